Context: an optimization exercise on an open-source flow, tuned for small area and a short achievable clock period. The choices shown serve that exercise and are no tape-out recipe.
Only simulation tests tie the RTL to the original design; equivalence was not proved.
Runs are listed by start time; runs that overlapped did not see each other's results, and the first one shown may already differ from the original design.
Not every run is shown, and edits may drop behaviour that the tests do not exercise.

==> design/flow/design.v <==
package risc_pkg;
    localparam int INSTR_W = 12;
    localparam int DATA_W  = 8;
    localparam int FILE_AW = 5;
    localparam logic [FILE_AW-1:0] STATUS_ADDR = 5'd3;
    localparam logic [FILE_AW-1:0] IN0_ADDR    = 5'd5;
    localparam logic [FILE_AW-1:0] IN1_ADDR    = 5'd6;
    localparam logic [FILE_AW-1:0] OUT0_ADDR   = 5'd7;
    localparam logic [FILE_AW-1:0] OUT1_ADDR   = 5'd8;
    localparam int Z_BIT = 2;
    localparam int C_BIT = 0;
    localparam logic [9:0] CTRL_ADDR = 10'h200;   
    typedef enum logic [4:0] {
        ALU_NOP, ALU_ADD, ALU_SUB, ALU_AND, ALU_OR, ALU_XOR,
        ALU_COM, ALU_INC, ALU_DEC, ALU_ROR, ALU_ROL, ALU_SWAP,
        ALU_PASS_A, ALU_PASS_B, ALU_ZERO, ALU_BSF, ALU_BCF
    } alu_op_e;
    typedef enum logic [1:0] {PC_NEXT, PC_GOTO, PC_RET} pc_ctl_e;
    typedef enum logic [1:0] {STK_NOP, STK_PUSH, STK_POP} stk_op_e;
    typedef enum logic [1:0] {BR_NONE, BR_ON_ZERO, BR_ON_NONZERO} branch_e;
    typedef enum logic {A_W, A_BIT_MASK} a_sel_e;
    typedef enum logic {B_FILE, B_LITERAL} b_sel_e;
endpackage
`timescale 1ns/10ps
module host_ctrl #(
    parameter int PC_W = 9
) (
    input  logic                          clk,
    input  logic                          rst,
    input  logic                          wb_cyc,
    input  logic                          wb_stb,
    input  logic                          wb_we,
    input  logic [9:0]                    wb_adr,
    input  logic [risc_pkg::INSTR_W-1:0]  wb_dat_w,
    output logic [risc_pkg::INSTR_W-1:0]  wb_dat_r,
    output logic                          wb_ack,
    output logic                          prog_we,
    output logic [PC_W-1:0]               prog_addr,
    output logic [risc_pkg::INSTR_W-1:0]  prog_data,
    output logic                          core_rst
);
    logic req;        
    logic done;       
    logic run;
    logic ctrl_sel;
    assign req       = wb_cyc && wb_stb && !wb_ack && !done;
    assign ctrl_sel  = (wb_adr == risc_pkg::CTRL_ADDR);
    assign prog_we   = req && wb_we && (wb_adr < risc_pkg::CTRL_ADDR);
    assign prog_addr = wb_adr[PC_W-1:0];
    assign prog_data = wb_dat_w;
    assign wb_dat_r  = ctrl_sel ? risc_pkg::INSTR_W'(run) : '0;
    assign core_rst  = rst || !run;   
    always_ff @(posedge clk)
    begin
        if (rst)
        begin
            wb_ack <= 1'b0;
            done   <= 1'b0;
            run    <= 1'b0;
        end
        else
        begin
            wb_ack <= req;
            done   <= wb_cyc && wb_stb && (wb_ack || done);
            if (req && wb_we && ctrl_sel)
                run <= wb_dat_w[0];
        end
    end
endmodule
`timescale 1ns/10ps
module program_ram #(
    parameter int PC_W = 9
) (
    input  logic                          clk,
    input  logic                          prog_we,
    input  logic [PC_W-1:0]               prog_addr,
    input  logic [risc_pkg::INSTR_W-1:0]  prog_data,
    input  logic [PC_W-1:0]               fetch_addr,
    output logic [risc_pkg::INSTR_W-1:0]  instr
);
    logic [risc_pkg::INSTR_W-1:0] mem [2**PC_W];
    always_ff @(posedge clk)
    begin
        if (prog_we)
            mem[prog_addr] <= prog_data;
        instr <= mem[fetch_addr];   
    end
endmodule
`timescale 1ns/10ps
module pc_stack #(
    parameter int PC_W        = 9,
    parameter int STACK_DEPTH = 2
) (
    input  logic               clk,
    input  logic               core_rst,
    input  risc_pkg::pc_ctl_e  pc_ctl,
    input  risc_pkg::stk_op_e  stk_op,
    input  logic [PC_W-1:0]    jump_target,
    input  logic               skip,
    output logic [PC_W-1:0]    fetch_addr
);
    logic [PC_W-1:0] pc;         
    logic [PC_W-1:0] pc_inc;
    logic [PC_W-1:0] stack [STACK_DEPTH];
    assign pc_inc = pc + 1'b1;
    always_comb
    begin
        if (core_rst)
            fetch_addr = '0;
        else if (skip)
            fetch_addr = pc_inc;   
        else
        begin
            case (pc_ctl)
                risc_pkg::PC_GOTO: fetch_addr = jump_target;
                risc_pkg::PC_RET:  fetch_addr = stack[0];
                default: fetch_addr = pc_inc;
            endcase
        end
    end
    always_ff @(posedge clk)
    begin
        if (core_rst)
            pc <= '0;
        else
            pc <= fetch_addr;
    end
    always_ff @(posedge clk)
    begin
        if (!core_rst && !skip)
        begin
            case (stk_op)
                risc_pkg::STK_PUSH:
                begin
                    stack[0] <= pc_inc;
                    for (int i = 1; i < STACK_DEPTH; i++)
                        stack[i] <= stack[i-1];
                end
                risc_pkg::STK_POP:
                begin
                    for (int i = 0; i < STACK_DEPTH - 1; i++)
                        stack[i] <= stack[i+1];
                end
                default:
                begin
                end
            endcase
        end
    end
endmodule
`timescale 1ns/10ps
module instr_decode #(
    parameter int PC_W = 9
) (
    input  logic                          clk,
    input  logic                          core_rst,
    input  logic [risc_pkg::INSTR_W-1:0]  instr,
    input  logic                          zero,
    output risc_pkg::pc_ctl_e             pc_ctl,
    output risc_pkg::stk_op_e             stk_op,
    output logic [PC_W-1:0]               jump_target,
    output logic                          skip,
    output risc_pkg::alu_op_e             alu_op,
    output risc_pkg::a_sel_e              a_sel,
    output risc_pkg::b_sel_e              b_sel,
    output logic [2:0]                    bit_sel,
    output logic [risc_pkg::DATA_W-1:0]   literal,
    output logic                          w_we,
    output logic [risc_pkg::FILE_AW-1:0]  file_addr,
    output logic                          file_we,
    output logic                          z_we,
    output logic                          c_we
);
    risc_pkg::alu_op_e     alu_op_d;
    risc_pkg::a_sel_e      a_sel_d;
    risc_pkg::b_sel_e      b_sel_d;
    risc_pkg::branch_e     branch_d;
    risc_pkg::branch_e     branch_q;
    logic        w_we_d;
    logic        file_we_d;
    logic        z_we_d;
    logic        c_we_d;
    logic [3:0]  byte_op;
    logic        dest_f;       
    logic [8:0]  target;
    assign byte_op     = instr[9:6];
    assign dest_f      = instr[5];
    assign jump_target = PC_W'(target);
    always_comb
    begin
        pc_ctl    = risc_pkg::PC_NEXT;
        stk_op    = risc_pkg::STK_NOP;
        target    = instr[8:0];
        alu_op_d  = risc_pkg::ALU_NOP;
        a_sel_d   = risc_pkg::A_W;
        b_sel_d   = risc_pkg::B_FILE;
        branch_d  = risc_pkg::BR_NONE;
        w_we_d    = 1'b0;
        file_we_d = 1'b0;
        z_we_d    = 1'b0;
        c_we_d    = 1'b0;
        case (instr[11:10])
            2'b00:
            begin
                case (byte_op)
                    4'b0000: alu_op_d = dest_f ? risc_pkg::ALU_PASS_A : risc_pkg::ALU_NOP;   
                    4'b0001: alu_op_d = risc_pkg::ALU_ZERO;                        
                    4'b0010: alu_op_d = risc_pkg::ALU_SUB;
                    4'b0011: alu_op_d = risc_pkg::ALU_DEC;
                    4'b0100: alu_op_d = risc_pkg::ALU_OR;
                    4'b0101: alu_op_d = risc_pkg::ALU_AND;
                    4'b0110: alu_op_d = risc_pkg::ALU_XOR;
                    4'b0111: alu_op_d = risc_pkg::ALU_ADD;
                    4'b1000: alu_op_d = risc_pkg::ALU_PASS_B;                      
                    4'b1001: alu_op_d = risc_pkg::ALU_COM;
                    4'b1010: alu_op_d = risc_pkg::ALU_INC;
                    4'b1011: alu_op_d = risc_pkg::ALU_DEC;                         
                    4'b1100: alu_op_d = risc_pkg::ALU_ROR;
                    4'b1101: alu_op_d = risc_pkg::ALU_ROL;
                    4'b1110: alu_op_d = risc_pkg::ALU_SWAP;
                    default: alu_op_d = risc_pkg::ALU_INC;                         
                endcase
                w_we_d    = !dest_f && (byte_op != 4'b0000);
                file_we_d = dest_f;
                z_we_d    = (byte_op >= 4'b0001) && (byte_op <= 4'b1010);
                c_we_d    = (byte_op == 4'b0010) || (byte_op == 4'b0111) ||
                            (byte_op == 4'b1100) || (byte_op == 4'b1101);
                if (byte_op == 4'b1011 || byte_op == 4'b1111)
                    branch_d = risc_pkg::BR_ON_ZERO;
            end
            2'b01:
            begin
                a_sel_d   = risc_pkg::A_BIT_MASK;
                alu_op_d  = instr[9] ? risc_pkg::ALU_AND : (instr[8] ? risc_pkg::ALU_BSF : risc_pkg::ALU_BCF);
                file_we_d = !instr[9];
                if (instr[9])
                    branch_d = instr[8] ? risc_pkg::BR_ON_NONZERO : risc_pkg::BR_ON_ZERO;
            end
            2'b10:
            begin
                case (instr[9:8])
                    2'b00:
                    begin
                        pc_ctl   = risc_pkg::PC_RET;   
                        stk_op   = risc_pkg::STK_POP;
                        alu_op_d = risc_pkg::ALU_PASS_B;
                        b_sel_d  = risc_pkg::B_LITERAL;
                        w_we_d   = 1'b1;
                    end
                    2'b01:
                    begin
                        pc_ctl = risc_pkg::PC_GOTO;    
                        stk_op = risc_pkg::STK_PUSH;
                        target = {1'b0, instr[7:0]};
                    end
                    default: pc_ctl = risc_pkg::PC_GOTO;
                endcase
            end
            default:
            begin
                b_sel_d = risc_pkg::B_LITERAL;
                w_we_d  = 1'b1;
                z_we_d  = (instr[9:8] != 2'b00);
                case (instr[9:8])
                    2'b00:   alu_op_d = risc_pkg::ALU_PASS_B;
                    2'b01:   alu_op_d = risc_pkg::ALU_OR;
                    2'b10:   alu_op_d = risc_pkg::ALU_AND;
                    default: alu_op_d = risc_pkg::ALU_XOR;
                endcase
            end
        endcase
    end
    always_ff @(posedge clk)
    begin
        if (core_rst || skip)
        begin
            alu_op   <= risc_pkg::ALU_NOP;
            branch_q <= risc_pkg::BR_NONE;
            w_we     <= 1'b0;
            file_we  <= 1'b0;
            z_we     <= 1'b0;
            c_we     <= 1'b0;
        end
        else
        begin
            alu_op   <= alu_op_d;
            branch_q <= branch_d;
            w_we     <= w_we_d;
            file_we  <= file_we_d;
            z_we     <= z_we_d;
            c_we     <= c_we_d;
        end
        a_sel     <= a_sel_d;
        b_sel     <= b_sel_d;
        bit_sel   <= instr[7:5];
        literal   <= instr[7:0];
        file_addr <= instr[4:0];
    end
    always_comb
    begin
        case (branch_q)
            risc_pkg::BR_ON_ZERO:    skip = zero;
            risc_pkg::BR_ON_NONZERO: skip = !zero;
            default:       skip = 1'b0;
        endcase
    end
endmodule
`timescale 1ns/10ps
module alu (
    input  logic                         clk,
    input  logic                         core_rst,
    input  risc_pkg::alu_op_e            alu_op,
    input  risc_pkg::a_sel_e             a_sel,
    input  risc_pkg::b_sel_e             b_sel,
    input  logic [2:0]                   bit_sel,
    input  logic [risc_pkg::DATA_W-1:0]  literal,
    input  logic [risc_pkg::DATA_W-1:0]  file_data,
    input  logic                         carry_in,
    input  logic                         w_we,
    output logic [risc_pkg::DATA_W-1:0]  result,
    output logic                         carry_out,
    output logic                         zero
);
    logic [risc_pkg::DATA_W-1:0] w_reg;
    logic [risc_pkg::DATA_W-1:0] op_a;
    logic [risc_pkg::DATA_W-1:0] op_b;
    assign op_a = (a_sel == risc_pkg::A_W) ? w_reg : (risc_pkg::DATA_W'(1) << bit_sel);
    assign op_b = (b_sel == risc_pkg::B_FILE) ? file_data : literal;
    assign zero = (result == '0);
    always_comb
    begin
        carry_out = carry_in;
        case (alu_op)
            risc_pkg::ALU_ADD:    {carry_out, result} = {1'b0, op_b} + {1'b0, op_a};
            risc_pkg::ALU_SUB:    {carry_out, result} = {1'b1, op_b} - {1'b0, op_a};   
            risc_pkg::ALU_AND:    result = op_a & op_b;
            risc_pkg::ALU_OR:     result = op_a | op_b;
            risc_pkg::ALU_XOR:    result = op_a ^ op_b;
            risc_pkg::ALU_COM:    result = ~op_b;
            risc_pkg::ALU_INC:    result = op_b + 1'b1;
            risc_pkg::ALU_DEC:    result = op_b - 1'b1;
            risc_pkg::ALU_ROR:    {carry_out, result} = {op_b[0], carry_in, op_b[risc_pkg::DATA_W-1:1]};
            risc_pkg::ALU_ROL:    {carry_out, result} = {op_b, carry_in};
            risc_pkg::ALU_SWAP:   result = {op_b[3:0], op_b[7:4]};
            risc_pkg::ALU_PASS_A: result = op_a;
            risc_pkg::ALU_PASS_B: result = op_b;
            risc_pkg::ALU_BSF:    result = op_a | op_b;
            risc_pkg::ALU_BCF:    result = ~op_a & op_b;
            default:    result = '0;
        endcase
    end
    always_ff @(posedge clk)
    begin
        if (core_rst)
            w_reg <= '0;
        else if (w_we)
            w_reg <= result;
    end
endmodule
`timescale 1ns/10ps
module file_regs (
    input  logic                          clk,
    input  logic                          core_rst,
    input  logic [risc_pkg::FILE_AW-1:0]  file_addr,
    input  logic                          file_we,
    input  logic                          z_we,
    input  logic                          c_we,
    input  logic [risc_pkg::DATA_W-1:0]   result,
    input  logic                          carry_out,
    input  logic                          zero,
    input  logic [risc_pkg::DATA_W-1:0]   in0,
    input  logic [risc_pkg::DATA_W-1:0]   in1,
    output logic [risc_pkg::DATA_W-1:0]   file_data,
    output logic                          carry_in,
    output logic [risc_pkg::DATA_W-1:0]   out0,
    output logic [risc_pkg::DATA_W-1:0]   out1
);
    localparam int GPR_BASE = risc_pkg::OUT1_ADDR + 1;
    logic [risc_pkg::DATA_W-1:0] gpr [GPR_BASE:2**risc_pkg::FILE_AW-1];
    logic [risc_pkg::DATA_W-1:0] status;
    logic              is_gpr;
    assign is_gpr   = (file_addr >= GPR_BASE);
    assign carry_in = status[risc_pkg::C_BIT];
    always_comb
    begin
        case (file_addr)
            risc_pkg::STATUS_ADDR: file_data = status;
            risc_pkg::IN0_ADDR:    file_data = in0;
            risc_pkg::IN1_ADDR:    file_data = in1;
            risc_pkg::OUT0_ADDR:   file_data = out0;
            risc_pkg::OUT1_ADDR:   file_data = out1;
            default:     file_data = is_gpr ? gpr[file_addr] : '0;
        endcase
    end
    always_ff @(posedge clk)
    begin
        if (file_we && is_gpr)
            gpr[file_addr] <= result;
    end
    always_ff @(posedge clk)
    begin
        if (core_rst)
        begin
            status <= '0;
            out0   <= '0;
            out1   <= '0;
        end
        else
        begin
            if (file_we && file_addr == risc_pkg::STATUS_ADDR)
                status <= result;   
            else
            begin
                if (z_we)
                    status[risc_pkg::Z_BIT] <= zero;
                if (c_we)
                    status[risc_pkg::C_BIT] <= carry_out;
            end
            if (file_we && file_addr == risc_pkg::OUT0_ADDR)
                out0 <= result;
            if (file_we && file_addr == risc_pkg::OUT1_ADDR)
                out1 <= result;
        end
    end
endmodule
`timescale 1ns/10ps
module risc_top #(
    parameter int PC_W        = 9,
    parameter int STACK_DEPTH = 2
) (
    input  logic                          clk,
    input  logic                          rst,
    input  logic                          wb_cyc,
    input  logic                          wb_stb,
    input  logic                          wb_we,
    input  logic [9:0]                    wb_adr,
    input  logic [risc_pkg::INSTR_W-1:0]  wb_dat_w,
    output logic [risc_pkg::INSTR_W-1:0]  wb_dat_r,
    output logic                          wb_ack,
    input  logic [risc_pkg::DATA_W-1:0]   in0,
    input  logic [risc_pkg::DATA_W-1:0]   in1,
    output logic [risc_pkg::DATA_W-1:0]   out0,
    output logic [risc_pkg::DATA_W-1:0]   out1
);
    logic                 prog_we;
    logic [PC_W-1:0]      prog_addr;
    logic [risc_pkg::INSTR_W-1:0]   prog_data;
    logic                 core_rst;
    logic [PC_W-1:0]      fetch_addr;
    logic [risc_pkg::INSTR_W-1:0]   instr;
    risc_pkg::pc_ctl_e              pc_ctl;
    risc_pkg::stk_op_e              stk_op;
    logic [PC_W-1:0]      jump_target;
    logic                 skip;
    risc_pkg::alu_op_e              alu_op;
    risc_pkg::a_sel_e               a_sel;
    risc_pkg::b_sel_e               b_sel;
    logic [2:0]           bit_sel;
    logic [risc_pkg::DATA_W-1:0]    literal;
    logic                 w_we;
    logic [risc_pkg::FILE_AW-1:0]   file_addr;
    logic                 file_we;
    logic                 z_we;
    logic                 c_we;
    logic [risc_pkg::DATA_W-1:0]    file_data;
    logic [risc_pkg::DATA_W-1:0]    result;
    logic                 carry_in;
    logic                 carry_out;
    logic                 zero;
    host_ctrl #(.PC_W(PC_W)) i_host_ctrl (.*);
    program_ram #(.PC_W(PC_W)) i_program_ram (.*);
    pc_stack #(
        .PC_W        (PC_W),
        .STACK_DEPTH (STACK_DEPTH)
    ) i_pc_stack (.*);
    instr_decode #(.PC_W(PC_W)) i_instr_decode (.*);
    alu i_alu (.*);
    file_regs i_file_regs (.*);
endmodule
==> design/flow/run.sh <==
#!/bin/bash
# synth_recipe.tcl (not shown) runs the flow's synth.tcl, then flattens the netlist and writes it again
# the make line also repeats each setting of config.mk as NAME=value (left out here)
make -C /OpenROAD-flow-scripts/flow DESIGN_CONFIG=/design/flow/config.mk WORK_HOME=/design/flow/orfs CLKGATE_MAP_FILE= SYNTH_SCRIPT=/design/flow/synth_recipe.tcl finish
==> design/flow/config.mk <==
export PLATFORM = sky130hd
export DESIGN_NAME = risc_top
export DESIGN_NICKNAME = risc_top
export VERILOG_FILES = /design/flow/design.v
export SDC_FILE = /design/flow/constraint.sdc
export NUM_CORES = 8
export LEC_CHECK = 0
export CAP_MARGIN = 20
export CORE_MARGIN = 2
export CORE_UTILIZATION = 40
export SLEW_MARGIN = 20
export SYNTH_MEMORY_MAX_BITS = 8192
==> design/flow/constraint.sdc <==
create_clock -name core_clock -period 9.0 [get_ports {clk}]
set_input_delay 1.8000 -clock core_clock [delete_from_list [all_inputs] [get_ports {clk}]]
set_output_delay 1.8000 -clock core_clock [all_outputs]
set_load 0.01 [all_outputs]
==> results of run 1 <==
## placed cells by master, fill, tap and decap left out, types with 162 or more instances in the layout
cell / count
a21oi_1: 640
a31oi_1: 210
o21ai_0: 169
clkinv_1: 162
nand2_1: 5843
clkbuf_16: 662
nor2_1: 508
nand3_1: 2405
and3_1: 454
edfxtp_1: 6346
buf_12: 283
mux2i_1: 229
a311oi_1: 539
buf_4: 1966
## final timing paths
path                               start                      to
max                               in1[5]  i_program_ram.instr[6]
min                     i_host_ctrl.done      i_host_ctrl.wb_ack
max reg2reg  i_instr_decode.file_addr[1]  i_program_ram.instr[6]
min reg2reg             i_host_ctrl.done      i_host_ctrl.wb_ack
## routing by layer
layer  wire (um)  vias to the layer above  share of wire
li1            -                    77500              -
met1      343000                    90000           0.40
met2      386000                    10100           0.45
met3       91800                     1623           0.11
met4       42000                       32          0.049
met5         610                        -        0.00071
## cell type report
| type | instances | area (sq um) |
|---|---|---|
| clock buffer | 818 | 17200 |
| tap | 8613 | 10800 |
| sequential | 6423 | 192000 |
| clock inverter | 368 | 3390 |
| fill | 56200 | 339000 |
| inverter | 61 | 313 |
| timing repair buffer | 2324 | 21300 |
| multi-input combinational | 12300 | 61200 |
| antenna | 27 | 67.6 |
## synth_stat cells, drive strengths merged, types with 11 or more instances
| master | n |
|---|---|
| o32ai | 13 |
| a22oi | 41 |
| clkbuf | 443 |
| ha | 33 |
| mux2 | 16 |
| nor2 | 675 |
| a221oi | 17 |
| a32oi | 55 |
| nand2 | 5860 |
| nor4b | 11 |
| o221ai | 13 |
| nor2b | 29 |
| nor3b | 11 |
| or3 | 22 |
| nand3 | 2412 |
| o21ai | 182 |
| or4 | 38 |
| and3 | 454 |
| nor3 | 122 |
| a2111oi | 13 |
| a31oi | 212 |
| mux2i | 232 |
| a21oi | 641 |
| a211oi | 68 |
| mux4 | 13 |
| nand2b | 20 |
| o22ai | 51 |
| buf | 968 |
| a311oi | 540 |
| nand4 | 131 |
| o211ai | 26 |
| and4 | 13 |
| a41oi | 22 |
| o2111ai | 34 |
| edfxtp | 6346 |
| inv | 59 |
| dfxtp | 77 |
| nor4 | 64 |
## logic make-up (layout without fill, tap and decap cells)
| logic type | count (synthesis) | count (layout) | share of synthesized area |
|---|---|---|---|
| other | 1 | 38 | 0.0000145 |
| and+or+nand+nor | 9891 | 9891 | 0.164 |
| muxes | 261 | 261 | 0.0108 |
| DFF | 6423 | 6423 | 0.741 |
| buffers and inverters | 1472 | 3571 | 0.0271 |
| adders and majority gates | 36 | 36 | 0.00182 |
| AOI/OAI and AO/OA | 2052 | 2052 | 0.0546 |
| xor gates and xnor gates | 17 | 17 | 0.000574 |
## per-stage QoR
step,util,TNS [ns],worst slack (ns),instances
after floorplan,-,0,0.994,20200
after global placement,0.441,-13.08,-1.61,29700
after detailed placement,0.442,-11.20,-1.28,29700
after CTS,0.474,0,0.0108,30800
after global routing,0.475,-0.00135,-0.00135,30900
final,0.475,0,0.0959,30900
## critical path, delay by kind of cell
family / cells / cell delay, ns
adders and majority gates: 1 / 0.34
AOI/OAI and AO/OA: 12 / 3.17
buffers and inverters: 11 / 2.30
and+or+nand+nor: 9 / 2.01
muxes: 1 / 0.22
## timing repair
action | 4_1_cts | 5_1_grt
cloned | 0 | 1
hold endpoints to repair | 0 | 0
resized for setup | 16 | 43
setup buffers | 1 | 22
pin swaps | 2 | 12
hold buffers | 0 | 0
setup endpoints to repair | 11 | 12
==> results.txt, run 1 <==
CTS clk-pin slew, worst paths=0.06 ns; Critical Path AT=just under 10 ns; max reg flops=6144; RSZ-0062 raised after global routing=true; Seq/Total Area, Yosys=0.741; Initial Util=0.402; CTS buffer count=658; CTS Buffer Depth=4; post-route minimum period=8.90 ns; H-tree levels=6; Hold WS=roughly 0.42 ns; number of global-route vias before repair=168000; Placement Cell Area=0.285 sq mm; Final nets=21800; GR Overflow Total=0; Avg Cell Area, Syn=12.9 sq um; CP required=10.02 ns; Post-synth ARST share=0; fraction of layout cells with a size suffix above 1=0.155; top cell type's share of synthesized area=0.735; Largest regs=i_program_ram.mem: 6144 flops, i_file_regs.gpr: 184 flops, i_pc_stack.stack: 18 flops; Hold Path Stages=1; crit-path max cell delay=approximately 0.68 ns; clk sinks=6423; Yosys top cell by area=edfxtp_1; Top FF cell, synth=edfxtp_1; EDFF count, synth=6346; core area=0.646 sq mm; type of the most critical hold path=reg -> reg; routed vias=179000; Max Cap Viol=0; CP endpoint kind=register; drt first-iter violations=26200; fin area=slightly above 0.3 sq mm; Synth cell types=around 100; met2 Use GR=0.387; gr busiest metal=met2; Rows=just under 300; Chip Height=809 um; pins over their slew limit=0; WL/cell=27.9 um; CP Launch Type=primary input; Syn-to-layout area delta=18.2%; Reg2Reg Setup Slack=0.1 ns; Slew headroom=0.207; status=no timing/DRC/antenna violations; largest net degree at the start of global routing=between 150 and 200; met1 Track Usage GR=0.355; drt total wl=863000 um; CTS tree=built; Max Freq=112 MHz; antenna violations before repair=57; M3 GR Usage=0.0507; synth warn=7; Tcrit/Tclk final=0.989; port bufs=60; via density per instance=5.80; Die W=809 um; drt pass-1 iters=7; root buf cell=clkbuf_16; Mapped Area=between 0.2 and 0.3 sq mm; CP Class=in -> reg; Critical Path Most Common Cell=buf_4; final setup violation count=0; post-detail-place hpwl=approximately 550000 um; IO Pins=72; FF+latch count, synth=between 6000 and 7000; register with the most flip-flops=i_program_ram.mem; GRT Util Overall=0.254; Hold Fails Final Rpt=0; Antenna Nets Post-Route=0; Clock Latency Late Sink=1.14 ns; skew final=0.0793 ns; top post-synthesis cells by area=edfxtp_1, nand2_1, nand3_1, a311oi_1, buf_2; DRC violations left=0; Die Area=0.655 sq mm; Synth Instances=roughly 20000; Crit-path slowest cell=a2111oi_0; critical-path maximum fanout=9; Final Wtd Congestion=between 0.9 and 1; Reg2Reg Depth=35; worst slew pin tran=1.19 ns; first-pass GRT wire length=1230000 um
Power of run 1 is not shown: the default activity estimate is doubtful for this run.
==> run 2, diff against run 1 <==
==> design/flow/design.v (replaced) <==
package risc_pkg;
    localparam int INSTR_W = 12;
    localparam int DATA_W  = 8;
    localparam int FILE_AW = 5;
    localparam logic [FILE_AW-1:0] STATUS_ADDR = 5'd3;
    localparam logic [FILE_AW-1:0] IN0_ADDR    = 5'd5;
    localparam logic [FILE_AW-1:0] IN1_ADDR    = 5'd6;
    localparam logic [FILE_AW-1:0] OUT0_ADDR   = 5'd7;
    localparam logic [FILE_AW-1:0] OUT1_ADDR   = 5'd8;
    localparam int Z_BIT = 2;
    localparam int C_BIT = 0;
    localparam logic [9:0] CTRL_ADDR = 10'h200;   
    typedef enum logic [4:0] {
        ALU_NOP, ALU_ADD, ALU_SUB, ALU_AND, ALU_OR, ALU_XOR,
        ALU_COM, ALU_INC, ALU_DEC, ALU_ROR, ALU_ROL, ALU_SWAP,
        ALU_PASS_A, ALU_PASS_B, ALU_ZERO, ALU_BSF, ALU_BCF
    } alu_op_e;
    typedef enum logic [1:0] {PC_NEXT, PC_GOTO, PC_RET} pc_ctl_e;
    typedef enum logic [1:0] {STK_NOP, STK_PUSH, STK_POP} stk_op_e;
    typedef enum logic [1:0] {BR_NONE, BR_ON_ZERO, BR_ON_NONZERO} branch_e;
    typedef enum logic {A_W, A_BIT_MASK} a_sel_e;
    typedef enum logic {B_FILE, B_LITERAL} b_sel_e;
endpackage
`timescale 1ns/10ps
module host_ctrl (
    input  logic        clk,
    input  logic        rst,
    input  logic        wb_cyc,
    input  logic        wb_stb,
    input  logic        wb_we,
    input  logic [9:0]  wb_adr,
    input  logic [11:0] wb_dat_w,
    output logic [11:0] wb_dat_r,
    output logic        wb_ack,
    output logic        prog_we,
    output logic        core_rst
);
    logic req;        
    logic done;       
    logic run;
    logic ctrl_sel;
    assign req      = wb_cyc && wb_stb && !wb_ack && !done;
    assign ctrl_sel = (wb_adr == risc_pkg::CTRL_ADDR);
    assign prog_we  = req && wb_we && !wb_adr[9];
    logic [4:0] z;      
    logic [1:0] nz;
    h_nor2  i_z0 (.a(wb_adr[0]), .b(wb_adr[1]), .y(z[0]));
    h_nor2  i_z1 (.a(wb_adr[2]), .b(wb_adr[3]), .y(z[1]));
    h_nor2  i_z2 (.a(wb_adr[4]), .b(wb_adr[5]), .y(z[2]));
    h_nor2  i_z3 (.a(wb_adr[6]), .b(wb_adr[7]), .y(z[3]));
    h_nor2b i_z4 (.a(wb_adr[8]), .b_n(wb_adr[9]), .y(z[4]));
    h_nand3 i_n0 (.a(z[0]), .b(z[1]), .c(z[2]), .y(nz[0]));
    h_nand3 i_n1 (.a(z[3]), .b(z[4]), .c(run), .y(nz[1]));
    h_nor2  i_r  (.a(nz[0]), .b(nz[1]), .y(wb_dat_r[0]));
    assign wb_dat_r[11:1] = '0;
    assign core_rst = rst || !run;   
    always_ff @(posedge clk)
    begin
        if (rst)
        begin
            wb_ack <= 1'b0;
            done   <= 1'b0;
            run    <= 1'b0;
        end
        else
        begin
            wb_ack <= req;
            done   <= wb_cyc && wb_stb && (wb_ack || done);
            if (req && wb_we && ctrl_sel)
                run <= wb_dat_w[0];
        end
    end
endmodule
module h_nor2 (
    input  logic a, b,
    output logic y
);
    assign y = !(a || b);
endmodule
module h_nor2b (
    input  logic a, b_n,
    output logic y
);
    assign y = !a && b_n;
endmodule
module h_nand3 (
    input  logic a, b, c,
    output logic y
);
    assign y = !(a && b && c);
endmodule
`timescale 1ns/10ps
module program_ram (
    input  logic        clk,
    input  logic        prog_we,
    input  logic [8:0]  prog_addr,
    input  logic [11:0] prog_data,
    input  logic [8:0]  rd_addr,      
    input  logic [31:0] sl_n_next,    
    input  logic [15:0] sh_n_next,    
    output logic        q0_next,
    output logic [11:0] raw,          
    output logic [11:0] m1,           
    output logic [11:0] m0,           
    output logic [11:0] instr
);
    logic [1:0]   q;
    logic [11:0]  ra [256];
    logic [11:0]  rb [256];
    logic [11:0]  ra_next [256];
    logic         nv, ov;
    logic [8:0]   na, oa;
    logic [11:0]  nd, od;
    logic         n_commit;
    logic         pol_next;
    logic [11:0]  dn_bus, do_bus;
    logic [255:0] cn, co, hold;
    logic         sel_a;
    logic         pol;
    always_ff @(posedge clk)
        q <= q + 2'd1;
    assign q0_next = !q[0];
    logic [15:0] nh_n, nl_n, oh_n, ol_n;
    logic        o_same;
    assign n_commit = nv && (na[0] != q[0]);
    always_ff @(posedge clk)
    begin
        nv <= prog_we;
        na <= prog_addr;
        nd <= prog_data;
        ov <= nv && !n_commit;
        oa <= na;
        od <= nd;
        for (int i = 0; i < 16; i++)
        begin
            nh_n[i] <= !(prog_we && prog_addr[0] == q[0] && prog_addr[8:5] == 4'(i));
            nl_n[i] <= !(prog_addr[4:1] == 4'(i));
            oh_n[i] <= !(nv && !n_commit && na[8:5] == 4'(i));
            ol_n[i] <= nl_n[i];
        end
        o_same <= prog_we && prog_addr[0] == q[0] && nv && !n_commit &&
                  prog_addr[8:1] == na[8:1];
    end
    assign pol_next = q[1] ^ q[0];
    assign dn_bus   = ~(nd ^ {12{pol_next}});
    assign do_bus   = ~((o_same ? nd : od) ^ {12{pol_next}});
    always_comb
    begin
        for (int p = 0; p < 256; p++)
        begin
            cn[p]   = !(nh_n[p/16] || nl_n[p%16]);
            co[p]   = !(oh_n[p/16] || ol_n[p%16]);
            hold[p] = !(cn[p] || co[p]);
        end
    end
    for (genvar p = 0; p < 256; p++)
    begin : g_pair
        aoi222x12 i_in (
            .a1({12{cn[p]}}), .a2(dn_bus), .b1({12{co[p]}}), .b2(do_bus),
            .c1({12{hold[p]}}), .c2(rb[p]), .y(ra_next[p])
        );
    end
    always_ff @(posedge clk)
    begin
        for (int p = 0; p < 256; p++)
        begin
            ra[p] <= ra_next[p];
            rb[p] <= ra[p];
        end
    end
    logic [15:0]  sh_n;
    logic [31:0]  sl_n;
    logic [511:0] wl;
    logic [11:0]  rd_slot [512];
    logic [11:0]  l1 [171];
    logic [11:0]  l2 [43];
    logic [11:0]  l3 [21];
    logic [11:0]  l4 [10];
    logic [11:0]  l5 [5];
    logic [11:0]  l6 [2];
    logic         hit;
    always_ff @(posedge clk)
    begin
        sh_n <= sh_n_next;
        sl_n <= sl_n_next;
    end
    assign sel_a = (rd_addr[0] == q[0]);
    assign pol   = sel_a ? q[1] : !(q[1] ^ q[0]);
    always_comb
    begin
        for (int i = 0; i < 512; i++)
            wl[i] = !(sh_n[i/32] || sl_n[i%32]);
        for (int p = 0; p < 256; p++)
        begin
            rd_slot[2*p]   = ra[p];
            rd_slot[2*p+1] = rb[p];
        end
    end
    for (genvar g = 0; g < 170; g++)
    begin : g_l1
        aoi222x12 i_l1 (
            .a1({12{wl[3*g]}}), .a2(rd_slot[3*g]),
            .b1({12{wl[3*g+1]}}), .b2(rd_slot[3*g+1]),
            .c1({12{wl[3*g+2]}}), .c2(rd_slot[3*g+2]),
            .y(l1[g])
        );
    end
    aoi22x12 i_l1_last (
        .a1({12{wl[510]}}), .a2(rd_slot[510]), .b1({12{wl[511]}}), .b2(rd_slot[511]), .y(l1[170])
    );
    for (genvar g = 0; g < 42; g++)
    begin : g_l2
        nand4x12 i_l2 (.a(l1[4*g]), .b(l1[4*g+1]), .c(l1[4*g+2]), .d(l1[4*g+3]), .y(l2[g]));
    end
    nand3x12 i_l2_last (.a(l1[168]), .b(l1[169]), .c(l1[170]), .y(l2[42]));
    for (genvar g = 0; g < 20; g++)
    begin : g_l3
        nor2x12 i_l3 (.a(l2[2*g]), .b(l2[2*g+1]), .y(l3[g]));
    end
    nor3x12 i_l3_last (.a(l2[40]), .b(l2[41]), .c(l2[42]), .y(l3[20]));
    for (genvar g = 0; g < 9; g++)
    begin : g_l4
        nand2x12 i_l4 (.a(l3[2*g]), .b(l3[2*g+1]), .y(l4[g]));
    end
    nand3x12 i_l4_last (.a(l3[18]), .b(l3[19]), .c(l3[20]), .y(l4[9]));
    for (genvar g = 0; g < 5; g++)
    begin : g_l5
        nor2x12 i_l5 (.a(l4[2*g]), .b(l4[2*g+1]), .y(l5[g]));
    end
    nand3x12 i_l6_0 (.a(l5[0]), .b(l5[1]), .c(l5[2]), .y(l6[0]));
    nand2x12 i_l6_1 (.a(l5[3]), .b(l5[4]), .y(l6[1]));
    nor2x12 i_l7 (.a(l6[0]), .b(l6[1]), .y(raw));
    assign hit = ov && (oa == rd_addr);
    assign m1  = hit ? od : {12{pol}};
    assign m0  = hit ? od : {12{!pol}};
    mux2x12 i_out (.s(raw), .d1(m1), .d0(m0), .y(instr));
endmodule
module aoi222x12 (
    input  logic [11:0] a1, a2, b1, b2, c1, c2,
    output logic [11:0] y
);
    assign y = ~((a1 & a2) | (b1 & b2) | (c1 & c2));
endmodule
module aoi22x12 (
    input  logic [11:0] a1, a2, b1, b2,
    output logic [11:0] y
);
    assign y = ~((a1 & a2) | (b1 & b2));
endmodule
module nor4x12 (
    input  logic [11:0] a, b, c, d,
    output logic [11:0] y
);
    assign y = ~(a | b | c | d);
endmodule
module nand4x12 (
    input  logic [11:0] a, b, c, d,
    output logic [11:0] y
);
    assign y = ~(a & b & c & d);
endmodule
module nor3x12 (
    input  logic [11:0] a, b, c,
    output logic [11:0] y
);
    assign y = ~(a | b | c);
endmodule
module nand3x12 (
    input  logic [11:0] a, b, c,
    output logic [11:0] y
);
    assign y = ~(a & b & c);
endmodule
module mux2x12 (
    input  logic [11:0] s,
    input  logic [11:0] d1,
    input  logic [11:0] d0,
    output logic [11:0] y
);
    assign y = (s & d1) | (~s & d0);
endmodule
module nor2x12 (
    input  logic [11:0] a, b,
    output logic [11:0] y
);
    assign y = ~(a | b);
endmodule
module nand2x12 (
    input  logic [11:0] a, b,
    output logic [11:0] y
);
    assign y = ~(a & b);
endmodule
`timescale 1ns/10ps
module pc_stack (
    input  logic        clk,
    input  logic        core_rst,
    input  logic [11:0] instr,
    input  logic [11:8] raw,          
    input  logic [11:8] m1,
    input  logic [11:8] m0,
    input  logic        skip,
    input  logic        q0_next,      
    output logic [8:0]  pc,
    output logic [31:0] sl_n_next,    
    output logic [15:0] sh_n_next     
);
    logic [8:0]  pc_inc;
    logic [8:0]  s0, s1;           
    logic        st_push, st_pop;
    logic [8:0]  st_val;
    logic [8:0]  top;              
    logic [8:0]  lit_target;
    logic [8:0]  seq_pc;           
    logic        take, ret;
    logic        sel_seq, sel_lit, sel_top;
    logic [8:0]  pc_n_next;
    assign lit_target = {instr[9] & instr[8], instr[7:0]};
    assign pc_inc     = pc + 1'b1;
    assign seq_pc     = core_rst ? 9'd0 : pc_inc;
    assign top        = st_push ? st_val : (st_pop ? s1 : s0);
    logic en;
    logic [3:0] t_tab, r_tab;
    assign en = !skip && !core_rst;
    assign t_tab[3] = en && m1[11] && !m1[10];
    assign t_tab[2] = en && m1[11] && !m0[10];
    assign t_tab[1] = en && m0[11] && !m1[10];
    assign t_tab[0] = en && m0[11] && !m0[10];
    assign r_tab[3] = !m1[9] && !m1[8];
    assign r_tab[2] = !m1[9] && !m0[8];
    assign r_tab[1] = !m0[9] && !m1[8];
    assign r_tab[0] = !m0[9] && !m0[8];
    mux4x1 i_take (.s1(raw[11]), .s0(raw[10]), .d(t_tab), .y(take));
    mux4x1 i_ret  (.s1(raw[9]),  .s0(raw[8]),  .d(r_tab), .y(ret));
    assign sel_seq = !take;
    assign sel_lit = take && !ret;
    assign sel_top = take && ret;
    aoi222xn #(.W(9)) i_sel_pc (
        .a1({9{sel_seq}}), .a2(seq_pc), .b1({9{sel_lit}}), .b2(lit_target),
        .c1({9{sel_top}}), .c2(top), .y(pc_n_next)
    );
    always_ff @(posedge clk)
        pc <= ~pc_n_next;
    logic [31:0] l_seq, l_lit, l_top;
    logic [15:0] h_seq, h_lit, h_top;
    always_comb
    begin
        for (int i = 0; i < 32; i++)
        begin
            l_seq[i] = ({seq_pc[4:1], seq_pc[0] ^ q0_next} == 5'(i));
            l_lit[i] = ({instr[4:1], instr[0] ^ q0_next} == 5'(i));
            l_top[i] = ({top[4:1], top[0] ^ q0_next} == 5'(i));
        end
        for (int i = 0; i < 16; i++)
        begin
            h_seq[i] = (seq_pc[8:5] == 4'(i));
            h_lit[i] = (lit_target[8:5] == 4'(i));
            h_top[i] = (top[8:5] == 4'(i));
        end
    end
    aoi222xn #(.W(32)) i_sel_l (
        .a1({32{sel_seq}}), .a2(l_seq), .b1({32{sel_lit}}), .b2(l_lit),
        .c1({32{sel_top}}), .c2(l_top), .y(sl_n_next)
    );
    aoi222xn #(.W(16)) i_sel_h (
        .a1({16{sel_seq}}), .a2(h_seq), .b1({16{sel_lit}}), .b2(h_lit),
        .c1({16{sel_top}}), .c2(h_top), .y(sh_n_next)
    );
    always_ff @(posedge clk)
    begin
        if (st_push)
        begin
            s0 <= st_val;
            s1 <= s0;
        end
        else if (st_pop)
            s0 <= s1;
        st_push <= (instr[11:8] == 4'b1001) && !skip && !core_rst;
        st_pop  <= (instr[11:8] == 4'b1000) && !skip && !core_rst;
        st_val  <= pc_inc;
    end
endmodule
module aoi222xn #(
    parameter int W = 8
) (
    input  logic [W-1:0] a1, a2, b1, b2, c1, c2,
    output logic [W-1:0] y
);
    logic [W-1:0] na, nb, nc;
    nand2xn #(.W(W)) i_na (.a(a1), .b(a2), .y(na));
    nand2xn #(.W(W)) i_nb (.a(b1), .b(b2), .y(nb));
    nand2xn #(.W(W)) i_nc (.a(c1), .b(c2), .y(nc));
    and3xn  #(.W(W)) i_y  (.a(na), .b(nb), .c(nc), .y(y));
endmodule
module nand2xn #(
    parameter int W = 8
) (
    input  logic [W-1:0] a, b,
    output logic [W-1:0] y
);
    assign y = ~(a & b);
endmodule
module and3xn #(
    parameter int W = 8
) (
    input  logic [W-1:0] a, b, c,
    output logic [W-1:0] y
);
    assign y = a & b & c;
endmodule
module mux4x1 (
    input  logic       s1,
    input  logic       s0,
    input  logic [3:0] d,
    output logic       y
);
    assign y = d[{s1, s0}];
endmodule
`timescale 1ns/10ps
module instr_decode (
    input  logic        clk,
    input  logic        core_rst,
    input  logic [11:0] instr,
    input  logic        skip,
    output logic [16:0] opv,          
    output logic        a_mask,       
    output logic        b_lit,        
    output logic [7:0]  literal,      
    output logic        w_we,
    output logic        file_we,
    output logic        z_we,
    output logic        c_we,
    output logic        br_dec,       
    output logic        br_inc,       
    output logic        br_bc,        
    output logic        br_bs,        
    output logic [31:0] fsel,         
    output logic [7:0]  bitmask       
);
    risc_pkg::alu_op_e alu_op_d;
    logic        a_mask_d;
    logic        b_lit_d;
    logic        w_we_d;
    logic        file_we_d;
    logic        z_we_d;
    logic        c_we_d;
    logic [3:0]  byte_op;
    logic        dest_f;
    logic        run_d;       
    assign run_d = !(core_rst || skip);
    always_ff @(posedge clk)
    begin
        for (int i = 0; i < 32; i++)
            fsel[i] <= (instr[4:0] == 5'(i));
        for (int i = 0; i < 8; i++)
            bitmask[i] <= (instr[7:5] == 3'(i));
        br_dec  <= run_d && (instr[11:6] == 6'b001011);
        br_inc  <= run_d && (instr[11:6] == 6'b001111);
        br_bc   <= run_d && (instr[11:8] == 4'b0110);
        br_bs   <= run_d && (instr[11:8] == 4'b0111);
        for (int k = 0; k < 17; k++)
            opv[k] <= run_d && (alu_op_d == risc_pkg::alu_op_e'(k));
        w_we    <= run_d && w_we_d;
        file_we <= run_d && file_we_d;
        z_we    <= run_d && z_we_d;
        c_we    <= run_d && c_we_d;
        a_mask  <= a_mask_d;
        b_lit   <= b_lit_d;
        literal <= instr[7:0];
    end
    assign byte_op = instr[9:6];
    assign dest_f  = instr[5];
    always_comb
    begin
        alu_op_d  = risc_pkg::ALU_NOP;
        a_mask_d  = 1'b0;
        b_lit_d   = 1'b0;
        w_we_d    = 1'b0;
        file_we_d = 1'b0;
        z_we_d    = 1'b0;
        c_we_d    = 1'b0;
        case (instr[11:10])
            2'b00:
            begin
                case (byte_op)
                    4'b0000: alu_op_d = risc_pkg::ALU_PASS_A;                      
                    4'b0001: alu_op_d = risc_pkg::ALU_ZERO;                        
                    4'b0010: alu_op_d = risc_pkg::ALU_SUB;
                    4'b0011: alu_op_d = risc_pkg::ALU_DEC;
                    4'b0100: alu_op_d = risc_pkg::ALU_OR;
                    4'b0101: alu_op_d = risc_pkg::ALU_AND;
                    4'b0110: alu_op_d = risc_pkg::ALU_XOR;
                    4'b0111: alu_op_d = risc_pkg::ALU_ADD;
                    4'b1000: alu_op_d = risc_pkg::ALU_PASS_B;                      
                    4'b1001: alu_op_d = risc_pkg::ALU_COM;
                    4'b1010: alu_op_d = risc_pkg::ALU_INC;
                    4'b1011: alu_op_d = risc_pkg::ALU_DEC;                         
                    4'b1100: alu_op_d = risc_pkg::ALU_ROR;
                    4'b1101: alu_op_d = risc_pkg::ALU_ROL;
                    4'b1110: alu_op_d = risc_pkg::ALU_SWAP;
                    default: alu_op_d = risc_pkg::ALU_INC;                         
                endcase
                w_we_d    = !dest_f && (byte_op != 4'b0000);
                file_we_d = dest_f;
                z_we_d    = (byte_op >= 4'b0001) && (byte_op <= 4'b1010);
                c_we_d    = (byte_op == 4'b0010) || (byte_op == 4'b0111) ||
                            (byte_op == 4'b1100) || (byte_op == 4'b1101);
            end
            2'b01:
            begin
                a_mask_d  = 1'b1;
                alu_op_d  = instr[8] ? risc_pkg::ALU_BSF : risc_pkg::ALU_BCF;
                file_we_d = !instr[9];
            end
            2'b10:
            begin
                if (instr[9:8] == 2'b00)
                begin
                    alu_op_d = risc_pkg::ALU_PASS_B;                               
                    b_lit_d  = 1'b1;
                    w_we_d   = 1'b1;
                end
            end
            default:
            begin
                b_lit_d = 1'b1;
                w_we_d  = 1'b1;
                z_we_d  = (instr[9:8] != 2'b00);
                case (instr[9:8])
                    2'b00:   alu_op_d = risc_pkg::ALU_PASS_B;
                    2'b01:   alu_op_d = risc_pkg::ALU_OR;
                    2'b10:   alu_op_d = risc_pkg::ALU_AND;
                    default: alu_op_d = risc_pkg::ALU_XOR;
                endcase
            end
        endcase
    end
endmodule
`timescale 1ns/10ps
module alu (
    input  logic              clk,
    input  logic              core_rst,
    input  logic [16:0]       opv,
    input  logic              a_mask,
    input  logic              b_lit,
    input  logic [7:0]        literal,
    input  logic [7:0]        bitmask,
    input  logic [7:0]        file_data,
    input  logic              carry_in,
    input  logic              w_we,
    output logic [7:0]        result,
    output logic              carry_out,
    output logic              zero
);
    logic [7:0] w_reg;
    logic [7:0] x;         
    logic [7:0] y;         
    logic [7:0] addend;
    logic       cin;
    logic [8:0] sum;
    logic [7:0] zk;        
    logic       arith;
    logic       zl;
    logic       o_add, o_sub, o_inc, o_dec, o_and, o_or, o_xor, o_com;
    logic       o_ror, o_rol, o_swap, o_pa, o_pb, o_zero, o_bsf, o_bcf;
    assign o_add  = opv[risc_pkg::ALU_ADD];
    assign o_sub  = opv[risc_pkg::ALU_SUB];
    assign o_inc  = opv[risc_pkg::ALU_INC];
    assign o_dec  = opv[risc_pkg::ALU_DEC];
    assign o_and  = opv[risc_pkg::ALU_AND];
    assign o_or   = opv[risc_pkg::ALU_OR];
    assign o_xor  = opv[risc_pkg::ALU_XOR];
    assign o_com  = opv[risc_pkg::ALU_COM];
    assign o_ror  = opv[risc_pkg::ALU_ROR];
    assign o_rol  = opv[risc_pkg::ALU_ROL];
    assign o_swap = opv[risc_pkg::ALU_SWAP];
    assign o_pa   = opv[risc_pkg::ALU_PASS_A];
    assign o_pb   = opv[risc_pkg::ALU_PASS_B];
    assign o_zero = opv[risc_pkg::ALU_ZERO];
    assign o_bsf  = opv[risc_pkg::ALU_BSF];
    assign o_bcf  = opv[risc_pkg::ALU_BCF];
    assign x = b_lit ? literal : file_data;
    assign y = a_mask ? bitmask : w_reg;
    assign arith  = o_add || o_sub || o_inc || o_dec;
    assign addend = ({8{o_add}} & w_reg) | ({8{o_sub}} & ~w_reg) | {8{o_dec}};
    assign cin    = o_sub || o_inc;
    assign zk     = ({8{o_add}} & (8'd0 - w_reg)) | ({8{o_sub}} & w_reg) |
                    ({8{o_inc}} & 8'hFF) | {7'd0, o_dec};
    assign sum    = {1'b0, x} + {1'b0, addend} + 9'(cin);
    assign result = ({8{arith}}  & sum[7:0]) |
                    ({8{o_and}}  & (y & x)) |
                    ({8{o_or || o_bsf}} & (y | x)) |
                    ({8{o_xor}}  & (y ^ x)) |
                    ({8{o_com}}  & ~x) |
                    ({8{o_ror}}  & {carry_in, x[7:1]}) |
                    ({8{o_rol}}  & {x[6:0], carry_in}) |
                    ({8{o_swap}} & {x[3:0], x[7:4]}) |
                    ({8{o_pa}}   & y) |
                    ({8{o_pb}}   & x) |
                    ({8{o_bcf}}  & (~y & x));
    assign carry_out = ((o_add || o_sub) && sum[8]) || (o_ror && x[0]) || (o_rol && x[7]) ||
                       (!(o_add || o_sub || o_ror || o_rol) && carry_in);
    assign zl = (o_and && ((y & x) == '0)) || (o_or && ((y | x) == '0)) ||
                (o_xor && (y == x)) || (o_com && (x == 8'hFF)) ||
                (o_pb && (x == '0)) || o_zero;
    assign zero = arith ? (x == zk) : zl;
    always_ff @(posedge clk)
    begin
        if (core_rst)
            w_reg <= '0;
        else if (w_we)
            w_reg <= result;
    end
endmodule
`timescale 1ns/10ps
module file_regs (
    input  logic        clk,
    input  logic        core_rst,
    input  logic [31:0] fsel,         
    input  logic        file_we,
    input  logic        z_we,
    input  logic        c_we,
    input  logic [7:0]  result,
    input  logic        carry_out,
    input  logic        zero,
    input  logic [7:0]  in0,
    input  logic [7:0]  in1,
    output logic [7:0]  file_data,
    output logic [7:0]  fd_rest,      
    output logic        sel_in0,
    output logic        sel_in1,
    output logic        carry_in,
    output logic [7:0]  out0,
    output logic [7:0]  out1
);
    logic [7:0] gpr [9:31];
    logic [7:0] status;
    logic       is_gpr;
    assign carry_in = status[risc_pkg::C_BIT];
    assign sel_in0 = fsel[risc_pkg::IN0_ADDR];
    assign sel_in1 = fsel[risc_pkg::IN1_ADDR];
    always_comb
    begin
        fd_rest = ({8{fsel[risc_pkg::STATUS_ADDR]}} & status) |
                  ({8{fsel[risc_pkg::OUT0_ADDR]}} & out0) |
                  ({8{fsel[risc_pkg::OUT1_ADDR]}} & out1);
        for (int k = 9; k < 32; k++)
            fd_rest = fd_rest | ({8{fsel[k]}} & gpr[k]);
    end
    assign file_data = fd_rest | ({8{sel_in0}} & in0) | ({8{sel_in1}} & in1);
    always_ff @(posedge clk)
    begin
        for (int k = 9; k < 32; k++)
            if (file_we && fsel[k])
                gpr[k] <= result;
    end
    always_ff @(posedge clk)
    begin
        if (core_rst)
        begin
            status <= '0;
            out0   <= '0;
            out1   <= '0;
        end
        else
        begin
            if (file_we && fsel[risc_pkg::STATUS_ADDR])
                status <= result;   
            else
            begin
                if (z_we)
                    status[risc_pkg::Z_BIT] <= zero;
                if (c_we)
                    status[risc_pkg::C_BIT] <= carry_out;
            end
            if (file_we && fsel[risc_pkg::OUT0_ADDR])
                out0 <= result;
            if (file_we && fsel[risc_pkg::OUT1_ADDR])
                out1 <= result;
        end
    end
endmodule
`timescale 1ns/10ps
module risc_top (
    input  logic        clk,
    input  logic        rst,
    input  logic        wb_cyc,
    input  logic        wb_stb,
    input  logic        wb_we,
    input  logic [9:0]  wb_adr,
    input  logic [11:0] wb_dat_w,
    output logic [11:0] wb_dat_r,
    output logic        wb_ack,
    input  logic [7:0]  in0,
    input  logic [7:0]  in1,
    output logic [7:0]  out0,
    output logic [7:0]  out1
);
    logic              prog_we;
    logic              core_rst;
    logic [8:0]        pc;
    logic [11:0]       instr;
    logic [11:0]       raw, m1, m0;
    logic [31:0]       sl_n_next;
    logic [15:0]       sh_n_next;
    logic              q0_next;
    logic [7:0]        fd_rest;
    logic              sel_in0, sel_in1;
    logic              skip;
    logic [16:0]       opv;
    logic              a_mask, b_lit;
    logic [7:0]        literal;
    logic              w_we, file_we, z_we, c_we;
    logic              br_dec, br_inc, br_bc, br_bs;
    logic [31:0]       fsel;
    logic [7:0]        bitmask;
    logic [7:0]        file_data;
    logic [7:0]        result;
    logic              carry_in, carry_out, zero;
    host_ctrl i_host_ctrl (
        .clk, .rst, .wb_cyc, .wb_stb, .wb_we, .wb_adr, .wb_dat_w,
        .wb_dat_r, .wb_ack, .prog_we, .core_rst
    );
    program_ram i_program_ram (
        .clk, .prog_we, .prog_addr(wb_adr[8:0]), .prog_data(wb_dat_w),
        .rd_addr(pc), .sl_n_next, .sh_n_next, .q0_next, .raw, .m1, .m0, .instr
    );
    pc_stack i_pc_stack (
        .clk, .core_rst, .instr, .raw(raw[11:8]), .m1(m1[11:8]), .m0(m0[11:8]), .skip, .q0_next, .pc, .sl_n_next, .sh_n_next
    );
    instr_decode i_instr_decode (
        .clk, .core_rst, .instr, .skip,
        .opv, .a_mask, .b_lit, .literal, .w_we, .file_we, .z_we, .c_we,
        .br_dec, .br_inc, .br_bc, .br_bs, .fsel, .bitmask
    );
    alu i_alu (
        .clk, .core_rst, .opv, .a_mask, .b_lit, .literal, .bitmask, .file_data,
        .carry_in, .w_we, .result, .carry_out, .zero
    );
    file_regs i_file_regs (
        .clk, .core_rst, .fsel, .file_we, .z_we, .c_we,
        .result, .carry_out, .zero, .in0, .in1, .file_data, .fd_rest, .sel_in0, .sel_in1, .carry_in, .out0, .out1
    );
    logic skip_rest, skip_in0, skip_in1;
    assign skip_rest = (br_dec && fd_rest == 8'h01) || (br_inc && fd_rest == 8'hFF) ||
                       (br_bc && !(|(fd_rest & bitmask))) || (br_bs && (|(fd_rest & bitmask)));
    assign skip_in0  = (br_dec && in0 == 8'h01) || (br_inc && in0 == 8'hFF) ||
                       (br_bc && !(|(in0 & bitmask))) || (br_bs && (|(in0 & bitmask)));
    assign skip_in1  = (br_dec && in1 == 8'h01) || (br_inc && in1 == 8'hFF) ||
                       (br_bc && !(|(in1 & bitmask))) || (br_bs && (|(in1 & bitmask)));
    assign skip      = sel_in0 ? skip_in0 : (sel_in1 ? skip_in1 : skip_rest);
endmodule
==> design/flow/flow/run.sh (new file) <==
#!/bin/bash
# The standard layout, with the port buffers made from a plain buffer
# (buf_4) instead of the delay cell buffer_ports picks by default. Every
# input and output port still gets its own buffer.
set -euo pipefail
bash standard.sh "BUFFER_PORTS_ARGS=-buffer_cell sky130_fd_sc_hd__buf_4" finish > standard.log 2>&1
==> design/flow/standard.sh (new file) <==
#!/bin/bash
# synth_recipe.tcl (not shown) runs the flow's synth.tcl, then flattens the netlist and writes it again
# the make line also repeats each setting of config.mk as NAME=value (left out here)
make -C /OpenROAD-flow-scripts/flow DESIGN_CONFIG=/design/flow/config.mk WORK_HOME=/design/flow/orfs CLKGATE_MAP_FILE= SYNTH_SCRIPT=/design/flow/synth_recipe.tcl "${@:-finish}"
--- a/design/flow/config.mk
+++ b/design/flow/config.mk
@@ -10,3 +10,8 @@
 export CORE_UTILIZATION = 40
+export CTS_CLUSTER_DIAMETER = 100
+export CTS_CLUSTER_SIZE = 26
+export SETUP_SLACK_MARGIN = 4.5
 export SLEW_MARGIN = 20
+export SYNTH_HIERARCHICAL = 1
 export SYNTH_MEMORY_MAX_BITS = 8192
+export SYNTH_MINIMUM_KEEP_SIZE = 0
removed: design/flow/run.sh
==> run 2 against run 1 <==
Largest cell class unchanged. Still clean on timing, DRC and antenna. Non-clock buffer count fell by 1396. Die area fell by 20%. First-iteration DRC count grew 100%. Clock skew is 0.0076 ns higher. Synthesized area down 20%. Via count is 0.35% higher. Critical endpoint is now i_program_ram.sl_n[18]. Cell area fell by 24%. Sequential share of layout area shrank 5.0 points. Register-to-register slack better by 4.2 ns. Setup slack better by 4.2 ns. Flip-flop and latch count is 207 higher.
==> results.txt, run 2 <==
Critical Path AT=5.60 ns (-4.33 ns); Chip Height=723 um (-11%); Crit-path slowest cell=a222oi_1; Hold WS=0.316 ns (-0.103 ns); Final nets=16900 (-23%); Die Area=0.523 sq mm (-20%); CTS tree=built; Mapped Area=0.207 sq mm (-20%); synth warn=26 (+19); post-detail-place hpwl=519000 um (-6.0%); drt pass-1 iters=15 (+8); CP Cell Sequence=buf_12 -> buf_4 -> nor2_2 -> a222oi_1 -> nand4_1 -> nor2_1 -> nand2_1 -> nor2_2 -> nand2_2 -> nor2_1 -> mux2_4 -> or3b_2 -> nor2_1 -> nand2_1 -> and3_1; final core utilization=0.453 (-0.0217); GR Overflow Total=0 (unchanged); GRT Util Overall=0.314 (+0.0602); first-pass GRT wire length=1230000 um (about the same); final setup violation count=0 (unchanged); Synth Instances=15900 (-21%); DRC violations left=0 (unchanged); most frequent cells in the layout=dfxtp_1, a222oi_1, nor2_1; clk sinks=6630 (+3.2%); pins over their slew limit=0 (unchanged); Largest regs=i_program_ram.ra: 3072 flops, i_program_ram.rb: 3072 flops, i_file_regs.gpr: 184 flops; IO Pins=72 (unchanged); Die W=723 um (-11%); WL/cell=37.0 um (+33%); Rows=264 (-11%); CP Class=reg -> reg; H-tree levels=5 (-1); CTS buffer count=299 (-55%); core area=0.516 sq mm (-20%); RSZ-0062 raised after global routing=true; Clock Latency Late Sink=1.08 ns (-0.06 ns); drt total wl=882000 um (+2.3%); Avg Cell Area, Syn=13.0 sq um (+1.1%); cts hold-fix bufs=0 (unchanged); Antenna Nets Post-Route=0 (unchanged); CP endpoint kind=register; largest net degree at the start of global routing=132 (-22%); status=no timing/DRC/antenna violations; CP required=9.94 ns (-0.08 ns); number of global-route vias before repair=167000 (-0.79%); routed vias=180000 (+0.35%); commonest non-fill, non-tap cell in the layout=dfxtp_1; post-route minimum period=4.67 ns (-4.24 ns); CTS clk-pin slew, worst paths=0.11 ns (+0.05 ns); CTS Buffer Depth=4 (unchanged); drt first-iter violations=53700 (+100%); fraction of layout cells with a size suffix above 1=0.109 (-0.0464); Max Freq=214 MHz (+91%); Hold Fails Final Rpt=0 (unchanged); via density per instance=7.55 (+30%); crit-path max cell delay=0.64 ns (-0.04 ns); Placement Cell Area=0.220 sq mm (-23%); critical-path maximum fanout=18 (+9); worst slew pin tran=1.31 ns (+0.123 ns); antenna violations before repair=55 (-3.5%); root buf cell=clkbuf_16; Critical Path Most Common Cell=nor2_1; Max Cap Viol=0 (unchanged); CP Launch Type=register; Syn-to-layout area delta=13.0%; skew final=0.0868 ns (+0.00757 ns); Tcrit/Tclk final=0.519 (-0.471); Initial Util=0.401 (-0.00102); Slew headroom=0.126 (-0.0811); Final Wtd Congestion=0.948 (-0.27%); Final TNS setup=0 ns (unchanged); fin area=0.234 sq mm (-24%); type of the most critical hold path=reg -> reg; port bufs=60 (unchanged)
run 2: per-layer routing:
layer	share of wire	vias to the layer above	global-route usage
met5	0.00032	-	0.00240
met4	0.069	34	0.199
met3	0.14	2656	0.0939
met2	0.42	15500	0.452
met1	0.37	89000	0.410
li1	-	72700	-
run 2: final timing paths:
kind                                         startpoint                 endpoint  slack (ns)  cells past startpoint
worst max-delay path              i_program_ram.sl_n[5]   i_program_ram.sl_n[18]        4.33                     15
worst min register to register  i_program_ram.ra[56][8]  i_program_ram.rb[56][8]        0.32                      0
worst max register to register    i_program_ram.sl_n[5]   i_program_ram.sl_n[18]        4.33                     15
worst min-delay path            i_program_ram.ra[56][8]  i_program_ram.rb[56][8]        0.32                      0
run 2: critical path, delay by kind of cell (launching register included):
| kind | cells | cell delay [ns] |
|---|---|---|
| AND/OR/NAND/NOR | 11 | 2.68 |
| AO/OA/AOI/OAI | 1 | 0.64 |
| multiplexers | 1 | 0.44 |
| buffers and inverters | 2 | 0.39 |
| flip-flops | 1 | 0.37 |
run 2: final cells by class:
type / instances / area (sq um)
Fill cell: 47000 / 282000
Sequential cell: 6630 / 135000
Tap cell: 6916 / 8650
Antenna cell: 72 / 180
Clock inverter: 37 / 547
Multi-Input combinational cell: 8851 / 72300
Inverter: 68 / 277
Timing Repair Buffer: 928 / 9000
Clock buffer: 331 / 7780
run 2: timing repair:
action,4_1_cts,5_1_grt
gates resized for setup,315,232
setup buffers,139,75
pin swaps,100,153
cloned,4,17
endpoints found under the setup margin,374,173
endpoints found under the hold margin,0,0
run 2: through the flow:
stage / cells / worst slack (ns)
6_report: 23800 / 4.33
5_1_grt: 23800 / 4.42
4_1_cts: 23700 / 4.44
3_5_place_dp: 23200 / 2.85
3_3_place_gp: 23100 / 2.74
2_1_floorplan: 15900 / 4.19
Power of run 2 is not shown: the default activity estimate is doubtful for this run.
==> run 3, diff against run 2 <==
==> design/flow/run.sh (new file) <==
#!/bin/bash
# synth_recipe.tcl (not shown) runs the flow's synth.tcl, then flattens the netlist and writes it again
# the make line also repeats each setting of config.mk as NAME=value (left out here)
make -C /OpenROAD-flow-scripts/flow DESIGN_CONFIG=/design/flow/config.mk WORK_HOME=/design/flow/orfs CLKGATE_MAP_FILE= SYNTH_SCRIPT=/design/flow/synth_recipe.tcl finish
removed: design/flow/flow/run.sh
removed: design/flow/standard.sh
==> run 3 against run 2 <==
Still clean on timing, DRC and antenna. Critical path depth is 1 lower. Flip-flop and latch count stayed put. Clock skew is 0.013 ns higher. Utilization is 0.11 points lower. Synthesized area stayed put.
==> results.txt, run 3 <==
status=no timing/DRC/antenna violations; Critical Path AT=5.77 ns (+0.17 ns); CTS Buffer Depth=4 (unchanged); H-tree levels=5 (unchanged); Rows=264 (unchanged); drt first-iter violations=52900 (-1.4%); hold_sp=i_program_ram.ra[193][4]; Final nets=16800 (-0.39%); root buf cell=clkbuf_16; skew final=0.0994 ns (+0.0126 ns); Clock Latency Late Sink=1.11 ns (+0.03 ns); reg2reg start=i_program_ram.sl_n[4]; via density per instance=7.53 (-0.19%); Max Freq=209 MHz (-2.3%); number of global-route vias before repair=167000 (-0.30%); core area=0.516 sq mm (unchanged); Antenna Nets Post-Route=0 (unchanged); pins over their slew limit=0 (unchanged); routed vias=179000 (-0.41%); RSZ-0062 raised after global routing=true; Mapped Area=0.207 sq mm (unchanged); post-detail-place hpwl=517000 um (-0.40%); IO Pins=72 (unchanged); critical-path maximum fanout=19 (+1); Chip Height=723 um (unchanged); Tcrit/Tclk final=0.531 (+0.0121); Syn-to-layout area delta=12.8%; most frequent cells in the layout=dfxtp_1, a222oi_1, nor2_1; Slew headroom=0.143 (+0.0169); antenna violations before repair=52 (-5.5%); Crit. Startpoint=i_program_ram.sl_n[4]; WL/cell=37.1 um (+0.14%); largest net degree at the start of global routing=126 (-4.5%); worst slew pin tran=1.28 ns (-0.0271 ns); met1 Track Usage GR=0.421 (+0.0112); CTS buffer count=298 (-0.33%); M3 GR Usage=0.0977 (+0.00377); clk sinks=6630 (unchanged); Reg2Reg Setup Slack=4.22 ns (-0.11 ns); placed cells=23100 (-0.14%); fillcell total=47100 (+0.18%); Max Cap Viol=0 (unchanged); GRT Util Overall=0.315 (+0.000559); Die W=723 um (unchanged); Storage cell area=0.135 sq mm (about the same); CTS clk-pin slew, worst paths=0.11 ns (about the same); cts hold-fix bufs=0 (unchanged); Initial Util=0.401 (unchanged); Reg2Reg Depth=14 (-1); Synth Instances=15900 (unchanged); port bufs=60 (unchanged); commonest non-fill, non-tap cell in the layout=dfxtp_1; first-pass GRT wire length=1230000 um (+0.19%); Die Area=0.523 sq mm (unchanged); type of the most critical hold path=reg -> reg; crit path to=i_program_ram.sh_n[2]; CP endpoint kind=register; reg2reg end=i_program_ram.sh_n[2]; CP Launch Type=register; GR Overflow Total=0 (unchanged); post-route minimum period=4.78 ns (+0.109 ns); Largest regs=i_program_ram.ra: 3072 flops, i_program_ram.rb: 3072 flops, i_file_regs.gpr: 184 flops; CP Class=reg -> reg; synth warn=26 (unchanged); fraction of layout cells with a size suffix above 1=0.103 (-0.00656); Non-Filler Instances=23800 (-0.22%); gr busiest metal=met2; Hold Fails Final Rpt=0 (unchanged); drt pass-1 iters=22 (+7); Avg Cell Area, Syn=13.0 sq um (unchanged); drt total wl=882000 um (about the same); Final TNS setup=0 ns (unchanged); met2 Use GR=0.446 (-0.00636); Multi-input gate area=0.0722 sq mm (-0.12%); DRC violations left=0 (unchanged); CP required=10.00 ns (+0.06 ns); final setup violation count=0 (unchanged); CTS tree=built; Final Wtd Congestion=0.947 (about the same)
[run 3: through the flow]
| stage | utilization | hold WS [ns] | setup slack, ns | cell area, sq um |
|---|---|---|---|---|
| finish | 0.452 | 0.281 | 4.22 | 233000 |
| global route | 0.451 | 0.305 | 4.44 | 233000 |
| CTS | 0.449 | 0.289 | 4.50 | 231000 |
| detailed placement | 0.427 | 0.335 | 2.84 | 220000 |
| global placement | 0.427 | 0.330 | 2.75 | 220000 |
| floorplan | - | 0.329 | 4.19 | 207000 |
[run 3: how the worst min path moves through the flow]
stage,endpoint,cells after the start
after floorplan,i_program_ram.oa[5],0
after global placement,i_program_ram.rb[126][11],0
after detailed placement,i_program_ram.rb[195][2],0
after CTS,i_program_ram.rb[64][9],0
after global routing,i_program_ram.rb[193][7],0
final,i_program_ram.rb[193][4],0
[run 3: metal layers]
metal / wire length, um / up-vias
met5: 407 / -
met4: 56900 / 38
met3: 131000 / 2492
met2: 363000 / 15300
li1: - / 72600
met1: 330000 / 88800
[run 3: repair_timing]
| action | in CTS | in global routing |
|---|---|---|
| pin swaps | 86 | 159 |
| gates cloned | 5 | 11 |
| gates resized for setup | 320 | 217 |
| setup buffers | 146 | 42 |
| setup endpoints to repair | 418 | 193 |
[run 3: final cells by class]
cell class                      instances  share of cell area
Inverter                               68             0.00115
Clock inverter                         35             0.00228
Clock buffer                          335              0.0333
Timing Repair Buffer                  863              0.0366
Antenna cell                           83            0.000891
Multi-Input combinational cell       8851               0.310
Tap cell                             6916              0.0371
Sequential cell                      6630               0.579
[run 3: worst max-delay path, stage by stage, from the launching register on]
cell	delay (ns)
dfxtp_4	0.39
buf_6	0.26
nor2_2	0.18
a222oi_1	0.63
nand4_1	0.40
nor2_1	0.50
nand2_1	0.19
nor2_2	0.40
nand2_2	0.32
nor2_1	0.22
mux2_4	0.45
nand2b_1	0.33
nor2_1	0.17
nand2_1	0.05
and3_1	0.15
Power of run 3 is not shown: the default activity estimate is doubtful for this run.
==> run 4, diff against run 3 <==
--- a/design/flow/design.v
+++ b/design/flow/design.v
@@ -298,5 +298,5 @@
     input  logic [11:0] instr,
-    input  logic [11:8] raw,          
-    input  logic [11:8] m1,
-    input  logic [11:8] m0,
+    input  logic [11:0] raw,          
+    input  logic [11:0] m1,
+    input  logic [11:0] m0,
     input  logic        skip,
@@ -344,2 +344,7 @@
     logic [31:0] l_seq, l_lit, l_top;
+    logic [4:0]  lit_slot;        
+    mux2x5 i_lit_slot (
+        .s(raw[4:0]), .d1({m1[4:1], m1[0] ^ q0_next}), .d0({m0[4:1], m0[0] ^ q0_next}),
+        .y(lit_slot)
+    );
     logic [15:0] h_seq, h_lit, h_top;
@@ -350,3 +355,3 @@
             l_seq[i] = ({seq_pc[4:1], seq_pc[0] ^ q0_next} == 5'(i));
-            l_lit[i] = ({instr[4:1], instr[0] ^ q0_next} == 5'(i));
+            l_lit[i] = (lit_slot == 5'(i));
             l_top[i] = ({top[4:1], top[0] ^ q0_next} == 5'(i));
@@ -418,2 +423,10 @@
 endmodule
+module mux2x5 (
+    input  logic [4:0] s,
+    input  logic [4:0] d1,
+    input  logic [4:0] d0,
+    output logic [4:0] y
+);
+    assign y = (s & d1) | (~s & d0);
+endmodule
 `timescale 1ns/10ps
@@ -728,3 +741,3 @@
     pc_stack i_pc_stack (
-        .clk, .core_rst, .instr, .raw(raw[11:8]), .m1(m1[11:8]), .m0(m0[11:8]), .skip, .q0_next, .pc, .sl_n_next, .sh_n_next
+        .clk, .core_rst, .instr, .raw, .m1, .m0, .skip, .q0_next, .pc, .sl_n_next, .sh_n_next
     );
==> design/flow/flow/run.sh (new file) <==
#!/bin/bash
# The standard layout, with the port buffers made from a plain buffer
# (buf_4) instead of the delay cell buffer_ports picks by default. Every
# input and output port still gets its own buffer.
set -euo pipefail
bash standard.sh "BUFFER_PORTS_ARGS=-buffer_cell sky130_fd_sc_hd__buf_4" finish > standard.log 2>&1
==> design/flow/standard.sh (new file) <==
#!/bin/bash
# synth_recipe.tcl (not shown) runs the flow's synth.tcl, then flattens the netlist and writes it again
# the make line also repeats each setting of config.mk as NAME=value (left out here)
make -C /OpenROAD-flow-scripts/flow DESIGN_CONFIG=/design/flow/config.mk WORK_HOME=/design/flow/orfs CLKGATE_MAP_FILE= SYNTH_SCRIPT=/design/flow/synth_recipe.tcl "${@:-finish}"
removed: design/flow/run.sh
==> run 4 against run 3 <==
Now fails the layout checks on antenna rules. Setup slack lost 0.0076 ns. Via count grew 1.0%. Clock skew shrank 0.027 ns. Wire length grew 2.7%. Register-to-register slack is essentially flat. Flip-flop and latch count is the same. Worst hold slack gained 0.042 ns. Global-route usage grew 0.91 points. Count of clock-buffer cells in the layout grew 4. Synthesized cell count grew 0.17%. Critical endpoint is now i_instr_decode.opv[7].
==> results.txt, run 4 <==
Largest regs=i_program_ram.ra: 3072 flops, i_program_ram.rb: 3072 flops, i_file_regs.gpr: 184 flops; CTS buffer count=296 (-0.67%); via density per instance=7.58 (+0.56%); most frequent cells in the layout=dfxtp_1, a222oi_1, nor2_1; GR Overflow Total=0 (unchanged); Syn-to-layout area delta=12.9%; Synth Instances=15900 (+0.17%); Max Cap Viol=0 (unchanged); Initial Util=0.401 (about the same); pins over their slew limit=0 (unchanged); crit-path max cell delay=0.56 ns (-0.07 ns); skew final=0.0728 ns (-0.0266 ns); Multi-input gate area=0.0724 sq mm (+0.28%); antenna violations before repair=74 (+42%); Max Freq=209 MHz (-0.16%); violated checks=antenna rules; CP Launch Type=register; Critical Path AT=5.78 ns (about the same); largest net degree at the start of global routing=115 (-8.7%); Final nets=16900 (+0.45%); routed vias=181000 (+1.0%); fillcell total=47100 (+0.12%); CP Class=reg -> reg; final setup violation count=0 (unchanged); Critical Path Most Common Cell=nor2_1; Antenna Nets Post-Route=1 (+1); Rows=264 (unchanged); Die W=723 um (about the same); GRT Util Overall=0.324 (+0.00912); clk sinks=6630 (unchanged); CP endpoint kind=register; drt first-iter violations=55300 (+4.6%); worst slew pin tran=1.31 ns (+0.0214 ns); post-detail-place hpwl=535000 um (+3.5%); IO Pins=72 (unchanged); status=finished with violations; post-route minimum period=4.78 ns (+0.00757 ns); Chip Height=723 um (about the same); core area=0.516 sq mm (unchanged); Final TNS setup=0 ns (unchanged); CP delay by family, top=simple AND/OR/NAND/NOR gates; number of global-route vias before repair=167000 (+0.23%); Crit-path slowest cell=a222oi_1; root buf cell=clkbuf_16; Final Wtd Congestion=0.966 (+2.0%); first-pass GRT wire length=1260000 um (+2.1%); DRC violations left=0 (unchanged); Clock Latency Late Sink=1.07 ns (-0.04 ns); fraction of layout cells with a size suffix above 1=0.105 (+0.00203); Tcrit/Tclk final=0.531 (+0.000841); CTS tree=built; Die Area=0.523 sq mm (about the same); drt total wl=905000 um (+2.7%); RSZ-0062 raised after global routing=true; type of the most critical hold path=reg -> reg; drt pass-1 iters=17 (-23%); Mapped Area=0.207 sq mm (about the same); CP Cell Sequence=buf_12 -> buf_4 -> nor2_1 -> buf_4 -> a222oi_1 -> nand4_1 -> nor2_1 -> nand2_2 -> nor2_4 -> nand3_1 -> nor2_2 -> mux2_4 -> clkinvlp_4 -> ha_4 -> nand2b_4 -> a311oi_4 -> o21ba_4 -> nand3_4 -> nor2_1; critical-path maximum fanout=12 (-7); synth warn=26 (unchanged); CP Buf/Inv Count=4 (+3); Storage cell area=0.135 sq mm (about the same); CTS Buffer Depth=4 (unchanged); port bufs=60 (unchanged); CP required=10.00 ns (about the same); Hold Fails Final Rpt=0 (unchanged); CTS clk-pin slew, worst paths=0.11 ns (about the same); H-tree levels=5 (unchanged); Avg Cell Area, Syn=13.0 sq um (about the same); Slew headroom=0.130 (-0.0131); WL/cell=37.9 um (+2.2%); commonest non-fill, non-tap cell in the layout=dfxtp_1
==> run 4: worst reg2reg max path, cell delays in order (launching register included) <==
cell        delay (ns)
dfxtp_4           0.40
buf_12            0.16
buf_4             0.25
nor2_1            0.08
buf_4             0.18
a222oi_1          0.56
nand4_1           0.37
nor2_1            0.22
nand2_2           0.17
nor2_4            0.29
nand3_1           0.21
nor2_2            0.18
mux2_4            0.25
clkinvlp_4        0.24
ha_4              0.24
nand2b_4          0.14
a311oi_4          0.35
o21ba_4           0.20
nand3_4           0.10
nor2_1            0.11
==> run 4: area by class of cell <==
cell class / instances / share of cell area
Clock inverter: 29 / 0.00172
Clock buffer: 339 / 0.0332
Sequential cell: 6630 / 0.578
Timing Repair Buffer: 911 / 0.0376
Tap cell: 6916 / 0.0371
Multi-Input combinational cell: 8877 / 0.310
Antenna cell: 114 / 0.00122
Inverter: 72 / 0.00122
==> run 4: through the flow <==
step	setup slack, ns	instance area, sq um	std cells	hold slack [ns]	utilization
floorplan	4.19	207000	15900	0.329	-
global route	4.35	233000	23800	0.337	0.452
detailed placement	2.70	220000	23200	0.335	0.427
global placement	2.69	220000	23200	0.331	0.427
CTS	4.50	232000	23700	0.321	0.450
finish	4.22	234000	23900	0.323	0.453
==> run 4: repair_timing <==
item,CTS,global route
setup endpoints to repair,262,200
setup buffers,182,33
hold buffers,0,0
gates cloned,11,7
gates resized for setup,299,198
pin swaps,94,159
==> run 4: path summary, 6_finish.rpt <==
| path | end | slack (ns) | depth (start not counted) | start |
|---|---|---|---|---|
| max | i_instr_decode.opv[7] | 4.22 | 19 | i_program_ram.sl_n[2] |
| min | i_program_ram.rb[208][8] | 0.32 | 0 | i_program_ram.ra[208][8] |
| max reg2reg | i_instr_decode.opv[7] | 4.22 | 19 | i_program_ram.sl_n[2] |
| min reg2reg | i_program_ram.rb[208][8] | 0.32 | 0 | i_program_ram.ra[208][8] |
==> run 4: layer usage <==
metal | vias to the layer above | track usage | wire length (um)
li1 | 72900 | - | -
met1 | 89400 | 0.426 | 335000
met2 | 16000 | 0.453 | 371000
met3 | 2607 | 0.106 | 136000
met4 | 64 | 0.209 | 62500
met5 | - | 0 | 471
Power of run 4 is not shown: the default activity estimate is doubtful for this run.
==> run 5, diff against run 4 <==
--- a/design/flow/config.mk
+++ b/design/flow/config.mk
@@ -12,3 +12,3 @@
 export CTS_CLUSTER_SIZE = 26
-export SETUP_SLACK_MARGIN = 4.5
+export SETUP_SLACK_MARGIN = 4.8
 export SLEW_MARGIN = 20
==> run 5 against run 4 <==
Now clean on timing, DRC and antenna. Register-to-register slack better by 0.10 ns. Via count is 0.50% higher. Maximum frequency increased by 2.1%. Count of clock-buffer cells in the layout is the same. Sequential share of layout area down 0.64 points. Die area did not move. Clock skew down 0.0019 ns. Global-route usage is 0.47 points higher. Synthesized area is the same. Critical path depth shrank 1. Worst hold slack got worse by 0.00099 ns. Setup slack gained 0.10 ns. Critical endpoint is now i_instr_decode.opv[1].
==> results.txt, run 5 <==
CP Class=reg -> reg; Final Wtd Congestion=0.966 (unchanged); clk sinks=6630 (unchanged); drt total wl=916000 um (+1.2%); CTS Buffer Depth=4 (unchanged); Initial Util=0.401 (unchanged); reg2reg end=i_instr_decode.opv[1]; core area=0.516 sq mm (unchanged); Final nets=17000 (+0.69%); Synth Instances=15900 (unchanged); CTS buffer count=296 (unchanged); routed vias=182000 (+0.50%); pins over their slew limit=0 (unchanged); Syn-to-layout area delta=14.2%; Avg Cell Area, Syn=13.0 sq um (unchanged); crit path to=i_instr_decode.opv[1]; reg2reg start=i_program_ram.sh_n[8]; Largest regs=i_program_ram.ra: 3072 flops, i_program_ram.rb: 3072 flops, i_file_regs.gpr: 184 flops; Critical Path AT=5.64 ns (-0.14 ns); Chip Height=723 um (unchanged); CP endpoint kind=register; Die Area=0.523 sq mm (unchanged); WL/cell=38.2 um (+0.71%); Max Cap Viol=0 (unchanged); Die W=723 um (unchanged); Crit. Startpoint=i_program_ram.sh_n[8]; number of global-route vias before repair=168000 (+0.74%); most frequent cells in the layout=dfxtp_1, a222oi_1, nor2_1; type of the most critical hold path=reg -> reg; post-detail-place hpwl=535000 um (unchanged); worst slew pin tran=1.30 ns (-0.00848 ns); CP required=9.96 ns (-0.04 ns); Hold Fails Final Rpt=0 (unchanged); skew final=0.0709 ns (-0.00189 ns); Rows=264 (unchanged); antenna violations before repair=66 (-11%); GR Overflow Total=0 (unchanged); CTS clk-pin slew, worst paths=0.11 ns (about the same); CTS tree=built; Tcrit/Tclk final=0.520 (-0.0112); Slew headroom=0.134 (+0.00447); IO Pins=72 (unchanged); final setup violation count=0 (unchanged); root buf cell=clkbuf_16; commonest non-fill, non-tap cell in the layout=dfxtp_1; post-route minimum period=4.68 ns (-0.100 ns); fraction of layout cells with a size suffix above 1=0.122 (+0.0178); Reg2Reg Setup Slack=4.32 ns (+0.10 ns); Mapped Area=0.207 sq mm (unchanged); cts hold-fix bufs=0 (unchanged); CP Launch Type=register; largest net degree at the start of global routing=115 (unchanged); Reg2Reg Depth=18 (-1); status=no timing/DRC/antenna violations; first-pass GRT wire length=1270000 um (+1.2%); final core utilization=0.458 (+0.00513); GRT Util Overall=0.329 (+0.00469); Max Freq=214 MHz (+2.1%); synth warn=26 (unchanged); RSZ-0062 raised after global routing=true; drt first-iter violations=55400 (+0.14%); DRC violations left=0 (unchanged); via density per instance=7.58 (about the same); Final TNS setup=0 ns (unchanged); Antenna Nets Post-Route=0 (-1); drt pass-1 iters=17 (unchanged); Clock Latency Late Sink=1.06 ns (about the same); Hold WS=0.322 ns (-0.000991 ns); port bufs=60 (unchanged); critical-path maximum fanout=8 (-4); H-tree levels=5 (unchanged)
## run 5: layout make-up
cell class,count,area [sq um]
fill,46900,280000
sequential,6630,135000
multi-input combinational,8888,73500
timing repair buffer,1016,10300
tap,6916,8650
clock buffer,339,7760
clock inverter,29,402
inverter,72,285
antenna,111,278
## run 5: worst min path at each step
stage	from	endpoint	cells after the start
6_report	i_program_ram.ra[195][10]	i_program_ram.rb[195][10]	0
5_1_grt	i_program_ram.ra[174][10]	i_program_ram.rb[174][10]	0
4_1_cts	i_program_ram.ra[217][4]	i_program_ram.rb[217][4]	0
3_5_place_dp	i_program_ram.ra[0][6]	i_program_ram.rb[0][6]	0
3_3_place_gp	i_program_ram.ra[68][5]	i_program_ram.rb[68][5]	0
2_1_floorplan	i_program_ram.na[5]	i_program_ram.oa[5]	0
## run 5: critical path, stage by stage (launching register included)
cell and delay (ns):
dfxtp_4 0.39, buf_12 0.15, nor2_1 0.10, buf_4 0.20
a222oi_1 0.68, nand4_1 0.47, nor2_4 0.28, nand2_1 0.12
nor2_4 0.30, nand3_2 0.17, nor2_2 0.14, mux2_4 0.37
clkinvlp_4 0.17, ha_4 0.24, mux2i_1 0.16, nand3_2 0.14
a32o_2 0.31, nand2_2 0.10, nor2_1 0.05
## run 5: repair_timing
item,4_1_cts,5_1_grt
pin swaps,307,153
setup endpoints to repair,510,211
setup buffers,280,28
cloned,39,4
gates resized for setup,647,221
## run 5: per-stage QoR
step	setup slack, ns	cells	cell area [sq um]
3_5_place_dp	2.70	23200	220000
6_report	4.32	24000	236000
5_1_grt	4.40	23900	236000
3_3_place_gp	2.69	23200	220000
4_1_cts	4.52	23900	235000
2_1_floorplan	4.19	15900	207000
## run 5: per-layer routing
| layer | wire length, um | track usage |
|---|---|---|
| met2 | 374000 | 0.459 |
| met3 | 140000 | 0.113 |
| met1 | 337000 | 0.429 |
| met4 | 64900 | 0.213 |
| met5 | 408 | 0 |
Power of run 5 is not shown: the default activity estimate is doubtful for this run.

-- re-timing with driven ports --
No port has a modelled driver above. Below, the same layouts with a new extraction and two added sets of constraints. Step 1, drivers: a clkbuf_16 drives clk and a buf_2 each remaining input, both assumed. Step 2 also shifts input and output timing later by t, the mid clock arrival at the registers, as if the neighbouring blocks saw the same clock. a / b / c = ideal ports / drivers / drivers and shift; a / b = the first two.
run | shift t [ns] | slack for setup (ns) | worst register clock-pin slew, ns | worst data-port slew with drivers (ns)
run 1 | 1.220 | 0.096 / 0.100 / -1.038 | 0.07 / 0.07 | 0.29
run 2 | 1.163 | 4.333 / 4.333 / 3.563 | 0.11 / 0.11 | 0.14
run 3 | 1.189 | 4.225 / 4.225 / 3.513 | 0.12 / 0.12 | 0.05
run 4 | 1.163 | 4.217 / 4.210 / 3.674 | 0.11 / 0.11 | 0.40
run 5 | 1.154 | 4.317 / 4.232 / 3.929 | 0.11 / 0.11 | 0.45
With both steps, setup timing fails in run 1, where it was met with ideal ports. The setup slack of run 1, which loses most, moves by +0.004 ns with the drivers and by -1.134 ns with both steps.
